Context: an optimization exercise on an open-source flow, tuned for small area, a short achievable clock period and few clock cycles per item. The choices shown serve that exercise and are no tape-out recipe.
The RTL was checked by simulation tests, not by an equivalence proof against the original design.
Runs are listed by start time; runs that overlapped did not see each other's results, and the first one shown may already differ from the original design.
The series may have gaps, and a smaller design here may also do less where the tests do not look.
No activity file was given, so power comes from the tool's default toggle rates.

==> flow/design.v <==
package cshash_pkg;
    localparam int TableSlotsDefault      = 32;
    localparam int SubscriberSlotsDefault = 8;
    localparam int ActionWidth  = 3;
    localparam int ChannelWidth = 16;
    localparam int HandleWidth  = 32;
    localparam int SubWidth     = 16;
    localparam int StatusWidth  = 3;
    localparam int SlotOutWidth = 5;
    typedef enum logic [2:0] {
        ACT_INSERT = 3'd0,
        ACT_ADD    = 3'd1,
        ACT_LOOKUP = 3'd2,
        ACT_DELETE = 3'd3,
        ACT_NOTIFY = 3'd4
    } action_t;
    typedef enum logic [2:0] {
        STS_OK       = 3'd0,
        STS_NOTFOUND = 3'd1,
        STS_FULL     = 3'd2,
        STS_SUBFULL  = 3'd3,
        STS_NONE     = 3'd4
    } status_t;
    typedef enum logic [1:0] {
        SLOT_EMPTY   = 2'd0,
        SLOT_USED    = 2'd1,
        SLOT_DELETED = 2'd2
    } slot_state_t;
    typedef struct packed {
        logic load;        
        logic rd_slot;     
        logic step;        
        logic do_insert;   
        logic do_add;      
        logic do_delete;   
        logic sub_rd;      
        logic sub_step;    
        logic sub_clr;     
        logic out_load;    
        logic [2:0] out_status;
        logic out_zero;    
        logic out_use_in;  
        logic out_sub_in;  
        logic out_sub_rd;  
        logic out_last;
    } cshash_cmd_t;
    typedef struct packed {
        logic [2:0] action;
        logic       st_empty;
        logic       st_used;
        logic       match;
        logic       probe_done;   
        logic       sub_free;     
        logic       sub_any;      
        logic       sub_cur;      
        logic       sub_more;     
    } cshash_sts_t;
endpackage
import cshash_pkg::*;
module cshash_ctrl (
    input  logic                    clk,
    input  logic                    rst_n,
    input  logic                    s_valid,
    output logic                    s_ready,
    output logic                    m_valid,
    input  logic                    m_ready,
    input  cshash_pkg::cshash_sts_t sts,
    output cshash_pkg::cshash_cmd_t cmd
);
    typedef enum logic [3:0] {
        S_IDLE, S_READ, S_WAIT, S_EVAL, S_SUBRD, S_SUBWAIT, S_SUBEMIT, S_OUT
    } state_t;
    state_t state_reg, state_next;
    logic   notify_more_reg, notify_more_next;
    logic   m_valid_reg, m_valid_next;
    assign s_ready = (state_reg == S_IDLE) && !m_valid_reg;
    assign m_valid = m_valid_reg;
    always_comb
    begin
        state_next       = state_reg;
        notify_more_next = notify_more_reg;
        m_valid_next     = m_valid_reg;
        cmd              = '0;
        if (m_valid_reg && m_ready)
            m_valid_next = 1'b0;
        case (state_reg)
            S_IDLE:
            begin
                if (s_valid && !m_valid_reg)
                begin
                    cmd.load   = 1'b1;
                    state_next = S_READ;
                end
            end
            S_READ:
            begin
                if (sts.action > ACT_NOTIFY)
                    state_next = S_IDLE;
                else
                begin
                    cmd.rd_slot = 1'b1;
                    state_next  = S_EVAL;
                end
            end
            S_EVAL:
            begin
                cmd.out_last = 1'b1;
                if (sts.action == ACT_INSERT)
                begin
                    if (!sts.st_used)
                    begin
                        cmd.do_insert  = 1'b1;
                        cmd.out_load   = 1'b1;
                        cmd.out_status = STS_OK;
                        cmd.out_use_in = 1'b1;
                        state_next     = S_OUT;
                    end
                    else if (sts.probe_done)
                    begin
                        cmd.out_load   = 1'b1;
                        cmd.out_status = STS_FULL;
                        cmd.out_zero   = 1'b1;
                        state_next     = S_OUT;
                    end
                    else
                    begin
                        cmd.step   = 1'b1;
                        state_next = S_WAIT;
                    end
                end
                else if (sts.st_used && sts.match)
                begin
                    case (sts.action)
                        ACT_ADD:
                        begin
                            cmd.out_load = 1'b1;
                            state_next   = S_OUT;
                            if (sts.sub_free)
                            begin
                                cmd.do_add     = 1'b1;
                                cmd.out_status = STS_OK;
                                cmd.out_sub_in = 1'b1;
                            end
                            else
                                cmd.out_status = STS_SUBFULL;
                        end
                        ACT_DELETE:
                        begin
                            cmd.do_delete  = 1'b1;
                            cmd.out_load   = 1'b1;
                            cmd.out_status = STS_OK;
                            state_next     = S_OUT;
                        end
                        ACT_NOTIFY:
                        begin
                            if (!sts.sub_any)
                            begin
                                cmd.out_load   = 1'b1;
                                cmd.out_status = STS_NONE;
                                cmd.out_use_in = 1'b1;
                                state_next     = S_OUT;
                            end
                            else
                            begin
                                cmd.sub_clr = 1'b1;
                                state_next  = S_SUBRD;
                            end
                        end
                        default:
                        begin
                            cmd.out_load   = 1'b1;
                            cmd.out_status = STS_OK;
                            state_next     = S_OUT;
                        end
                    endcase
                end
                else if (sts.st_empty || sts.probe_done)
                begin
                    cmd.out_load   = 1'b1;
                    cmd.out_status = STS_NOTFOUND;
                    cmd.out_zero   = 1'b1;
                    state_next     = S_OUT;
                end
                else
                begin
                    cmd.step   = 1'b1;
                    state_next = S_WAIT;
                end
            end
            S_WAIT:
            begin
                cmd.rd_slot = 1'b1;
                state_next  = S_EVAL;
            end
            S_SUBRD:
            begin
                if (sts.sub_cur)
                begin
                    cmd.sub_rd       = 1'b1;
                    notify_more_next = sts.sub_more;
                    state_next       = S_SUBWAIT;
                end
                else
                    cmd.sub_step = 1'b1;
            end
            S_SUBWAIT:
            begin
                state_next = S_SUBEMIT;
            end
            S_SUBEMIT:
            begin
                if (!m_valid_reg || m_ready)
                begin
                    cmd.out_load   = 1'b1;
                    cmd.out_status = STS_OK;
                    cmd.out_use_in = 1'b1;
                    cmd.out_sub_rd = 1'b1;
                    cmd.out_last   = !notify_more_reg;
                    m_valid_next   = 1'b1;
                    if (notify_more_reg)
                    begin
                        cmd.sub_step = 1'b1;
                        state_next   = S_SUBRD;
                    end
                    else
                        state_next = S_IDLE;
                end
            end
            S_OUT:
            begin
                m_valid_next = 1'b1;
                state_next   = S_IDLE;
            end
            default:
            begin
                state_next = S_IDLE;
            end
        endcase
    end
    always_ff @(posedge clk or negedge rst_n)
    begin
        if (!rst_n)
        begin
            state_reg       <= S_IDLE;
            notify_more_reg <= 1'b0;
            m_valid_reg     <= 1'b0;
        end
        else
        begin
            state_reg       <= state_next;
            notify_more_reg <= notify_more_next;
            m_valid_reg     <= m_valid_next;
        end
    end
endmodule
import cshash_pkg::*;
module cshash_datapath #(
    parameter int TABLE_SLOTS      = cshash_pkg::TableSlotsDefault,
    parameter int SUBSCRIBER_SLOTS = cshash_pkg::SubscriberSlotsDefault
) (
    input  logic                                  clk,
    input  logic                                  rst_n,
    input  logic [cshash_pkg::ActionWidth-1:0]    in_action,
    input  logic [cshash_pkg::ChannelWidth-1:0]   in_channel,
    input  logic [cshash_pkg::HandleWidth-1:0]    in_handle,
    input  logic [cshash_pkg::SubWidth-1:0]       in_sub,
    input  cshash_pkg::cshash_cmd_t               cmd,
    output cshash_pkg::cshash_sts_t               sts,
    output logic [cshash_pkg::StatusWidth-1:0]    out_status,
    output logic [cshash_pkg::SlotOutWidth-1:0]   out_slot,
    output logic [cshash_pkg::HandleWidth-1:0]    out_handle,
    output logic [cshash_pkg::SubWidth-1:0]       out_sub,
    output logic                                  out_last
);
    localparam int IW = (TABLE_SLOTS > 1) ? $clog2(TABLE_SLOTS) : 1;
    localparam int SW = (SUBSCRIBER_SLOTS > 1) ? $clog2(SUBSCRIBER_SLOTS) : 1;
    localparam int CW = $clog2(TABLE_SLOTS + 1);
    localparam int MW = IW + SW;
    logic [1:0] status_reg [TABLE_SLOTS];
    logic [ChannelWidth-1:0]     chan_mem [TABLE_SLOTS];
    logic [HandleWidth-1:0]      hand_mem [TABLE_SLOTS];
    logic [SUBSCRIBER_SLOTS-1:0] valid_mem [TABLE_SLOTS];
    logic [SubWidth-1:0]         id_mem [TABLE_SLOTS*SUBSCRIBER_SLOTS];
    logic [ActionWidth-1:0]  act_reg;
    logic [ChannelWidth-1:0] chan_reg;
    logic [HandleWidth-1:0]  hand_reg;
    logic [SubWidth-1:0]     sub_reg;
    logic [IW-1:0]           idx_reg;
    logic [CW-1:0]           cnt_reg;
    logic [SW-1:0]           sidx_reg;
    logic [1:0]              rd_st_reg;
    logic [ChannelWidth-1:0] rd_chan_reg;
    logic [HandleWidth-1:0]  rd_hand_reg;
    logic [SUBSCRIBER_SLOTS-1:0] rd_valid_reg;
    logic [SubWidth-1:0]     rd_id_reg;
    logic [SW-1:0]           free_idx;
    logic                    free_any;
    logic [SUBSCRIBER_SLOTS-1:0] above_mask;
    logic [IW-1:0]           home;
    logic [MW-1:0]           wr_addr;
    logic [MW-1:0]           rd_addr;
    always_comb
    begin
        home = IW'(in_channel % TABLE_SLOTS);
    end
    always_comb
    begin
        free_idx = '0;
        free_any = 1'b0;
        for (int j = SUBSCRIBER_SLOTS - 1; j >= 0; j--)
        begin
            if (!rd_valid_reg[j])
            begin
                free_idx = SW'(j);
                free_any = 1'b1;
            end
        end
    end
    always_comb
    begin
        for (int j = 0; j < SUBSCRIBER_SLOTS; j++)
        begin
            above_mask[j] = rd_valid_reg[j] && (j > int'(sidx_reg));
        end
    end
    assign wr_addr = MW'(idx_reg * SUBSCRIBER_SLOTS + free_idx);
    assign rd_addr = MW'(idx_reg * SUBSCRIBER_SLOTS + sidx_reg);
    always_ff @(posedge clk)
    begin
        if (cmd.load)
        begin
            act_reg  <= in_action;
            chan_reg <= in_channel;
            hand_reg <= in_handle;
            sub_reg  <= in_sub;
        end
    end
    always_ff @(posedge clk or negedge rst_n)
    begin
        if (!rst_n)
        begin
            idx_reg  <= '0;
            cnt_reg  <= '0;
            sidx_reg <= '0;
        end
        else
        begin
            if (cmd.load)
            begin
                idx_reg <= home;
                cnt_reg <= '0;
            end
            else if (cmd.step)
            begin
                idx_reg <= (int'(idx_reg) == TABLE_SLOTS - 1) ? '0 : idx_reg + 1'b1;
                cnt_reg <= cnt_reg + 1'b1;
            end
            if (cmd.sub_clr)
                sidx_reg <= '0;
            else if (cmd.sub_step)
                sidx_reg <= sidx_reg + 1'b1;
        end
    end
    always_ff @(posedge clk or negedge rst_n)
    begin
        if (!rst_n)
        begin
            for (int i = 0; i < TABLE_SLOTS; i++)
                status_reg[i] <= SLOT_EMPTY;
        end
        else if (cmd.do_insert)
            status_reg[idx_reg] <= SLOT_USED;
        else if (cmd.do_delete)
            status_reg[idx_reg] <= SLOT_DELETED;
    end
    always_ff @(posedge clk)
    begin
        if (cmd.do_insert)
        begin
            chan_mem[idx_reg]  <= chan_reg;
            hand_mem[idx_reg]  <= hand_reg;
            valid_mem[idx_reg] <= '0;
        end
        else if (cmd.do_add)
            valid_mem[idx_reg] <= rd_valid_reg | (SUBSCRIBER_SLOTS'(1) << free_idx);
        if (cmd.rd_slot)
        begin
            rd_st_reg    <= status_reg[idx_reg];
            rd_chan_reg  <= chan_mem[idx_reg];
            rd_hand_reg  <= hand_mem[idx_reg];
            rd_valid_reg <= valid_mem[idx_reg];
        end
    end
    always_ff @(posedge clk)
    begin
        if (cmd.do_add)
            id_mem[wr_addr] <= sub_reg;
        if (cmd.sub_rd)
            rd_id_reg <= id_mem[rd_addr];
    end
    always_comb
    begin
        sts.action     = act_reg;
        sts.st_empty   = (rd_st_reg == SLOT_EMPTY);
        sts.st_used    = (rd_st_reg == SLOT_USED);
        sts.match      = (rd_chan_reg == chan_reg);
        sts.probe_done = (int'(cnt_reg) >= TABLE_SLOTS - 1);
        sts.sub_free   = free_any;
        sts.sub_any    = |rd_valid_reg;
        sts.sub_cur    = rd_valid_reg[sidx_reg];
        sts.sub_more   = |above_mask;
    end
    always_ff @(posedge clk)
    begin
        if (cmd.out_load)
        begin
            out_status <= cmd.out_status;
            out_last   <= cmd.out_last;
            if (cmd.out_zero)
            begin
                out_slot   <= '0;
                out_handle <= '0;
                out_sub    <= '0;
            end
            else
            begin
                out_slot   <= SlotOutWidth'(idx_reg);
                out_handle <= cmd.out_use_in ? hand_reg : rd_hand_reg;
                out_sub    <= cmd.out_sub_in ? sub_reg :
                              (cmd.out_sub_rd ? rd_id_reg : '0);
            end
        end
    end
endmodule
import cshash_pkg::*;
module channel_subscriber_hash_table_top #(
    parameter int TABLE_SLOTS      = cshash_pkg::TableSlotsDefault,
    parameter int SUBSCRIBER_SLOTS = cshash_pkg::SubscriberSlotsDefault
) (
    input  logic        clk,
    input  logic        rst_n,
    input  logic        s_axis_tvalid,
    output logic        s_axis_tready,
    input  logic [71:0] s_axis_tdata,
    output logic        m_axis_tvalid,
    input  logic        m_axis_tready,
    output logic [55:0] m_axis_tdata,
    output logic        m_axis_tlast
);
    cshash_pkg::cshash_cmd_t cmd;
    cshash_pkg::cshash_sts_t sts;
    logic [StatusWidth-1:0]  o_status;
    logic [SlotOutWidth-1:0] o_slot;
    logic [HandleWidth-1:0]  o_handle;
    logic [SubWidth-1:0]     o_sub;
    cshash_ctrl u_ctrl (
        .clk     (clk),
        .rst_n   (rst_n),
        .s_valid (s_axis_tvalid),
        .s_ready (s_axis_tready),
        .m_valid (m_axis_tvalid),
        .m_ready (m_axis_tready),
        .sts     (sts),
        .cmd     (cmd)
    );
    cshash_datapath #(
        .TABLE_SLOTS      (TABLE_SLOTS),
        .SUBSCRIBER_SLOTS (SUBSCRIBER_SLOTS)
    ) u_dp (
        .clk        (clk),
        .rst_n      (rst_n),
        .in_action  (s_axis_tdata[2:0]),
        .in_channel (s_axis_tdata[18:3]),
        .in_handle  (s_axis_tdata[50:19]),
        .in_sub     (s_axis_tdata[66:51]),
        .cmd        (cmd),
        .sts        (sts),
        .out_status (o_status),
        .out_slot   (o_slot),
        .out_handle (o_handle),
        .out_sub    (o_sub),
        .out_last   (m_axis_tlast)
    );
    assign m_axis_tdata = {o_sub, o_handle, o_slot, o_status};
endmodule
==> flow/run.sh <==
#!/bin/bash
# synth_recipe.tcl (not shown) runs the flow's synth.tcl, then flattens the netlist and writes it again
# the make line also repeats each setting of config.mk as NAME=value (left out here)
make -C /OpenROAD-flow-scripts/flow DESIGN_CONFIG=/design/flow/config.mk WORK_HOME=/design/flow/orfs CLKGATE_MAP_FILE= SYNTH_SCRIPT=/design/flow/synth_recipe.tcl finish
==> flow/config.mk <==
export PLATFORM = sky130hd
export DESIGN_NAME = channel_subscriber_hash_table_top
export DESIGN_NICKNAME = channel_subscriber_hash_table_top
export VERILOG_FILES = /design/flow/design.v
export SDC_FILE = /design/flow/constraint.sdc
export NUM_CORES = 4
export LEC_CHECK = 0
export CAP_MARGIN = 20
export CORE_MARGIN = 2
export CORE_UTILIZATION = 30
export SLEW_MARGIN = 20
==> flow/constraint.sdc <==
create_clock -name core_clock -period 8.0 [get_ports {clk}]
set_input_delay 1.6000 -clock core_clock [delete_from_list [all_inputs] [get_ports {clk}]]
set_output_delay 1.6000 -clock core_clock [all_outputs]
set_load 0.01 [all_outputs]
==> summary.txt, run 1 <==
Max Cap Violations: 0
root buf cell: clkbuf_16
Post-Route WL: 658,000 um
post-cts sizing count: 0
nets: 12,651
Req. time, crit path: 8.75 ns
final clock skew: 0.0818 ns
worst path arrival time: 6.89 ns
Vias per Instance: 5.15
VDD IR max: 0.373 mV
slew of the pin with the lowest slew margin: 1.26 ns
count of different cell masters after synthesis: 66
vias in the first global route: 118,488
Detail Placement HPWL: 371,000 um
GRT Util Overall: 15.8%
Sequential cell area: 185,000 um2
Routed Antenna Nets: 0
Post-CTS Setup Inserts: 0
# IOs: 135
final setup fails: 0
Main synth FF type: edfxtp_1
multi-input logic area: 49,900 um2
Worst Setup End Kind: register
largest net degree at the start of global routing: 179
initial antenna violation count: 56
Sink Count: 6,169
minimum clock period: 6.14 ns
Synth top area share: 76.9%
max reg flops: 4,096
Max Clock Freq: 163 MHz
Yosys warnings: 3
clk buf depth: 4
CP max-delay cell: edfxtp_1
H-tree depth: 6
Startpoint Class: register
dpl ws: 1.96 ns
synth cell count leaders: edfxtp_1 (6,086), mux4_2 (1,004), mux2i_1 (930), nor2_1 (668), nand2_1 (509)
Final WS setup: 1.86 ns
# placed instances: 22,433
PD cells: 327 nW/um2
Layout Cells excl Fill: 23,574
biggest regs: u_dp.id_mem (4096), u_dp.hand_mem (1024), u_dp.chan_mem (512)
worst skew pair latency: 1.10 ns
fraction of registers with async set/reset: 1.35%
share of layout cells above drive strength 1: 19.7%
Max stage delay on crit path: 1.01 ns
DRC errors left: 0
sequential element share of the synthesized area: 77.8%
Die Y: 894 um
First-pass DRT Iterations: 6
outcome: no timing/DRC/antenna violations
CTS tree: done
count leader, synth: edfxtp_1
RSZ-0062 raised after global routing: no
number of cells produced by synthesis: 11,995
critical path class: register to register
DRT iter0 DRCs: 15,361
final hold violation count: 0
critical-path cell list: xor2_1 > nor4_1 > nand4_1 > or3_1 > nor4_4 > buf_12 > nand3_1 > nor2_1 > buf_4
area delta synth->final: 15.2%
vias post-DR: 121,450
Synth area leader: edfxtp_1
fin. max-slew vios: 0
setup TNS: 0 ns
Worst-path clk slew: 0.06 ns
die area: 799,000 um2
R2R cell count: 9
final worst-path cycle share: 76.7%
initial core utilization: 30.1%
fillers: 73,028
Synth area leaders: edfxtp_1 (77%), mux4_2 (9.5%), mux2i_1 (3.9%), nor2_1 (1.1%), o21ai_0 (0.91%)
CP max FO: 72
RePlAce Congestion: 0.825
Mapped Avg Cell Area: 19.8 um2
Top reg by flops: u_dp.id_mem
Min-Delay Path Class: input port to async pin
relative slew slack: 13.9%
core area: 788,000 um2
Overflow after GRT: 0
Mapped Nets: 12,081
FP Rows: 326
cts hold-fix bufs: 0
synthesis-stage register bit count: 6,169
Synth Cell Area: 238,000 um2
DIE WIDTH: 894 um
Leakage Power: 85.7 nW
IO buf count: 129
first-pass GRT wire length: 917,000 um
number of buffers created by CTS: 615
wire per inst: 27.9 um
Post-synth EDFFs: 6,086
[final timing paths]
path,end,slack [ns],start
max in group asynchronous,u_dp.sidx_reg[1],6.52,rst_n
min in group core_clock,u_dp.status_reg[0][1],0.49,u_dp.status_reg[0][1]
hold / removal,u_ctrl.m_valid_reg,0.39,rst_n
setup reg to reg,u_dp.id_mem[227][7],1.86,u_dp.chan_reg[12]
hold reg to reg,u_dp.status_reg[0][1],0.49,u_dp.status_reg[0][1]
setup / recovery,u_dp.id_mem[227][7],1.86,u_dp.chan_reg[12]
[where the power goes]
part           internal, W  switching, W
registers           0.0371      0.000823
logic              0.00854        0.0149
clock network       0.0155        0.0125
total               0.0611        0.0282
[layout by cell type, fill, tap and decap left out, types with 47 or more instances in the layout]
cell type / n
edfxtp_1: 6086
clkinv_1: 134
clkbuf_1: 166
nor2_1: 587
a221oi_1: 205
clkbuf_16: 621
mux2i_1: 930
nand2_1: 492
o21ai_0: 430
dfrtp_1: 76
a22oi_1: 277
a21oi_1: 185
clkdlybuf4s50_1: 128
inv_1: 55
nand3_1: 109
buf_4: 480
a22o_1: 47
buf_12: 52
mux4_2: 1004
o22ai_1: 95
clkinv_2: 83
nor2b_1: 50
nor3_1: 78
[kinds of logic (layout without fill, tap and decap cells)]
logic type / count (synthesis) / in the layout / share of synthesized area [%]
other cells: 0 / 22 / 0
mux: 1978 / 1978 / 13.6
fa+ha+maj: 11 / 11 / 0.0569
compound gates: 1451 / 1451 / 4.03
simple gates: 1591 / 1591 / 2.92
flops: 6169 / 6169 / 77.8
xor+xnor: 17 / 17 / 0.0627
buf+inv: 778 / 1839 / 1.46
[metrics by stage]
stage               utilization (%)  instance area [um2]  hold WS (ns)  power [W]
detailed placement             32.2               254000         0.479     0.0620
global placement               32.2               254000         0.468     0.0619
finish                         34.7               274000         0.389     0.0893
CTS                            34.7               273000         0.298     0.0898
global route                   34.7               274000         0.328     0.0923
floorplan                         -               238000         0.450     0.0530
[metal layers]
layer / share of wire [%] / vias to the layer above / track usage, % / routed length [um]
met4: 2.7 / 12 / 4.08 / 17700
met1: 41 / 64581 / 21.9 / 271000
li1: - / 50336 / - / -
met2: 47 / 5555 / 25.2 / 310000
met5: 0.010 / - / 0 / 69
met3: 9.1 / 966 / 3.52 / 60100
[critical path: cells and delay by family (launching register included)]
kind                      cells  cell delay [ns]
and+or+nand+nor               6             3.50
DFF                           1             1.01
xor gates and xnor gates      1             0.32
buffers and inverters         2             0.83
[final cells by class]
class | count | area share [%]
sequential | 6169 | 67.6
tap | 10496 | 4.80
clock inverter | 321 | 1.13
inverter | 59 | 0.0837
multi-input combinational | 5048 | 18.2
antenna | 22 | 0.0201
clock buffer | 787 | 5.91
timing repair buffer | 672 | 2.24
Testbench counts, summed over its fixed seeds: cycles 120,850, items 4,000.
==> run 2: changes to the inputs <==
==> flow/design.v (replaced) <==
package cshash_pkg;
    localparam int TableSlotsDefault      = 32;
    localparam int SubscriberSlotsDefault = 8;
    localparam int ActionWidth  = 3;
    localparam int ChannelWidth = 16;
    localparam int HandleWidth  = 32;
    localparam int SubWidth     = 16;
    localparam int StatusWidth  = 3;
    localparam int SlotOutWidth = 5;
    typedef enum logic [2:0] {
        ACT_INSERT = 3'd0,
        ACT_ADD    = 3'd1,
        ACT_LOOKUP = 3'd2,
        ACT_DELETE = 3'd3,
        ACT_NOTIFY = 3'd4
    } action_t;
    typedef enum logic [2:0] {
        STS_OK       = 3'd0,
        STS_NOTFOUND = 3'd1,
        STS_FULL     = 3'd2,
        STS_SUBFULL  = 3'd3,
        STS_NONE     = 3'd4
    } status_t;
    typedef enum logic [1:0] {
        SLOT_EMPTY   = 2'd0,
        SLOT_USED    = 2'd1,
        SLOT_DELETED = 2'd2
    } slot_state_t;
    typedef struct packed {
        logic load;        
        logic rd_slot;     
        logic step;        
        logic do_insert;   
        logic do_add;      
        logic do_delete;   
        logic sub_rd;      
        logic sub_step;    
        logic sub_clr;     
        logic out_load;    
        logic [2:0] out_status;
        logic out_zero;    
        logic out_use_in;  
        logic out_sub_in;  
        logic out_sub_rd;  
        logic out_last;
    } cshash_cmd_t;
    typedef struct packed {
        logic [2:0] action;
        logic       st_empty;
        logic       st_used;
        logic       match;
        logic       probe_done;   
        logic       sub_free;     
        logic       sub_any;      
        logic       sub_cur;      
        logic       sub_more;     
    } cshash_sts_t;
endpackage
import cshash_pkg::*;
module channel_subscriber_hash_table_top #(
    parameter int TABLE_SLOTS      = cshash_pkg::TableSlotsDefault,
    parameter int SUBSCRIBER_SLOTS = cshash_pkg::SubscriberSlotsDefault
) (
    input  logic        clk,
    input  logic        rst_n,
    input  logic        s_axis_tvalid,
    output logic        s_axis_tready,
    input  logic [71:0] s_axis_tdata,
    output logic        m_axis_tvalid,
    input  logic        m_axis_tready,
    output logic [55:0] m_axis_tdata,
    output logic        m_axis_tlast
);
    localparam int N = 32;
    localparam int S = 8;
    logic [N-1:0] used_q;
    logic [N-1:0] del_q;
    logic [15:0]  chan_q [N];
    logic [31:0]  hand_q [N];
    logic [3:0]   cnt_q  [N];
    logic [15:0]  id_q   [N][S];
    logic [66:0]  f0, f1;
    logic         f0_v, f1_v;
    logic         s_rdy_q;
    logic         push, f_pop;
    logic [15:0]  f_chan;
    logic         p_v;
    logic [2:0]   p_act;
    logic         p_ins;
    logic [15:0]  p_chan;
    logic [31:0]  p_hand;
    logic [15:0]  p_sub;
    logic [N-1:0] p_cheq;
    logic         p_take;
    logic         b_v;
    logic [15:0]  b_chan;
    logic [31:0]  b_hand;
    logic [15:0]  b_sub;
    logic [N-1:0] b_first, b_second;
    logic [N-1:0] b_hit;
    logic         b_any1, b_any2;
    logic         b_first_found, b_second_found;
    logic         b_ins, b_add, b_del, b_ntf, b_act_ok;
    logic [N-1:0] u_sel;
    logic         c_u, c_s;
    logic         b_take, b_proc;
    logic         nt_active;
    logic [2:0]   nt_pos;
    logic [3:0]   nt_cnt;
    logic         nt_go, nt_done;
    logic [56:0]  o0, res;
    logic         o0_v;
    logic         o_free;
    assign s_axis_tready = s_rdy_q;
    assign m_axis_tvalid = o0_v;
    assign m_axis_tdata  = o0[55:0];
    assign m_axis_tlast  = o0[56];
    assign push   = s_rdy_q && s_axis_tvalid;
    assign o_free = !o0_v || m_axis_tready;
    assign b_proc = b_v && !nt_active && o_free;
    assign b_take = !b_v || b_proc;
    assign p_take = !p_v || b_take;
    assign f_pop  = f0_v && p_take;
    assign nt_go  = nt_active && o_free;
    assign f_chan = f0[18:3];
    logic [N-1:0]   p_hit, p_cand, p_ge;
    logic [2*N-1:0] dbl, pre1, pre2, first64, second64;
    logic [N-1:0]   p_first, p_second, p_nb;
    logic           p_any1, p_any2;
    always_comb
    begin
        for (int i = 0; i < N; i++)
        begin
            p_hit[i]  = used_q[i] && p_cheq[i];
            p_cand[i] = p_ins ? !used_q[i] : (p_hit[i] || !(used_q[i] || del_q[i]));
            p_ge[i]   = (5'(i) >= p_chan[4:0]);
        end
        dbl  = {p_cand & ~p_ge, p_cand & p_ge};
        pre1 = dbl << 1;
        pre2 = '0;
        for (int d = 1; d < 2 * N; d = d * 2)
        begin
            pre2 = pre2 | (pre2 << d) | (pre1 & (pre1 << d));
            pre1 = pre1 | (pre1 << d);
        end
        p_any1   = |p_cand;
        p_any2   = pre2[2*N-1] | (pre1[2*N-1] & dbl[2*N-1]);
        first64  = dbl & ~pre1;
        second64 = dbl & pre1 & ~pre2;
        for (int i = 0; i < N; i++)
        begin
            p_first[i]  = first64[i] | first64[N+i];
            p_second[i] = second64[i] | second64[N+i];
            p_nb[i]     = p_ge[i] ? !(pre1[i] | dbl[i]) : !(pre1[N+i] | dbl[N+i]);
        end
    end
    logic          is_ins, is_add, is_del, is_ntf, is_act;
    logic [N-1:0]  sel;
    logic          found;
    logic [4:0]    sel_slot;
    logic [31:0]   sel_hand;
    logic [3:0]    sel_cnt;
    logic [15:0]   sel_id [S];
    logic          sel_zero, sel_full, sel_multi;
    logic [N-1:0]  ins_we, add_we;
    assign b_first_found  = b_ins ? b_any1 : |(b_first & b_hit);
    assign b_second_found = b_ins ? b_any2 : |(b_second & b_hit);
    assign is_ins = b_ins;
    assign is_add = b_add;
    assign is_del = b_del;
    assign is_ntf = b_ntf;
    assign is_act = b_act_ok;
    always_comb
    begin
        if (c_u)
        begin
            sel   = u_sel;
            found = 1'b1;
        end
        else if (c_s)
        begin
            sel   = b_second;
            found = b_second_found;
        end
        else
        begin
            sel   = b_first;
            found = b_first_found;
        end
        sel_slot  = '0;
        sel_hand  = '0;
        sel_cnt   = '0;
        for (int j = 0; j < S; j++)
            sel_id[j] = '0;
        sel_zero  = 1'b0;
        sel_full  = 1'b0;
        sel_multi = 1'b0;
        for (int i = 0; i < N; i++)
        begin
            if (sel[i])
            begin
                sel_slot  = sel_slot  | 5'(i);
                sel_hand  = sel_hand  | hand_q[i];
                sel_cnt   = sel_cnt   | cnt_q[i];
                for (int j = 0; j < S; j++)
                    sel_id[j] = sel_id[j] | id_q[i][j];
                sel_zero  = sel_zero  | (cnt_q[i] == 4'd0);
                sel_full  = sel_full  | cnt_q[i][3];
                sel_multi = sel_multi | (cnt_q[i] > 4'd1);
            end
        end
        for (int i = 0; i < N; i++)
        begin
            ins_we[i] = b_proc && is_ins && sel[i];
            add_we[i] = b_proc && is_add && found && sel[i] && !cnt_q[i][3];
        end
    end
    always_ff @(posedge clk or negedge rst_n)
    begin
        if (!rst_n)
        begin
            used_q <= '0;
            del_q  <= '0;
        end
        else if (b_proc && found)
        begin
            if (is_ins)
            begin
                used_q <= used_q | sel;
                del_q  <= del_q & ~sel;
            end
            else if (is_del)
            begin
                used_q <= used_q & ~sel;
                del_q  <= del_q | sel;
            end
        end
    end
    always_ff @(posedge clk)
    begin
        for (int i = 0; i < N; i++)
        begin
            if (ins_we[i])
            begin
                chan_q[i] <= b_chan;
                hand_q[i] <= b_hand;
                cnt_q[i]  <= '0;
            end
            else if (add_we[i])
            begin
                cnt_q[i] <= cnt_q[i] + 4'd1;
                for (int j = 0; j < S; j++)
                    if (cnt_q[i][2:0] == 3'(j))
                        id_q[i][j] <= b_sub;
            end
        end
    end
    always_ff @(posedge clk or negedge rst_n)
    begin
        if (!rst_n)
        begin
            f0_v    <= 1'b0;
            f1_v    <= 1'b0;
            s_rdy_q <= 1'b1;
        end
        else
        begin
            if (f_pop || !f0_v)
            begin
                f0_v    <= f1_v || push;
                f1_v    <= f1_v && push;
                s_rdy_q <= !(f1_v && push);
            end
            else
            begin
                f1_v    <= f1_v || push;
                s_rdy_q <= !(f1_v || push);
            end
        end
    end
    always_ff @(posedge clk)
    begin
        if (f_pop || !f0_v)
        begin
            f0 <= f1_v ? f1 : s_axis_tdata[66:0];
            if (f1_v)
                f1 <= s_axis_tdata[66:0];
        end
        else if (push)
            f1 <= s_axis_tdata[66:0];
    end
    always_ff @(posedge clk or negedge rst_n)
    begin
        if (!rst_n)
            p_v <= 1'b0;
        else if (p_take)
            p_v <= f0_v;
    end
    always_ff @(posedge clk)
    begin
        if (p_take)
        begin
            p_act  <= f0[2:0];
            p_ins  <= (f0[2:0] == 3'd0);
            p_chan <= f_chan;
            p_hand <= f0[50:19];
            p_sub  <= f0[66:51];
            for (int i = 0; i < N; i++)
                p_cheq[i] <= ins_we[i] ? (b_chan == f_chan) : (chan_q[i] == f_chan);
        end
    end
    logic u_upd, u_cand, u_first, u_before;
    always_comb
    begin
        u_upd    = b_proc && found && (is_ins || is_del);
        u_cand   = p_ins ? (b_proc && found && is_del)
                         : (b_proc && found && is_ins && (b_chan == p_chan));
        u_first  = u_upd && |(sel & p_first);
        u_before = |(sel & p_nb);
    end
    always_ff @(posedge clk or negedge rst_n)
    begin
        if (!rst_n)
            b_v <= 1'b0;
        else if (b_take)
            b_v <= p_v;
    end
    always_ff @(posedge clk)
    begin
        if (b_take)
        begin
            b_chan       <= p_chan;
            b_hand       <= p_hand;
            b_sub        <= p_sub;
            b_first      <= p_first;
            b_second     <= p_second;
            b_hit        <= p_hit;
            b_any1       <= p_any1;
            b_any2       <= p_any2;
            b_ins        <= (p_act == 3'd0);
            b_add        <= (p_act == 3'd1);
            b_del        <= (p_act == 3'd3);
            b_ntf        <= (p_act == 3'd4);
            b_act_ok     <= (p_act <= 3'd4);
            u_sel        <= sel;
            c_u          <= u_cand && (u_before || u_first);
            c_s          <= !u_cand && u_first;
        end
    end
    logic        multi;
    logic [15:0] nt_id;
    logic [15:0] nt_ids [1:S-1];
    assign multi    = is_ntf && found && sel_multi;
    assign nt_done  = ({1'b0, nt_pos} + 4'd1 == nt_cnt);
    always_comb
    begin
        nt_id = '0;
        for (int j = 1; j < S; j++)
            if (nt_pos == 3'(j))
                nt_id = nt_ids[j];
    end
    always_comb
    begin
        if (nt_active)
            res = {nt_done, nt_id, o0[39:3], STS_OK};
        else if (!found)
            res = {1'b1, 16'd0, 32'd0, 5'd0, is_ins ? STS_FULL : STS_NOTFOUND};
        else if (is_ins)
            res = {1'b1, 16'd0, b_hand, sel_slot, STS_OK};
        else if (is_add)
            res = {1'b1, sel_full ? 16'd0 : b_sub, sel_hand, sel_slot,
                   sel_full ? STS_SUBFULL : STS_OK};
        else if (is_ntf)
            res = {!multi, sel_zero ? 16'd0 : sel_id[0], b_hand, sel_slot,
                   sel_zero ? STS_NONE : STS_OK};
        else
            res = {1'b1, 16'd0, sel_hand, sel_slot, STS_OK};
    end
    always_ff @(posedge clk or negedge rst_n)
    begin
        if (!rst_n)
        begin
            nt_active <= 1'b0;
            o0_v      <= 1'b0;
        end
        else
        begin
            if (nt_go)
                nt_active <= !nt_done;
            else if (b_proc)
                nt_active <= multi;
            if (o_free)
                o0_v <= nt_go || (b_proc && is_act);
        end
    end
    always_ff @(posedge clk)
    begin
        if (nt_go)
            nt_pos <= nt_pos + 3'd1;
        else if (b_proc)
        begin
            nt_pos  <= 3'd1;
            nt_cnt  <= sel_cnt;
            for (int j = 1; j < S; j++)
                nt_ids[j] <= sel_id[j];
        end
        if (o_free)
            o0 <= res;
    end
endmodule
==> flow/flow/run.sh (new file) <==
#!/bin/bash
# the standard layout, with a global-routing layer adjustment of its own (flow/fastroute.tcl)
set -o pipefail
here=$(pwd)
bash standard.sh FASTROUTE_TCL="$here/flow/fastroute.tcl" finish > "$here/flow_standard.log" 2>&1
==> flow/flow/fastroute.tcl (new file) <==
# global routing capacity: keep more of met1/met2 free for pin access and let the
# underused upper layers take the long nets
set_global_routing_layer_adjustment met1 0.55
set_global_routing_layer_adjustment met2 0.35
set_global_routing_layer_adjustment met3 0.2
set_global_routing_layer_adjustment met4 0.2
set_global_routing_layer_adjustment met5 0.2

set_routing_layers -clock $::env(MIN_CLK_ROUTING_LAYER)-$::env(MAX_ROUTING_LAYER)
set_routing_layers -signal $::env(MIN_ROUTING_LAYER)-$::env(MAX_ROUTING_LAYER)
==> flow/standard.sh (new file) <==
#!/bin/bash
# synth_recipe.tcl (not shown) runs the flow's synth.tcl, then flattens the netlist and writes it again
# the make line also repeats each setting of config.mk as NAME=value (left out here)
make -C /OpenROAD-flow-scripts/flow DESIGN_CONFIG=/design/flow/config.mk WORK_HOME=/design/flow/orfs CLKGATE_MAP_FILE= SYNTH_SCRIPT=/design/flow/synth_recipe.tcl "${@:-finish}"
--- a/flow/config.mk
+++ b/flow/config.mk
@@ -7,5 +7,8 @@
 export LEC_CHECK = 0
 export CAP_MARGIN = 20
 export CORE_MARGIN = 2
-export CORE_UTILIZATION = 30
+export CORE_UTILIZATION = 25
+export PLACE_DENSITY = 0.3
+export SETUP_SLACK_MARGIN = 4.0
 export SLEW_MARGIN = 20
+export TNS_END_PERCENT = 10
removed: flow/run.sh
==> summary.txt, run 2 <==
worst skew pair latency: 1.16 ns (was 1.10 ns)
synthesis-stage register bit count: 6,442 (was 6,169)
Net Sw Power: 0.0316 W (was 0.0282 W)
met3 wire len: 133,000 um (was 60,100 um)
Startpoint Class: register (unchanged)
Post-Route WL: 1,280,000 um (was 658,000 um)
first-pass GRT wire length: 1,660,000 um (was 917,000 um)
core area: 986,000 um2 (was 788,000 um2)
Sequential cell area: 192,000 um2 (was 185,000 um2)
final hold violation count: 0 (unchanged)
VDD IR max: 0.223 mV (was 0.373 mV)
number of cells produced by synthesis: 14,726 (was 11,995)
Detail Placement HPWL: 772,000 um (was 371,000 um)
commonest non-fill, non-tap cell in the layout: edfxtp_1 (unchanged)
FP Rows: 365 (was 326)
Top reg by flops: id_q (was u_dp.id_mem)
Vias per Instance: 5.12 (was 5.15)
Yosys warnings: 7 (was 3)
biggest regs: id_q (4096), hand_q (1024), chan_q (512) (was u_dp.id_mem (4096), u_dp.hand_mem (1024), u_dp.chan_mem (512))
Routed Antenna Nets: 0 (unchanged)
fraction of registers with async set/reset: 1.10% (was 1.35%)
IO buf count: 129 (unchanged)
RSZ-0062 raised after global routing: yes (was no)
largest family of logic cells by synthesized area: compound AO/OA/AOI/OAI gates (was multiplexers)
Clk pwr share: 35.5% (was 31.4%)
DR WL met2: 580,000 um (was 310,000 um)
Max Cap Violations: 0 (unchanged)
Req. time, crit path: 8.94 ns (was 8.75 ns)
clk buf depth: 5 (was 4)
relative slew slack: 13.7% (was 13.9%)
Pint: 0.0633 W (was 0.0611 W)
DRT iter0 DRCs: 10,242 (was 15,361)
GRT Util Overall: 31.8% (was 15.8%)
DRC errors left: 0 (unchanged)
initial antenna violation count: 104 (was 56)
Mapped Avg Cell Area: 16.8 um2 (was 19.8 um2)
cts hold-fix bufs: 0 (unchanged)
# IOs: 135 (unchanged)
DIE WIDTH: 998 um (was 894 um)
Compound-Gate Fraction of Synth Area: 11.2% (was 4.03%)
Max stage delay on crit path: 1.04 ns (was 1.01 ns)
Max Clock Freq: 237 MHz (was 163 MHz)
Min-Delay Path Class: register to register (was input port to async pin)
initial core utilization: 25.1% (was 30.1%)
minimum clock period: 4.22 ns (was 6.14 ns)
Synth top area share: 75.9% (was 76.9%)
RePlAce Congestion: 0.973 (was 0.825)
fin. max-slew vios: 0 (unchanged)
number of buffers created by CTS: 781 (was 615)
final clock skew: 0.132 ns (was 0.0818 ns)
Overflow after GRT: 0 (unchanged)
Leakage Power: 95.4 nW (was 85.7 nW)
Die Y: 998 um (was 894 um)
Gate power share: 22.1% (was 26.3%)
vias post-DR: 152,103 (was 121,450)
slew of the pin with the lowest slew margin: 1.30 ns (was 1.26 ns)
CTS tree: done (unchanged)
Main synth FF type: edfxtp_1 (unchanged)
Mapped Nets: 15,001 (was 12,081)
sequential element share of the synthesized area: 77.6% (was 77.8%)
critical-path cell list: buf_4 > ha_1 > ha_2 > buf_4 > a21oi_1 > o211ai_1 > o21ai_0 > nor2_1 > a21oi_1 > o21ai_0 > nand2_1 > o21ai_0 (was xor2_1 > nor4_1 > nand4_1 > or3_1 > nor4_4 > buf_12 > nand3_1 > nor2_1 > buf_4)
Sink Count: 6,442 (was 6,169)
final setup fails: 0 (unchanged)
Synth Cell Area: 247,000 um2 (was 238,000 um2)
reg2reg setup slack: 3.78 ns (was 1.86 ns)
worst path arrival time: 5.15 ns (was 6.89 ns)
First-pass DRT Iterations: 6 (unchanged)
vias in the first global route: 160,183 (was 118,488)
nets: 16,272 (was 12,651)
final worst-path cycle share: 52.7% (was 76.7%)
area delta synth->final: 22.2% (was 15.2%)
Synth area leaders: edfxtp_1 (76%), a22oi_1 (5.0%), xor2_1 (1.9%), a221oi_1 (1.8%), a22o_1 (1.6%) (was edfxtp_1 (77%), mux4_2 (9.5%), mux2i_1 (3.9%), nor2_1 (1.1%), o21ai_0 (0.91%))
share of layout cells above drive strength 1: 18.2% (was 19.7%)
simple-gate area share of the yosys netlist: 5.79% (was 2.92%)
multi-input logic area: 56,000 um2 (was 49,900 um2)
critical path class: register to register (unchanged)
PD cells: 314 nW/um2 (was 327 nW/um2)
setup TNS: 0 ns (unchanged)
count of different cell masters after synthesis: 110 (was 66)
adder-cell share of the synthesized area: 1.12% (was 0.0569%)
max reg flops: 4,096 (unchanged)
sw frac: 33.3% (was 31.6%)
Worst Setup End Kind: register (unchanged)
H-tree depth: 6 (unchanged)
fillers: 97,292 (was 73,028)
Synth area leader: edfxtp_1 (unchanged)
WL met1: 490,000 um (was 271,000 um)
outcome: no timing/DRC/antenna violations (unchanged)
largest net degree at the start of global routing: 156 (was 179)
CP max FO: 32 (was 72)
most frequent CP cell: o21ai_0
Total Power: 0.0949 W (was 0.0893 W)
most frequent cells in the layout: edfxtp_1 (6,243), a22oi_1 (1,632), buf_4 (881), clkbuf_16 (799), xor2_1 (534) (was edfxtp_1 (6,086), mux4_2 (1,004), mux2i_1 (930), clkbuf_16 (621), nor2_1 (587))
post-synthesis xor/xnor area fraction: 2.14% (was 0.0627%)
wire per inst: 43.2 um (was 27.9 um)
CP max-delay cell: o211ai_1 (was edfxtp_1)
Seq pwr share: 42.4% (about the same)
Post-synth EDFFs: 6,243 (was 6,086)
die area: 997,000 um2 (was 799,000 um2)
root buf cell: clkbuf_16 (unchanged)
Top Metal Used: met5 (unchanged)
synth cell count leaders: edfxtp_1 (6,243), a22oi_1 (1,647), clkbuf_1 (586), xor2_1 (534), a221oi_1 (506) (was edfxtp_1 (6,086), mux4_2 (1,004), mux2i_1 (930), nor2_1 (668), nand2_1 (509))
mux contribution to synthesized area: 0.586% (was 13.6%)
count leader, synth: edfxtp_1 (unchanged)
Worst-path clk slew: 0.06 ns (about the same)
[run 2: changes by cell type in the layout (fill, tap and decap cells not counted), sizes merged, moves of 414 or more]
| cell | previous run | this run |
|---|---|---|
| a22o | 47 | 461 |
| a22oi | 277 | 1648 |
| buf | 544 | 1169 |
| mux2i | 930 | 67 |
| mux4 | 1004 | 0 |
| xor2 | 16 | 534 |
[run 2: area by class of cell]
class,instances,share of cell area (%)
timing repair inverter,1,0.00373
antenna,87,0.0721
tap,13028,5.40
clock buffer,1056,6.94
inverter,172,0.317
clock inverter,342,0.816
sequential,6442,63.5
timing repair buffer,1306,4.36
multi-input combinational,7293,18.6
[run 2: logic make-up after synthesis]
family,Yosys count
DFF,6442
AOI/OAI and AO/OA,3647
and+or+nand+nor,2673
buffers and inverters,996
xor gates and xnor gates,604
adders and majority gates,228
muxes,136
[run 2: path summary, 6_finish.rpt]
path                                 from   endpoint  depth (start not counted)
worst min register to register   p_sub[0]   b_sub[0]                          0
min in group asynchronous           rst_n        b_v                          1
max in group asynchronous           rst_n  async pin                          2
worst max register to register  nt_pos[0]     o0[47]                         12
worst max-delay path            nt_pos[0]     o0[47]                         12
worst min-delay path             p_sub[0]   b_sub[0]                          0
[run 2: what timing repair did]
item,4_1_cts,5_1_grt
endpoints found under the setup margin,5444,2928
cloned,5,10
setup buffers,282,79
resized for setup,676,205
pin swaps,158,70
[run 2: power by group through the flow]
stage	combinational [W]	clock, W	sequential, W
floorplan	0.00788	0	0.0409
global placement	0.0196	0	0.0409
detailed placement	0.0195	0	0.0409
CTS	0.0207	0.0346	0.0402
global route	0.0221	0.0357	0.0403
finish	0.0210	0.0337	0.0402
[run 2: routing by layer]
metal / global-route usage (%) / vias up
li1: - / 63244
met1: 52.2 / 79722
met2: 48.8 / 6631
met3: 12.2 / 2456
met4: 13.9 / 50
met5: 0.333 / -
[run 2: worst max-delay path: cells and delay by family, from the launching register on]
| family | cells | cell delay, ns |
|---|---|---|
| compound gates | 6 | 2.23 |
| flops | 1 | 0.42 |
| fa+ha+maj | 2 | 0.34 |
| simple gates | 2 | 0.34 |
| buf+inv | 2 | 0.58 |
[run 2: through the flow]
step | utilization (%) | worst slack (ns) | hold slack (ns) | instance area (um2) | instances
5_1_grt | 30.6 | 3.65 | 0.384 | 302000 | 29691
6_report | 30.6 | 3.78 | 0.380 | 302000 | 29727
3_5_place_dp | 27.4 | 1.48 | 0.405 | 270000 | 27859
2_1_floorplan | - | 2.10 | 0.400 | 248000 | 14726
3_3_place_gp | 27.4 | 1.53 | 0.401 | 270000 | 27852
4_1_cts | 30.4 | 3.69 | 0.378 | 300000 | 29544
Testbench counts for the RTL of run 2, summed over its fixed seeds: cycles 4,126, items 4,000.
==> run 3: changes to the inputs <==
==> flow/flow/fastroute.tcl (replaced) <==
# global routing capacity: keep more of met1/met2 free for pin access and let the
# underused upper layers take the long nets
set_global_routing_layer_adjustment met1 0.6
set_global_routing_layer_adjustment met2 0.4
set_global_routing_layer_adjustment met3 0.2
set_global_routing_layer_adjustment met4 0.2
set_global_routing_layer_adjustment met5 0.2

set_routing_layers -clock $::env(MIN_CLK_ROUTING_LAYER)-$::env(MAX_ROUTING_LAYER)
set_routing_layers -signal $::env(MIN_ROUTING_LAYER)-$::env(MAX_ROUTING_LAYER)
--- a/flow/config.mk
+++ b/flow/config.mk
@@ -7,8 +7,8 @@
 export LEC_CHECK = 0
 export CAP_MARGIN = 20
 export CORE_MARGIN = 2
-export CORE_UTILIZATION = 25
-export PLACE_DENSITY = 0.3
-export SETUP_SLACK_MARGIN = 4.0
+export CORE_UTILIZATION = 16
+export PLACE_DENSITY = 0.22
+export SETUP_SLACK_MARGIN = 3.5
 export SLEW_MARGIN = 20
 export TNS_END_PERCENT = 10
==> summary.txt, run 3 <==
GRT Util Overall: 24.2% (was 31.8%)
largest net degree at the start of global routing: 130 (was 156)
stages on the worst setup path: 12 (unchanged)
CP max FO: 22 (was 32)
Main synth FF type: edfxtp_1 (unchanged)
Critical Path Sink: id_q[85][0] (was o0[47])
fin. max-slew vios: 0 (unchanged)
Min-Delay Path Class: input port to async pin (was register to register)
worst path arrival time: 5.51 ns (was 5.15 ns)
fillers: 163,546 (was 97,292)
RSZ-0062 raised after global routing: yes (unchanged)
Detail Placement HPWL: 910,000 um (was 772,000 um)
root buf cell: clkbuf_16 (unchanged)
Worst Setup End Kind: register (unchanged)
Die Y: 1250 um (was 998 um)
fraction of registers with async set/reset: 1.10% (unchanged)
DIE WIDTH: 1250 um (was 998 um)
slew of the pin with the lowest slew margin: 1.28 ns (was 1.30 ns)
final clock skew: 0.114 ns (was 0.132 ns)
Mapped Avg Cell Area: 16.8 um2 (unchanged)
minimum clock period: 4.62 ns (was 4.22 ns)
setup TNS: 0 ns (unchanged)
Max stage delay on crit path: 0.83 ns (was 1.04 ns)
Synth top area share: 75.9% (unchanged)
IO buf count: 129 (unchanged)
VDD IR max: 0.190 mV (was 0.223 mV)
DRC errors left: 0 (unchanged)
Overflow after GRT: 0 (unchanged)
Synth area leaders: edfxtp_1 (76%), a22oi_1 (5.0%), xor2_1 (1.9%), a221oi_1 (1.8%), a22o_1 (1.6%) (unchanged)
Post-synth EDFFs: 6,243 (unchanged)
Yosys warnings: 7 (unchanged)
wire per inst: 38.6 um (was 43.2 um)
synth cell count leaders: edfxtp_1 (6,243), a22oi_1 (1,647), clkbuf_1 (586), xor2_1 (534), a221oi_1 (506) (unchanged)
CTS tree: done (unchanged)
PD cells: 313 nW/um2 (was 314 nW/um2)
First-pass DRT Iterations: 8 (was 6)
Top reg by flops: id_q (unchanged)
Net Sw Power: 0.0328 W (was 0.0316 W)
Sink Count: 6,442 (unchanged)
relative slew slack: 14.2% (was 13.7%)
share of layout cells above drive strength 1: 17.6% (was 18.2%)
core area: 1,540,000 um2 (was 986,000 um2)
Post-Route WL: 1,440,000 um (was 1,280,000 um)
Leakage Power: 95.5 nW (was 95.4 nW)
initial antenna violation count: 150 (was 104)
Sequential cell area: 192,000 um2 (unchanged)
Clk pwr share: 36.9% (was 35.5%)
Worst-path clk slew: 0.06 ns (about the same)
Vias per Instance: 4.07 (was 5.12)
Max Cap Violations: 0 (unchanged)
commonest non-fill, non-tap cell in the layout: edfxtp_1 (unchanged)
multi-input logic area: 54,500 um2 (was 56,000 um2)
sw frac: 33.8% (was 33.3%)
clk buf depth: 5 (unchanged)
synthesis-stage register bit count: 6,442 (unchanged)
Synth Cell Area: 247,000 um2 (unchanged)
CP max-delay cell: and3_2 (was o211ai_1)
Routed Antenna Nets: 0 (unchanged)
Synth area leader: edfxtp_1 (unchanged)
H-tree depth: 6 (unchanged)
R2R cell count: 12 (unchanged)
FP Rows: 456 (was 365)
reg2reg end: id_q[85][0] (was o0[47])
biggest regs: id_q (4096), hand_q (1024), chan_q (512) (unchanged)
critical path class: register to register (unchanged)
Total Power: 0.0970 W (was 0.0949 W)
worst skew pair latency: 1.24 ns (was 1.16 ns)
RePlAce Congestion: 0.945 (was 0.973)
count leader, synth: edfxtp_1 (unchanged)
reg2reg setup slack: 3.38 ns (was 3.78 ns)
initial core utilization: 16.0% (was 25.1%)
max reg flops: 4,096 (unchanged)
DRT iter0 DRCs: 9,264 (was 10,242)
sequential element share of the synthesized area: 77.6% (unchanged)
area delta synth->final: 25.5% (was 22.2%)
Req. time, crit path: 8.89 ns (was 8.94 ns)
final hold violation count: 0 (unchanged)
vias in the first global route: 163,251 (was 160,183)
most frequent CP cell: a221oi_1 (was o21ai_0)
Mapped Nets: 15,001 (unchanged)
worst path bufs/invs: 2 (unchanged)
crit path launch: b_hit[18] (was nt_pos[0])
Gate power share: 21.6% (was 22.1%)
# IOs: 135 (unchanged)
Seq pwr share: 41.5% (was 42.4%)
die area: 1,550,000 um2 (was 997,000 um2)
Max Clock Freq: 216 MHz (was 237 MHz)
final setup fails: 0 (unchanged)
nets: 16,236 (was 16,272)
Pint: 0.0642 W (was 0.0633 W)
Startpoint Class: register (unchanged)
critical-path cell list: a22o_1 > a221oi_1 > nand4_1 > nor3_1 > a221oi_1 > a311o_2 > and3_4 > nand2_8 > buf_12 > nor3_2 > and3_2 > buf_4 (was buf_4 > ha_1 > ha_2 > buf_4 > a21oi_1 > o211ai_1 > o21ai_0 > nor2_1 > a21oi_1 > o21ai_0 > nand2_1 > o21ai_0)
outcome: no timing/DRC/antenna violations (unchanged)
number of cells produced by synthesis: 14,726 (unchanged)
most frequent cells in the layout: edfxtp_1 (6,243), a22oi_1 (1,639), buf_4 (902), clkbuf_16 (828), xor2_1 (534) (was edfxtp_1 (6,243), a22oi_1 (1,632), buf_4 (881), clkbuf_16 (799), xor2_1 (534))
CP delay by family, top: simple AND/OR/NAND/NOR gates (was compound AO/OA/AOI/OAI gates)
RR Startpoint: b_hit[18] (was nt_pos[0])
count of different cell masters after synthesis: 110 (unchanged)
final worst-path cycle share: 57.8% (was 52.7%)
number of buffers created by CTS: 815 (was 781)
vias post-DR: 151,881 (was 152,103)
first-pass GRT wire length: 1,840,000 um (was 1,660,000 um)
run 3: cell counts after synthesis:
No cell type changed its count.
run 3: power groups by stage:
stage	combinational [W]	clock [W]	sequential, W
after global placement	0.0209	0	0.0410
final	0.0209	0.0358	0.0403
after global routing	0.0226	0.0382	0.0404
after floorplan	0.00788	0	0.0409
after CTS	0.0215	0.0372	0.0403
after detailed placement	0.0208	0	0.0410
run 3: how the worst min path moves through the flow:
stage / start / end / cells after the start
after detailed placement: f0[64] / p_sub[13] / 0
after global routing: rst_n / o0_v / 1
final: rst_n / async pin / 1
after floorplan: p_hand[0] / b_hand[0] / 0
after global placement: f0[43] / p_hand[24] / 0
after CTS: rst_n / async pin / 1
run 3: layout make-up:
cell class	instances	share of cell area (%)
clock buffers	1064	7.01
multi-input cells	7289	17.6
inverters	172	0.289
clock inverters	420	1.03
diodes	122	0.0984
well taps	20610	8.31
flip-flops and latches	6442	61.8
repair buffers	1241	3.86
run 3: worst reg2reg max path, delay by kind of cell, from the launching register on:
kind                   cells  cell delay, ns
AOI/OAI and AO/OA          4            1.08
buffers and inverters      2            0.69
DFF                        1            0.53
and+or+nand+nor            6            1.99
run 3: per-layer routing:
metal  global-route usage [%]  wire (um)  vias to the layer above
li1                         -          -                    63304
met1                     43.2     562000                    79417
met2                     37.3     637000                     6659
met3                     10.2     163000                     2419
met4                     8.59      78300                       82
met5                        0        534                        -
run 3: timing repair:
item | CTS | global route
pin swaps | 44 | 48
endpoints found under the setup margin | 1551 | 994
cloned | 2 | 3
resized for setup | 291 | 106
setup buffers | 87 | 65
hold buffers | 0 | 0
run 3: cell families after synthesis:
group,count (synthesis),share of synthesized area (%)
flops,6442,77.6
compound gates,3647,11.2
simple gates,2673,5.79
buf+inv,996,1.59
xor+xnor,604,2.14
fa+ha+maj,228,1.12
mux,136,0.586
run 3: metrics by stage:
| step | setup WS [ns] | cell area [um2] | util [%] | hold slack (ns) | instances |
|---|---|---|---|---|---|
| 2_1_floorplan | 2.10 | 248000 | - | 0.400 | 14726 |
| 3_3_place_gp | 1.48 | 281000 | 18.2 | 0.401 | 35569 |
| 3_5_place_dp | 1.48 | 281000 | 18.3 | 0.405 | 35590 |
| 4_1_cts | 3.19 | 309000 | 20.0 | 0.139 | 37163 |
| 5_1_grt | 3.20 | 310000 | 20.1 | 0.194 | 37295 |
| 6_report | 3.38 | 310000 | 20.1 | 0.258 | 37360 |
==> run 4: changes to the inputs <==
==> flow/flow/fastroute.tcl (replaced) <==
# global routing capacity: keep more of met1/met2 free for pin access and let the
# underused upper layers take the long nets
set_global_routing_layer_adjustment met1 0.55
set_global_routing_layer_adjustment met2 0.35
set_global_routing_layer_adjustment met3 0.2
set_global_routing_layer_adjustment met4 0.2
set_global_routing_layer_adjustment met5 0.2

set_routing_layers -clock $::env(MIN_CLK_ROUTING_LAYER)-$::env(MAX_ROUTING_LAYER)
set_routing_layers -signal $::env(MIN_ROUTING_LAYER)-$::env(MAX_ROUTING_LAYER)
--- a/flow/config.mk
+++ b/flow/config.mk
@@ -7,8 +7,8 @@
 export LEC_CHECK = 0
 export CAP_MARGIN = 20
 export CORE_MARGIN = 2
-export CORE_UTILIZATION = 16
-export PLACE_DENSITY = 0.22
-export SETUP_SLACK_MARGIN = 3.5
+export CORE_UTILIZATION = 25
+export PLACE_DENSITY = 0.3
+export SETUP_SLACK_MARGIN = 4.5
 export SLEW_MARGIN = 20
-export TNS_END_PERCENT = 10
+export TNS_END_PERCENT = 20
==> summary.txt, run 4 <==
PD cells: 310 nW/um2 (was 313 nW/um2)
Mapped Nets: 15,001 (unchanged)
Mapped Avg Cell Area: 16.8 um2 (unchanged)
Worst-path clk slew: 0.06 ns (about the same)
RePlAce Congestion: 0.973 (was 0.945)
Max stage delay on crit path: 0.67 ns (was 0.83 ns)
wire per inst: 45.2 um (was 38.6 um)
Startpoint Class: register (unchanged)
count leader, synth: edfxtp_1 (unchanged)
final setup fails: 0 (unchanged)
Final WS setup: 3.78 ns (was 3.38 ns)
number of cells produced by synthesis: 14,726 (unchanged)
biggest regs: id_q (4096), hand_q (1024), chan_q (512) (unchanged)
Synth Cell Area: 247,000 um2 (unchanged)
largest net degree at the start of global routing: 156 (was 130)
synth cell count leaders: edfxtp_1 (6,243), a22oi_1 (1,647), clkbuf_1 (586), xor2_1 (534), a221oi_1 (506) (unchanged)
WL met1: 499,000 um (was 562,000 um)
Post-synth EDFFs: 6,243 (unchanged)
DRC errors left: 0 (unchanged)
Min-Delay Path Class: register to register (was input port to async pin)
max reg flops: 4,096 (unchanged)
sequential element share of the synthesized area: 77.6% (unchanged)
most frequent CP cell: buf_12 (was a221oi_1)
Sink Count: 6,442 (unchanged)
critical-path cell list: buf_12 > buf_16 > buf_12 > nor3b_4 > a211oi_4 > buf_12 > buf_8 > nor4_4 > buf_6 > nand3_4 > nor4_4 > buf_4 > nand2_4 > xor2_2 > mux2i_1 > o21ai_1 > nand4_1 > a2111oi_4 (was a22o_1 > a221oi_1 > nand4_1 > nor3_1 > a221oi_1 > a311o_2 > and3_4 > nand2_8 > buf_12 > nor3_2 > and3_2 > buf_4)
DIE WIDTH: 998 um (was 1250 um)
CP max-delay cell: a2111oi_4 (was and3_2)
GRT Util Overall: 33.1% (was 24.2%)
clk buf depth: 5 (unchanged)
critical path class: register to register (unchanged)
Synth top area share: 75.9% (unchanged)
vias in the first global route: 162,393 (was 163,251)
first-pass GRT wire length: 1,710,000 um (was 1,840,000 um)
Synth area leaders: edfxtp_1 (76%), a22oi_1 (5.0%), xor2_1 (1.9%), a221oi_1 (1.8%), a22o_1 (1.6%) (unchanged)
relative slew slack: -27.1% (was 14.2%)
adder-cell share of the synthesized area: 1.12% (unchanged)
initial antenna violation count: 120 (was 150)
First-pass DRT Iterations: 6 (was 8)
worst path bufs/invs: 7 (was 2)
cts hold-fix bufs: 0 (unchanged)
initial core utilization: 25.1% (was 16.0%)
number of buffers created by CTS: 781 (was 815)
Total Power: 0.0983 W (was 0.0970 W)
core area: 986,000 um2 (was 1,540,000 um2)
dpl ws: 1.48 ns (about the same)
Max Cap Violations: 1 (was 0)
RSZ-0062 raised after global routing: yes (unchanged)
commonest non-fill, non-tap cell in the layout: edfxtp_1 (unchanged)
Overflow after GRT: 0 (unchanged)
minimum clock period: 4.22 ns (was 4.62 ns)
most frequent cells in the layout: edfxtp_1 (6,243), a22oi_1 (1,592), buf_4 (1,025), clkbuf_16 (859), xor2_1 (532) (was edfxtp_1 (6,243), a22oi_1 (1,639), buf_4 (902), clkbuf_16 (828), xor2_1 (534))
outcome: finished with violations (was no timing/DRC/antenna violations)
setup TNS: 0 ns (unchanged)
final clock skew: 0.134 ns (was 0.114 ns)
Max Clock Freq: 237 MHz (was 216 MHz)
Compound-Gate Fraction of Synth Area: 11.2% (unchanged)
Detail Placement HPWL: 772,000 um (was 910,000 um)
die area: 997,000 um2 (was 1,550,000 um2)
CP delay by family, top: simple AND/OR/NAND/NOR gates (unchanged)
DR WL met2: 602,000 um (was 637,000 um)
largest family of logic cells by synthesized area: compound AO/OA/AOI/OAI gates (unchanged)
synthesis-stage register bit count: 6,442 (unchanged)
nets: 16,971 (was 16,236)
final hold violation count: 0 (unchanged)
Top reg by flops: id_q (unchanged)
FP Rows: 365 (was 456)
simple-gate area share of the yosys netlist: 5.79% (unchanged)
Yosys warnings: 7 (unchanged)
Main synth FF type: edfxtp_1 (unchanged)
Routed Antenna Nets: 0 (unchanged)
slew of the pin with the lowest slew margin: 1.90 ns (was 1.28 ns)
share of layout cells above drive strength 1: 24.2% (was 17.6%)
worst path arrival time: 4.98 ns (was 5.51 ns)
Die Y: 998 um (was 1250 um)
# IOs: 135 (unchanged)
Req. time, crit path: 8.76 ns (was 8.89 ns)
Top Metal Used: met5 (unchanged)
root buf cell: clkbuf_16 (unchanged)
vias post-DR: 156,913 (was 151,881)
count of different cell masters after synthesis: 110 (unchanged)
CP max FO: 8 (was 22)
area delta synth->final: 28.3% (was 25.5%)
worst skew pair latency: 1.16 ns (was 1.24 ns)
fraction of registers with async set/reset: 1.10% (unchanged)
fin. max-slew vios: 6 (was 0)
Post-Route WL: 1,380,000 um (was 1,440,000 um)
met3 wire len: 174,000 um (was 163,000 um)
VDD IR max: 0.221 mV (was 0.190 mV)
final worst-path cycle share: 52.7% (was 57.8%)
fillers: 96,175 (was 163,546)
Leakage Power: 102 nW (was 95.5 nW)
CTS tree: done (unchanged)
Vias per Instance: 5.15 (was 4.07)
IO buf count: 129 (unchanged)
post-synthesis xor/xnor area fraction: 2.14% (unchanged)
DRT iter0 DRCs: 10,980 (was 9,264)
Worst Setup End Kind: register (unchanged)
Synth area leader: edfxtp_1 (unchanged)
layout violations: max-capacitance violations, max-slew violations
mux contribution to synthesized area: 0.586% (unchanged)
H-tree depth: 6 (unchanged)
-- run 4: cell counts after synthesis --
No cell type changed its count.
-- run 4: metrics by stage --
step           area [um2]  utilization (%)  hold WS, ns  instances
2_1_floorplan      248000                -        0.400      14726
3_3_place_gp       270000             27.4        0.401      27852
3_5_place_dp       270000             27.4        0.405      27859
4_1_cts            307000             31.1        0.378      29871
5_1_grt            317000             32.1        0.396      30401
6_report           317000             32.2        0.391      30449
-- run 4: cell families after synthesis --
family | after synthesis
and+or+nand+nor | 2673
DFF | 6442
xor gates and xnor gates | 604
adders and majority gates | 228
muxes | 136
AOI/OAI and AO/OA | 3647
buffers and inverters | 996
-- run 4: worst paths after layout --
path / startpoint / endpoint / slack (ns) / cells past startpoint
min in group asynchronous: rst_n / async pin / 0.57 / 1
worst max-delay path: p_ins / b_second[25] / 3.78 / 18
worst min register to register: p_sub[1] / b_sub[1] / 0.39 / 0
max in group asynchronous: rst_n / async pin / 6.20 / 2
worst min-delay path: p_sub[1] / b_sub[1] / 0.39 / 0
worst max register to register: p_ins / b_second[25] / 3.78 / 18
-- run 4: report_power, final --
| part | total (W) | switching [W] | internal (W) |
|---|---|---|---|
| logic | 0.0243 | 0.0176 | 0.00674 |
| registers | 0.0403 | 0.00122 | 0.0390 |
| clock network | 0.0338 | 0.0147 | 0.0190 |
-- run 4: per-layer routing --
layer | vias to the layer above | global-route usage [%]
met1 | 81510 | 53.0
met3 | 2842 | 14.0
met2 | 7750 | 49.8
met5 | - | 0.357
li1 | 64724 | -
met4 | 87 | 15.6
-- run 4: area by class of cell --
cell class	instances	area, um2	area share [%]
Sequential cell	6442	192000	60.5
Multi-Input combinational cell	7303	59600	18.8
Timing Repair Buffer	1977	24400	7.69
Clock buffer	1056	21000	6.61
Tap cell	13028	16300	5.14
Clock inverter	342	2460	0.777
Inverter	172	1160	0.367
Antenna cell	110	275	0.0868
Timing Repair inverter	19	184	0.0580
-- run 4: repair_timing --
item	CTS	global route
gates cloned	57	78
pin swaps	273	317
setup buffers	557	385
hold endpoints to repair	0	0
gates resized for setup	1412	1056
endpoints found under the setup margin	6179	4701
==> run 5: changes to the inputs <==
--- a/flow/config.mk
+++ b/flow/config.mk
@@ -7,8 +7,8 @@
 export LEC_CHECK = 0
 export CAP_MARGIN = 20
 export CORE_MARGIN = 2
-export CORE_UTILIZATION = 25
-export PLACE_DENSITY = 0.3
-export SETUP_SLACK_MARGIN = 4.5
+export CORE_UTILIZATION = 30
+export PLACE_DENSITY = 0.35
+export SETUP_SLACK_MARGIN = 4.3
 export SLEW_MARGIN = 20
-export TNS_END_PERCENT = 20
+export TNS_END_PERCENT = 15
==> summary.txt, run 5 <==
Post-synth EDFFs: 6,243 (unchanged)
Req. time, crit path: 8.86 ns (was 8.76 ns)
nets: 16,526 (was 16,971)
Die Y: 912 um (was 998 um)
area delta synth->final: 23.1% (was 28.3%)
Startpoint Class: register (unchanged)
wire per inst: 45.3 um (was 45.2 um)
Total Power: 0.0952 W (was 0.0983 W)
setup TNS: 0 ns (unchanged)
count leader, synth: edfxtp_1 (unchanged)
Min-Delay Path Class: register to register (unchanged)
final worst-path cycle share: 53.2% (was 52.7%)
initial core utilization: 30.1% (was 25.1%)
Clk pwr share: 34.3% (about the same)
vias in the first global route: 164,116 (was 162,393)
DRT iter0 DRCs: 10,967 (was 10,980)
worst path arrival time: 5.12 ns (was 4.98 ns)
sequential element share of the synthesized area: 77.6% (unchanged)
Worst Setup End Kind: register (unchanged)
PD cells: 313 nW/um2 (was 310 nW/um2)
biggest regs: id_q (4096), hand_q (1024), chan_q (512) (unchanged)
Mapped Avg Cell Area: 16.8 um2 (unchanged)
Leakage Power: 98.0 nW (was 102 nW)
commonest non-fill, non-tap cell in the layout: edfxtp_1 (unchanged)
count of different cell masters after synthesis: 110 (unchanged)
Final WS setup: 3.74 ns (was 3.78 ns)
share of layout cells above drive strength 1: 20.3% (was 24.2%)
CTS tree: done (unchanged)
dpl ws: 1.54 ns (was 1.48 ns)
DRC errors left: 0 (unchanged)
Post-Route WL: 1,260,000 um (was 1,380,000 um)
most frequent cells in the layout: edfxtp_1 (6,243), a22oi_1 (1,626), buf_4 (1,012), clkbuf_16 (739), xor2_1 (533) (was edfxtp_1 (6,243), a22oi_1 (1,592), buf_4 (1,025), clkbuf_16 (859), xor2_1 (532))
Max Clock Freq: 235 MHz (was 237 MHz)
VDD IR max: 0.225 mV (was 0.221 mV)
number of cells produced by synthesis: 14,726 (unchanged)
# IOs: 135 (unchanged)
GRT Util Overall: 37.0% (was 33.1%)
Sink Count: 6,442 (unchanged)
Overflow after GRT: 0 (unchanged)
Seq pwr share: 42.4% (was 40.9%)
final hold violation count: 0 (unchanged)
minimum clock period: 4.26 ns (was 4.22 ns)
die area: 831,000 um2 (was 997,000 um2)
Routed Antenna Nets: 0 (unchanged)
DIE WIDTH: 912 um (was 998 um)
CP max FO: 8 (unchanged)
FP Rows: 333 (was 365)
cts hold-fix bufs: 0 (unchanged)
root buf cell: clkbuf_16 (unchanged)
Gate power share: 23.4% (was 24.7%)
sw frac: 33.3% (was 34.1%)
clk buf depth: 4 (was 5)
slew of the pin with the lowest slew margin: 1.72 ns (was 1.90 ns)
CP max-delay cell: or4_4 (was a2111oi_4)
max reg flops: 4,096 (unchanged)
IO buf count: 129 (unchanged)
Yosys warnings: 7 (unchanged)
fin. max-slew vios: 5 (was 6)
First-pass DRT Iterations: 6 (unchanged)
outcome: finished with violations (unchanged)
synthesis-stage register bit count: 6,442 (unchanged)
Worst-path clk slew: 0.06 ns (about the same)
Top reg by flops: id_q (unchanged)
RePlAce Congestion: 0.968 (was 0.973)
first-pass GRT wire length: 1,620,000 um (was 1,710,000 um)
relative slew slack: -14.9% (was -27.1%)
Max Cap Violations: 1 (unchanged)
Synth top area share: 75.9% (unchanged)
core area: 822,000 um2 (was 986,000 um2)
critical-path cell list: buf_6 > buf_4 > or4_4 > a211oi_4 > nor4_2 > buf_4 > buf_6 > a32oi_4 > o41ai_2 > nor4_2 > buf_4 > o2111ai_4 > nor4_4 > nand4_1 > nor4_2 > a21oi_1 (was buf_12 > buf_16 > buf_12 > nor3b_4 > a211oi_4 > buf_12 > buf_8 > nor4_4 > buf_6 > nand3_4 > nor4_4 > buf_4 > nand2_4 > xor2_2 > mux2i_1 > o21ai_1 > nand4_1 > a2111oi_4)
Detail Placement HPWL: 719,000 um (was 772,000 um)
RSZ-0062 raised after global routing: yes (unchanged)
Post-DP Area: 268,000 um2 (was 270,000 um2)
Mapped Nets: 15,001 (unchanged)
Synth Cell Area: 247,000 um2 (unchanged)
vias post-DR: 155,631 (was 156,913)
Synth area leader: edfxtp_1 (unchanged)
final clock skew: 0.116 ns (was 0.134 ns)
Net Sw Power: 0.0317 W (was 0.0335 W)
Synth area leaders: edfxtp_1 (76%), a22oi_1 (5.0%), xor2_1 (1.9%), a221oi_1 (1.8%), a22o_1 (1.6%) (unchanged)
Vias per Instance: 5.59 (was 5.15)
initial antenna violation count: 115 (was 120)
final setup fails: 0 (unchanged)
Pint: 0.0635 W (was 0.0648 W)
fraction of registers with async set/reset: 1.10% (unchanged)
worst skew pair latency: 1.21 ns (was 1.16 ns)
Max stage delay on crit path: 0.57 ns (was 0.67 ns)
number of buffers created by CTS: 730 (was 781)
H-tree depth: 6 (unchanged)
Main synth FF type: edfxtp_1 (unchanged)
largest net degree at the start of global routing: 161 (was 156)
critical path class: register to register (unchanged)
Design Area, Final: 304,000 um2 (was 317,000 um2)
layout violations: max-capacitance violations, max-slew violations (unchanged)
synth cell count leaders: edfxtp_1 (6,243), a22oi_1 (1,647), clkbuf_1 (586), xor2_1 (534), a221oi_1 (506) (unchanged)
fillers: 76,556 (was 96,175)
-- run 5: changes by cell type in the layout (fill, tap and decap cells not counted), moves of 35 or more --
| cell | delta |
|---|---|
| or4_4 | -35 |
| or4_1 | +35 |
| and3_1 | +70 |
| clkbuf_1 | -62 |
| buf_12 | -185 |
| and2_4 | -54 |
| a221oi_1 | +63 |
| clkbuf_16 | -120 |
| and2_1 | +49 |
| a221oi_2 | -51 |
| and3_4 | -80 |
| buf_6 | -75 |
-- run 5: path summary, 6_finish.rpt --
check                           startpoint         to  slack, ns  cells past startpoint
worst max-delay path             p_chan[1]        c_u       3.74                     16
min in group asynchronous            rst_n        b_v       0.43                      1
max in group asynchronous            rst_n  async pin       6.11                      2
worst min register to register      f0[21]  p_hand[2]       0.39                      0
worst max register to register   p_chan[1]        c_u       3.74                     16
worst min-delay path                f0[21]  p_hand[2]       0.39                      0
-- run 5: cells by family (layout without fill, tap and decap cells) --
| group | Yosys count | after routing | synth area share [%] |
|---|---|---|---|
| XOR/XNOR | 604 | 604 | 2.14 |
| AND/OR/NAND/NOR | 2673 | 2678 | 5.79 |
| flip-flops | 6442 | 6442 | 77.6 |
| AO/OA/AOI/OAI | 3647 | 3647 | 11.2 |
| multiplexers | 136 | 136 | 0.586 |
| buffers and inverters | 996 | 3114 | 1.59 |
| other | 0 | 97 | 0 |
| adder cells (fa/ha/maj) | 228 | 228 | 1.12 |
-- run 5: metrics by stage --
stage | utilization (%) | std cells | hold WS [ns]
6_report | 37.0 | 27833 | 0.391
3_5_place_dp | 32.6 | 25767 | 0.405
2_1_floorplan | - | 14726 | 0.400
3_3_place_gp | 32.6 | 25760 | 0.402
5_1_grt | 37.0 | 27768 | 0.393
4_1_cts | 36.6 | 27514 | 0.363
-- run 5: area by class of cell --
type	count	area, um2	area share [%]
multi-input cells	7293	56900	18.7
well taps	10887	13600	4.48
repair inverters	8	80.1	0.0263
repair buffers	1604	17500	5.76
clock buffers	928	19100	6.28
clock inverters	402	3950	1.30
diodes	97	243	0.0798
inverters	172	1080	0.356
flip-flops and latches	6442	192000	63.0
-- run 5: per-layer routing --
metal,track usage [%],routed length (um),share of wire (%),up-vias
li1,-,-,-,63706
met1,57.6,448000,36,80636
met2,54.6,551000,44,8202
met3,17.7,167000,13,2993
met4,18.9,94000,7.5,94
met5,0.0342,1190,0.094,-
-- run 5: timing repair --
item / CTS / global route
pin swaps: 194 / 168
resized for setup: 1037 / 344
setup buffers: 371 / 201
gates cloned: 46 / 15
setup endpoints to repair: 6125 / 4785
-- run 5: power groups by stage --
stage	clock network (W)	registers, W	logic (W)
2_1_floorplan	0	0.0409	0.00788
5_1_grt	0.0345	0.0405	0.0233
4_1_cts	0.0332	0.0403	0.0215
6_report	0.0326	0.0404	0.0222
3_5_place_dp	0	0.0410	0.0188
3_3_place_gp	0	0.0410	0.0188
-- run 5: critical path: cells and delay by family (launching register included) --
| family | cells | cell delay (ns) |
|---|---|---|
| compound gates | 5 | 0.84 |
| buf+inv | 5 | 0.91 |
| flops | 1 | 0.42 |
| simple gates | 6 | 1.80 |

[re-timing with driven ports]
No port has a modelled driver above. Below, the same layouts with a new extraction and two added sets of constraints. Step 1 (the two cells are an assumption about what drives the block):
set clk [get_ports {clk}]
set_driving_cell -lib_cell sky130_fd_sc_hd__clkbuf_16 $clk
set_driving_cell -lib_cell sky130_fd_sc_hd__buf_2 [delete_from_list [all_inputs] $clk]
Step 2 adds t to the input delays and takes it off the output delays; t is the mean of the earliest and latest rising clock arrival at the registers after step 1. Input paths then give back, and output paths get back, about the clock's delay inside the block. a / b / c = ideal / step 1 / step 2; a / b = the first two.
| run | shift t [ns] | slack for setup (ns) | worst setup path after step 2 |
|---|---|---|---|
| run 1 | 1.174 | 1.861 / 1.861 / 1.861 | register to register |
| run 2 | 1.260 | 3.785 / 3.785 / 2.718 | input to register |
| run 3 | 1.350 | 3.376 / 3.376 / 2.397 | input to register |
| run 4 | 1.244 | 3.784 / 3.784 / 3.223 | input to register |
| run 5 | 1.296 | 3.741 / 3.741 / 2.785 | input to register |
For run 2, which loses most, drivers alone change the setup slack by 0.000 ns; drivers and shift together by -1.067 ns.
